This design comes from an exercise in tuning for small area, a short achievable clock period and few clock cycles per item on the open sky130 flow, not from production work.
Function was checked by simulation only, so behaviour that the tests miss may differ from the original.
Order is by start time. A run may have started before the one above it ended, and the first run may already hold edits.
The series may have gaps, and a smaller design here may also do less where the tests do not look.

**config.mk**
```make
export PLATFORM = sky130hd
export DESIGN_NAME = data_memory_ctrl
export DESIGN_NICKNAME = data_memory_ctrl
export VERILOG_FILES = /design/flow/design.v
export SDC_FILE = /design/flow/constraint.sdc
export NUM_CORES = 4
export LEC_CHECK = 0
export CAP_MARGIN = 20
export CORE_MARGIN = 2
export CORE_UTILIZATION = 40
export SLEW_MARGIN = 20
```
**constraint.sdc**
```tcl
create_clock -name core_clock -period 5.5 [get_ports {clk}]
set_input_delay 1.1000 -clock core_clock [delete_from_list [all_inputs] [get_ports {clk}]]
set_output_delay 1.1000 -clock core_clock [all_outputs]
set_load 0.01 [all_outputs]
```
**design.v**
```verilog
module data_memory_ctrl #(
  parameter int unsigned DEPTH     = 64,
  parameter logic [31:0] BASE_ADDR = 32'h0000_0000,
  parameter int unsigned LATENCY   = 1
) (
  input  logic        clk,
  input  logic        rst,
  input  logic        req_valid,
  output logic        req_ready,
  input  logic        req_we,
  input  logic [2:0]  req_funct3,
  input  logic [31:0] req_addr,
  input  logic [31:0] req_wdata,
  output logic        rsp_valid,
  output logic [31:0] rsp_rdata,
  output logic        rsp_err
);
  localparam int unsigned IDX_W = (DEPTH > 1) ? $clog2(DEPTH) : 1;
  localparam int unsigned CNT_W = 4;
  localparam logic [CNT_W-1:0] CNT_INIT = (LATENCY == 0) ? '0 : CNT_W'(LATENCY - 1);
  typedef enum logic [1:0] {
    S_IDLE,
    S_WAIT,
    S_RESP
  } state_t;
  state_t             state_q;
  logic [CNT_W-1:0]   cnt_q;
  logic               we_q;
  logic [2:0]         f3_q;
  logic [31:0]        addr_q;
  logic [31:0]        wdata_q;
  logic               req_ready_q;
  logic               rsp_valid_q;
  logic               rsp_err_q;
  logic [31:0]        rsp_rdata_q;
  logic [31:0]        mem_q [DEPTH];
  logic               accept;
  logic               enter_resp;
  logic               eff_we;
  logic [2:0]         eff_f3;
  logic [31:0]        eff_addr;
  logic [31:0]        eff_wdata;
  logic [32:0]        diff;
  logic [IDX_W-1:0]   idx;
  logic [3:0]         be;
  logic [31:0]        wlanes;
  logic               misalign;
  logic               illegal;
  logic               out_of_range;
  logic               fault;
  logic [31:0]        word;
  logic [31:0]        shifted;
  logic [31:0]        load_val;
  assign req_ready = req_ready_q;
  assign rsp_valid = rsp_valid_q;
  assign rsp_rdata = rsp_rdata_q;
  assign rsp_err   = rsp_err_q;
  always_comb begin
    accept     = (state_q == S_IDLE) && req_valid;
    enter_resp = (accept && (LATENCY == 0)) || ((state_q == S_WAIT) && (cnt_q == '0));
    if (state_q == S_IDLE) begin
      eff_we    = req_we;
      eff_f3    = req_funct3;
      eff_addr  = req_addr;
      eff_wdata = req_wdata;
    end else begin
      eff_we    = we_q;
      eff_f3    = f3_q;
      eff_addr  = addr_q;
      eff_wdata = wdata_q;
    end
  end
  always_comb begin
    diff     = {1'b0, eff_addr} - {1'b0, BASE_ADDR};
    idx      = diff[IDX_W+1:2];
    be       = 4'b0000;
    wlanes   = eff_wdata;
    misalign = 1'b0;
    illegal  = 1'b0;
    case (eff_f3)
      3'b000, 3'b100: begin
        be      = 4'b0001 << diff[1:0];
        wlanes  = {4{eff_wdata[7:0]}};
        illegal = eff_we && eff_f3[2];
      end
      3'b001, 3'b101: begin
        be       = diff[1] ? 4'b1100 : 4'b0011;
        wlanes   = {2{eff_wdata[15:0]}};
        misalign = diff[0];
        illegal  = eff_we && eff_f3[2];
      end
      3'b010: begin
        be       = 4'b1111;
        misalign = |diff[1:0];
      end
      default: illegal = 1'b1;
    endcase
    out_of_range = diff[32] || (diff[31:2] >= 30'(DEPTH));
    fault        = illegal || misalign || out_of_range;
    word    = mem_q[idx];
    shifted = word >> {diff[1:0], 3'b000};
    case (eff_f3)
      3'b000:  load_val = {{24{shifted[7]}}, shifted[7:0]};
      3'b100:  load_val = {24'h000000, shifted[7:0]};
      3'b001:  load_val = {{16{shifted[15]}}, shifted[15:0]};
      3'b101:  load_val = {16'h0000, shifted[15:0]};
      default: load_val = word;
    endcase
  end
  always_ff @(posedge clk) begin
    if (!rst && enter_resp && eff_we && !fault) begin
      for (int i = 0; i < 4; i++) begin
        if (be[i]) begin
          mem_q[idx][8*i +: 8] <= wlanes[8*i +: 8];
        end
      end
    end
  end
  always_ff @(posedge clk) begin
    if (rst) begin
      state_q     <= S_IDLE;
      cnt_q       <= '0;
      we_q        <= 1'b0;
      f3_q        <= 3'b000;
      addr_q      <= '0;
      wdata_q     <= '0;
      req_ready_q <= 1'b1;
      rsp_valid_q <= 1'b0;
      rsp_err_q   <= 1'b0;
      rsp_rdata_q <= '0;
    end else begin
      case (state_q)
        S_IDLE: begin
          if (req_valid) begin
            we_q        <= req_we;
            f3_q        <= req_funct3;
            addr_q      <= req_addr;
            wdata_q     <= req_wdata;
            req_ready_q <= 1'b0;
            if (LATENCY == 0) begin
              state_q <= S_RESP;
            end else begin
              state_q <= S_WAIT;
              cnt_q   <= CNT_INIT;
            end
          end
        end
        S_WAIT: begin
          if (cnt_q == '0) begin
            state_q <= S_RESP;
          end else begin
            cnt_q <= cnt_q - CNT_W'(1);
          end
        end
        S_RESP: begin
          state_q     <= S_IDLE;
          req_ready_q <= 1'b1;
        end
        default: begin
          state_q     <= S_IDLE;
          req_ready_q <= 1'b1;
        end
      endcase
      rsp_valid_q <= enter_resp;
      rsp_err_q   <= enter_resp && fault;
      rsp_rdata_q <= (enter_resp && !fault && !eff_we) ? load_val : 32'h0000_0000;
    end
  end
endmodule
```
**run.sh**
```bash
#!/bin/bash
# synth_recipe.tcl (not shown) runs the flow's synth.tcl, then flattens the netlist and writes it again
# the make line also repeats each setting of config.mk as NAME=value (left out here)
make -C /OpenROAD-flow-scripts/flow DESIGN_CONFIG=/design/flow/config.mk WORK_HOME=/design/flow/orfs CLKGATE_MAP_FILE= SYNTH_SCRIPT=/design/flow/synth_recipe.tcl finish
```
==> impl_metrics.ini, run 1 <==
[detailed_routing]
drt_wl_total_um = 271700
wl_per_cell_um = 29.49
num_vias = 56270
ant_nets = 0
avgViaCountPerCell = 6.106
drc_errors = 0
firstDrtPassIters = 6
dr.first_iter.drc_count = 7713

[timing]
whs_ps = 436.2
max_clock_freq_mhz = 190.9
hold_viol = 0
fin_tns_setup_ps = 0
setup_viol = 0
fin_crit_sh_pct = 95.25
worst_slew_pin_slew_ps = 1201
skew_ps = 84.61
slew_headroom_pct = 19.90
period_minus_slack_ps = 5239
slew_viol_final = 0
rsz0062_at_grt = false

[worst_setup_path]
end_kind = flop
cpPeakStageDelay_ps = 760
r2r_cells = 12
crit_type = flop to flop
crit_fanout = 40
crit_end = rsp_rdata_q[10]
regToRegSetupSlack_ps = 260
reg2reg_from = state_q[1]
cp_slowest_cell = a221oi_1
cpMostUsedCell = a221oi_1
crit_start = state_q[1]
crit_chain = o21a_1 > nor2_4 > buf_4 > buf_12 > nand2_1 > a32o_1 > a221oi_1 > o2111ai_1 > o22a_2 > a31oi_4 > nor2_2 > a221oi_1
critPathRequiredTime_ps = 6230
crit_arrival_ps = 5970
cp-start-kind = flop
r2r_end = rsp_rdata_q[10]

[global_routing]
grtUsageTotal_pct = 24.80
antenna_found_initial = 15
grt_pass1_vias = 53750
grt_pass1_wl_um = 390700
overflow = 0
grt_max_degree = 140

[worst_hold_path]
hold_path_class = input port to flop

[synthesis]
ys_types = 87
yosys.cell_count.top_type = edfxtp_1
post-synth-top-area-cell = edfxtp_1
yosysTopAreaCellShare_pct = 73.06
synthTopCellsByArea = edfxtp_1, o22ai_1, nand2_1
synth_nets = 5802
syn_area_mm2 = 0.08418
ys.flop_type = edfxtp_1
synth-seq-cells = 2157
synth_async_sr_flop_share_pct = 0
avgSynthCellArea_um2 = 14.69
synth_cells = 5729
ys_warn_count = 1
synth_commonest_cells = edfxtp_1, nand2_1, o22ai_1, nor3_1, nor2_1
synth-edff-count = 2048
synth_seq_area_share_pct = 75.65

[floorplanning]
ioPinCount = 106
core_area_mm2 = 0.2094
initial_core_util_pct = 40.21
die_h_um = 462.7
die_area_mm2 = 0.2141
die_w_um = 462.7
rows = 168

[cts]
cts_tree = built
clkSlewWorstSetupHoldPaths_ps = 70
cts_sinks = 2157
htree_levels = 4
cts_resized = 0
cts_made_buffers = 209
postCtsHoldBufs = 0
clock_latency_ps = 890
cts_setup_buffers = 0
clockRootBuffer = clkbuf_16
clock_path_buffers = 3

[finish]
syn2layout_area_growth_pct = 18.38
drive_gt1_share_pct = 16.23
fill_cells = 18050
finalNetCount = 6302

[placement]
place_congestion = 0.9143
hpwl_um = 172200
numPortBuffers = 105

[flow_run]
maxCapViolCount = 0

[outcome]
status = timing/DRC/antenna clean
[worst min path at each step]
stage,start,end,slack [ps],cells after the start
global route,rst,state_q[1],420,2
CTS,rst,state_q[1],390,2
global placement,f3_q[1],f3_q[1],440,2
floorplan,f3_q[1],f3_q[1],430,2
detailed placement,wdata_q[15],wdata_q[15],450,2
finish,rst,state_q[1],440,2
[cells by family after synthesis]
family | synth area share (%)
flip-flops | 75.65
AND/OR/NAND/NOR | 8.257
AO/OA/AOI/OAI | 11.52
buffers and inverters | 2.545
multiplexers | 1.980
XOR/XNOR | 0.02081
adder cells (fa/ha/maj) | 0.02972
[layer usage]
metal | vias up | GRT usage, % | share of wire, %
met4 | 8 | 8.205 | 3.3
met3 | 447 | 5.022 | 11
met1 | 28590 | 35.27 | 41
met2 | 3362 | 38.12 | 45
met5 | - | 0 | 0.021
li1 | 23860 | - | -
[final cells by class]
type	count	area, um^2	share of cell area, %
Antenna cell	3	7.507	0.007533
Clock inverter	108	1216	1.220
Tap cell	2805	3510	3.522
Timing Repair Buffer	746	6646	6.669
Inverter	6	22.52	0.02260
Sequential cell	2157	63680	63.91
Multi-Input combinational cell	3109	18930	19.00
Clock buffer	281	5634	5.654
[critical path, delay by kind of cell, from the launching register on]
| kind | cells | cell delay [ps] |
|---|---|---|
| and+or+nand+nor | 3 | 690 |
| buffers and inverters | 2 | 730 |
| AOI/OAI and AO/OA | 7 | 3090 |
| DFF | 1 | 500 |
[state kept, by name (all words and copies together), names as in the netlist]
signal / flops
rsp_rdata_q: 32
req_ready_q: 1
cnt_q: 4
wdata_q: 32
addr_q: 32
rsp_valid_q: 1
we_q: 1
f3_q: 3
state_q: 2
rsp_err_q: 1
mem_q: 2048
[metrics by stage]
step           setup WS, ps  instance area [um^2]  util (%)  cells
2_1_floorplan         26.33                 84200         -   5729
3_3_place_gp         -48.11                 92770     44.31   8821
3_5_place_dp         -181.7                 92780     44.32   8822
4_1_cts               417.6                 99630     47.59   9211
5_1_grt               95.16                 99650     47.60   9213
6_report              261.1                 99650     47.60   9215
[cells in the final DEF, fill, tap and decap left out, types with 12 or more instances in the layout]
cell type and instances:
dfxtp_1 108, nor2_1 190, a41o_1 14, nand3_1 137, nand2b_1 73, a21oi_1 155
o21ai_0 100, a2111oi_0 12, o21ai_4 16, a222oi_1 12, bufinv_16 19, buf_4 577
nand2_1 584, a32oi_1 30, clkbuf_1 60, mux2i_1 161, nand4_1 20, nor4_1 47
and3_1 34, edfxtp_1 2048, nor3_1 346, o22ai_1 542, a32o_1 16, o211ai_1 145
o221ai_1 101, clkinv_2 25, a31oi_1 69, clkinv_1 43, clkbuf_16 211, o31ai_1 17
a211oi_1 42, clkdlybuf4s50_1 103, buf_12 62, o22a_1 31
Testbench counts, summed over its fixed seeds: cycles 36,000, items 12,000.
Power of run 1 is not shown: the default activity estimate is doubtful for this run.
==> inputs of run 2 (changes only) <==
==> design.v (replaced) <==
module data_memory_ctrl (
  input  logic        clk,
  input  logic        rst,
  input  logic        req_valid,
  output logic        req_ready,
  input  logic        req_we,
  input  logic [2:0]  req_funct3,
  input  logic [31:0] req_addr,
  input  logic [31:0] req_wdata,
  output logic        rsp_valid,
  output logic [31:0] rsp_rdata,
  output logic        rsp_err
);
  logic        illegal, misalign, out_of_range, fault;
  logic [3:0]  be;
  logic [31:0] wlanes;
  always_comb begin
    be       = 4'b0000;
    wlanes   = req_wdata;
    misalign = 1'b0;
    illegal  = 1'b0;
    case (req_funct3)
      3'b000, 3'b100: begin
        be      = 4'b0001 << req_addr[1:0];
        wlanes  = {4{req_wdata[7:0]}};
        illegal = req_we && req_funct3[2];
      end
      3'b001, 3'b101: begin
        be       = req_addr[1] ? 4'b1100 : 4'b0011;
        wlanes   = {2{req_wdata[15:0]}};
        misalign = req_addr[0];
        illegal  = req_we && req_funct3[2];
      end
      3'b010: begin
        be       = 4'b1111;
        misalign = |req_addr[1:0];
      end
      default: illegal = 1'b1;
    endcase
    out_of_range = |req_addr[31:8];
    fault        = illegal || misalign || out_of_range;
  end
  logic        ready_q;
  logic        v1_q;        
  logic        err1_q;      
  logic        ld1_q;       
  logic [3:0]  wbe1_q;      
  logic [5:0]  idx1_q;
  logic [1:0]  off1_q;
  logic [2:0]  f31_q;
  logic [31:0] wd1_q;
  wire accept = req_valid && ready_q;
  always_ff @(posedge clk) begin
    if (rst) begin
      ready_q <= 1'b0;
      v1_q    <= 1'b0;
      err1_q  <= 1'b0;
      ld1_q   <= 1'b0;
      wbe1_q  <= 4'b0000;
    end else begin
      ready_q <= 1'b1;
      v1_q    <= accept;
      err1_q  <= accept && fault;
      ld1_q   <= accept && !fault && !req_we;
      wbe1_q  <= (accept && !fault && req_we) ? be : 4'b0000;
    end
  end
  always_ff @(posedge clk) begin
    idx1_q <= req_addr[7:2];
    off1_q <= req_addr[1:0];
    f31_q  <= req_funct3;
    wd1_q  <= wlanes;
  end
  assign req_ready = ready_q;
  logic [31:0] mem_q [64];
  always_ff @(posedge clk) begin
    for (int w = 0; w < 64; w++) begin
      for (int b = 0; b < 4; b++) begin
        if (wbe1_q[b] && idx1_q == 6'(w)) mem_q[w][8*b +: 8] <= wd1_q[8*b +: 8];
      end
    end
  end
  logic [31:0] word, shifted, load_val;
  always_comb begin
    word    = mem_q[idx1_q];
    shifted = word >> {off1_q, 3'b000};
    case (f31_q)
      3'b000:  load_val = {{24{shifted[7]}}, shifted[7:0]};
      3'b100:  load_val = {24'h000000, shifted[7:0]};
      3'b001:  load_val = {{16{shifted[15]}}, shifted[15:0]};
      3'b101:  load_val = {16'h0000, shifted[15:0]};
      default: load_val = word;
    endcase
  end
  logic        rsp_valid_q, rsp_err_q;
  logic [31:0] rsp_rdata_q;
  always_ff @(posedge clk) begin
    if (rst) begin
      rsp_valid_q <= 1'b0;
      rsp_err_q   <= 1'b0;
      rsp_rdata_q <= '0;
    end else begin
      rsp_valid_q <= v1_q;
      rsp_err_q   <= err1_q;
      rsp_rdata_q <= ld1_q ? load_val : 32'h0;
    end
  end
  assign rsp_valid = rsp_valid_q;
  assign rsp_rdata = rsp_rdata_q;
  assign rsp_err   = rsp_err_q;
endmodule
==> impl_metrics.ini, run 2 <==
[worst_setup_path]
end_kind = flop
crit_start = idx1_q[2]
reg2reg_from = idx1_q[2]
crit_end = rsp_rdata_q[18]
crit_type = flop to flop
crit_fanout = 32
regToRegSetupSlack_ps = 720
r2r_end = rsp_rdata_q[18]
r2r_cells = 9
critPathRequiredTime_ps = 6200
cp-start-kind = flop
crit_arrival_ps = 5480

[cts]
clock_latency_ps = 890
cts_sinks = 2133
clkSlewWorstSetupHoldPaths_ps = 60
cts_tree = built
cts_setup_buffers = 0
htree_levels = 4
postCtsHoldBufs = 0
cts_resized = 0
clockRootBuffer = clkbuf_16
cts_made_buffers = 213
clock_path_buffers = 3

[outcome]
status = timing/DRC/antenna clean

[detailed_routing]
wl_per_cell_um = 39.94
num_vias = 55430
ant_nets = 0
drc_errors = 0
firstDrtPassIters = 8
avgViaCountPerCell = 6.761
drt_wl_total_um = 327400
dr.first_iter.drc_count = 11610

[finish]
layout_common_cells = edfxtp_1, nand3_1, a22oi_1
final_common_cell = edfxtp_1
top_regs = mem_q (2048), rsp_rdata_q (32), wd1_q (32)
largest-register = mem_q
fin_util_pct = 45.99
fin_cells = 8198
largest_reg_flops = 2048
syn2layout_area_growth_pct = 14.14
drive_gt1_share_pct = 12.52
final_area_mm2 = 0.09304
finalNetCount = 5417

[global_routing]
grt_pass1_wl_um = 440000
antenna_found_initial = 18
grt_pass1_vias = 51390
overflow = 0
grtUsageTotal_pct = 30.65
grt_max_degree = 118

[timing]
fin_crit_sh_pct = 86.98
slew_headroom_pct = 16.67
skew_ps = 54.39
setup_viol = 0
period_minus_slack_ps = 4784
max_clock_freq_mhz = 209.0
fin_tns_setup_ps = 0
hold_viol = 0
slew_viol_final = 0
worst_slew_pin_slew_ps = 1250
rsz0062_at_grt = false

[synthesis]
synth-edff-count = 2048
ys_warn_count = 2
synth_commonest_cells = edfxtp_1, nand3_1, a22oi_1, and3_1, nand4_1
yosysTopAreaCellShare_pct = 75.45
synth-seq-cells = 2133
synth_cells = 5248
synth_nets = 5319
ys.flop_type = edfxtp_1
avgSynthCellArea_um2 = 15.53
synthTopCellsByArea = edfxtp_1, nand3_1, a22oi_1
synth_seq_area_share_pct = 77.53
ys_types = 77
syn_area_mm2 = 0.08151
post-synth-top-area-cell = edfxtp_1
synth_async_sr_flop_share_pct = 0
yosys.cell_count.top_type = edfxtp_1

[placement]
hpwl_um = 202700
post_dp_cell_area_mm2 = 0.08627
numPortBuffers = 105
placed_cells = 7802
place_congestion = 0.9459

[floorplanning]
initial_core_util_pct = 40.29
die_h_um = 455.4
rows = 165
die_area_mm2 = 0.2074
die_w_um = 455.4
core_area_mm2 = 0.2023
ioPinCount = 106

[worst_hold_path]
hold_path_class = flop to flop

[flow_run]
maxCapViolCount = 0
## run 2: changes by cell type after synthesis, sizes merged, moves of 122 or more
cell,previous run,this run
nand3,137,820
o22ai,542,0
nand2,604,125
a22oi,10,486
and3,34,353
nor3,349,43
nand4,20,292
a21oi,174,24
mux2i,162,25
nor2,197,75
## run 2: cells by family after synthesis
| kind of cell | count (synthesis) | synth area share, % |
|---|---|---|
| buffers and inverters | 439 | 2.261 |
| AND/OR/NAND/NOR | 1938 | 13.22 |
| multiplexers | 49 | 0.6524 |
| flip-flops | 2133 | 77.53 |
| AO/OA/AOI/OAI | 689 | 6.333 |
## run 2: area by class of cell
| class | count | area, um^2 |
|---|---|---|
| Fill cell | 17450 | 109300 |
| Sequential cell | 2133 | 63270 |
| Multi-Input combinational cell | 2676 | 16780 |
| Clock buffer | 259 | 5557 |
| Tap cell | 2672 | 3343 |
| Timing Repair Buffer | 316 | 2870 |
| Clock inverter | 131 | 1187 |
| Inverter | 6 | 22.52 |
| Antenna cell | 5 | 12.51 |
## run 2: layer usage
metal / part of all wire [%] / vias up / track usage [%]
met2: 43 / 5162 / 44.55
met1: 35 / 27890 / 40.64
li1: - / 21420 / -
met4: 6.9 / 18 / 17.27
met3: 15 / 941 / 9.770
met5: 0.034 / - / 0
## run 2: worst min-delay path by stage
stage,slack (ps),to,from,cells past startpoint
2_1_floorplan,410,rsp_err_q,err1_q,1
3_3_place_gp,420,rsp_err_q,err1_q,1
3_5_place_dp,430,rsp_err_q,err1_q,1
4_1_cts,440,rsp_err_q,err1_q,1
5_1_grt,460,rsp_err_q,err1_q,1
6_report,440,rsp_err_q,err1_q,1
## run 2: per-stage QoR
step | setup slack (ps) | hold WS [ps]
floorplan | 2564 | 413.8
global placement | 981.2 | 421.8
detailed placement | 870.5 | 428.5
CTS | 800.5 | 442.8
global route | 706.0 | 460.1
finish | 716.3 | 439.3
## run 2: worst max-delay path, stage by stage (launching register included)
cell      delay (ps)
dfxtp_2          800
buf_4            340
nand2b_1         500
or4b_2           240
nand4_1           90
or4_1            490
nor4_2           910
o32ai_1          300
o21ai_2          670
o211ai_1         200
Testbench counts for the RTL of run 2, summed over its fixed seeds: cycles 12,016, items 12,000.
Power of run 2 is not shown: the default activity estimate is doubtful for this run.
==> inputs of run 3 (changes only) <==
--- a/design.v
+++ b/design.v
@@ -47,3 +47,3 @@
   logic [3:0]  wbe1_q;      
-  logic [5:0]  idx1_q;
+  logic [63:0] sel1_q;      
   logic [1:0]  off1_q;
@@ -68,3 +68,3 @@
   always_ff @(posedge clk) begin
-    idx1_q <= req_addr[7:2];
+    sel1_q <= 64'b1 << req_addr[7:2];
     off1_q <= req_addr[1:0];
@@ -75,2 +75,12 @@
   logic [31:0] mem_q [64];
+  logic [63:0] wsel_n;
+  logic [3:0]  wbe_n;
+  logic [3:0]  we_lane [64];
+  assign wsel_n = ~sel1_q;
+  assign wbe_n  = ~wbe1_q;
+  for (genvar w = 0; w < 64; w++) begin : g_we
+    for (genvar b = 0; b < 4; b++) begin : g_lane
+      dm_nor2 u_we (.a(wsel_n[w]), .b(wbe_n[b]), .y(we_lane[w][b]));
+    end
+  end
   always_ff @(posedge clk) begin
@@ -78,3 +88,3 @@
       for (int b = 0; b < 4; b++) begin
-        if (wbe1_q[b] && idx1_q == 6'(w)) mem_q[w][8*b +: 8] <= wd1_q[8*b +: 8];
+        if (we_lane[w][b]) mem_q[w][8*b +: 8] <= wd1_q[8*b +: 8];
       end
@@ -83,4 +93,21 @@
   logic [31:0] word, shifted, load_val;
+  wire  [63:0] sel1 = sel1_q;
+  for (genvar b = 0; b < 32; b++) begin : g_rd
+    logic [21:0] grp_n;
+    for (genvar g = 0; g < 20; g++) begin : g_ao3
+      dm_aoi222 u_ao (
+        .d ({mem_q[3*g+2][b], mem_q[3*g+1][b], mem_q[3*g][b]}),
+        .s (sel1[3*g+2 -: 3]),
+        .yn(grp_n[g])
+      );
+    end
+    dm_aoi222 u_ao20 (
+      .d ({mem_q[62][b], mem_q[61][b], mem_q[60][b]}),
+      .s (sel1[62:60]),
+      .yn(grp_n[20])
+    );
+    dm_nand2 u_nd63 (.a(mem_q[63][b]), .b(sel1[63]), .y(grp_n[21]));
+    assign word[b] = ~&grp_n;
+  end
   always_comb begin
-    word    = mem_q[idx1_q];
     shifted = word >> {off1_q, 3'b000};
@@ -111 +138,22 @@
 endmodule
+module dm_aoi222 (
+  input  logic [2:0] d,
+  input  logic [2:0] s,
+  output logic       yn
+);
+  assign yn = ~|(d & s);
+endmodule
+module dm_nand2 (
+  input  logic a,
+  input  logic b,
+  output logic y
+);
+  assign y = ~(a & b);
+endmodule
+module dm_nor2 (
+  input  logic a,
+  input  logic b,
+  output logic y
+);
+  assign y = ~(a | b);
+endmodule
--- a/config.mk
+++ b/config.mk
@@ -7,5 +7,9 @@
 export LEC_CHECK = 0
+export ABC_CLOCK_PERIOD_IN_PS = 2500
 export CAP_MARGIN = 20
 export CORE_MARGIN = 2
-export CORE_UTILIZATION = 40
+export CORE_UTILIZATION = 70
+export CTS_CLUSTER_SIZE = 30
+export SETUP_SLACK_MARGIN = 3.0
 export SLEW_MARGIN = 20
+export SYNTH_HIERARCHICAL = 1
==> impl_metrics.ini, run 3 <==
[outcome]
status = timing/DRC/antenna clean

[cts]
htree_levels = 4
cts_made_buffers = 196
clock_latency_ps = 810
cts_sinks = 2191
clockRootBuffer = clkbuf_16
cts_tree = built
clkSlewWorstSetupHoldPaths_ps = 60
clock_path_buffers = 3

[floorplanning]
die_area_mm2 = 0.1108
rows = 120
initial_core_util_pct = 70.59
die_w_um = 332.8
core_area_mm2 = 0.1072
die_h_um = 332.8
ioPinCount = 106

[timing]
fin_crit_sh_pct = 60.89
hold_viol = 0
slew_viol_final = 0
fin_tns_setup_ps = 0
slew_headroom_pct = 12.42
skew_ps = 35.71
worst_slew_pin_slew_ps = 1314
rsz0062_at_grt = true
period_minus_slack_ps = 3349
setup_viol = 0
max_clock_freq_mhz = 298.6

[detailed_routing]
num_vias = 44890
dr.first_iter.drc_count = 10920
firstDrtPassIters = 14
wl_per_cell_um = 38.40
drt_wl_total_um = 223600
ant_nets = 0
drc_errors = 0
avgViaCountPerCell = 7.710

[flow_run]
maxCapViolCount = 0

[placement]
hpwl_um = 141200
post_dp_cell_area_mm2 = 0.07930
place_congestion = 0.9880
numPortBuffers = 105

[synthesis]
synth-edff-count = 2048
yosysTopAreaCellShare_pct = 81.27
yosys.cell_count.top_type = edfxtp_1
synth_cells = 3764
synthTopCellsByArea = edfxtp_1, a222oi_1, dfxtp_1
synth-seq-cells = 2191
synth_nets = 3835
ys_warn_count = 10
avgSynthCellArea_um2 = 20.11
syn_area_mm2 = 0.07568
synth_commonest_cells = edfxtp_1, a222oi_1, nor2_1, nand4_1, dfxtp_1
synth_async_sr_flop_share_pct = 0
post-synth-top-area-cell = edfxtp_1
ys.flop_type = edfxtp_1
synth_seq_area_share_pct = 85.05
ys_types = 41

[finish]
drive_gt1_share_pct = 16.37
largest_reg_flops = 2048
layout_common_cells = edfxtp_1, a222oi_1, nor2_1
final_area_mm2 = 0.08748
final_common_cell = edfxtp_1
largest-register = mem_q
syn2layout_area_growth_pct = 15.60
area.sequential_mm2 = 0.06462
multi_input_area_mm2 = 0.01154
fill_cells = 5107
finalNetCount = 4317
top_regs = mem_q (2048), sel1_q (64)
fin_util_pct = 81.60

[global_routing]
grtUsageTotal_pct = 40.50
antenna_found_initial = 15
grt_pass1_wl_um = 313200
grt_max_degree = 65
grt_pass1_vias = 43630
overflow = 0

[worst_setup_path]
crit_fanout = 26
crit_type = flop to flop
critPathRequiredTime_ps = 6130
cp-start-kind = flop
crit_arrival_ps = 3980
end_kind = flop

[worst_hold_path]
hold_path_class = flop to flop
-- run 3: cell types whose count changed after synthesis, moves of 58 or more --
| cell | delta |
|---|---|
| nand3_1 | -812 |
| a222oi_1 | +677 |
| a22oi_1 | -478 |
| and3_1 | -346 |
| nor2_1 | +243 |
| clkbuf_1 | -230 |
| nand4_1 | -130 |
| buf_2 | -123 |
| inv_1 | +73 |
| dfxtp_1 | +58 |
-- run 3: area by class of cell --
type / count / area share, %
diodes: 3 / 0.008582
clock inverters: 88 / 0.9268
well taps: 1403 / 2.007
inverters: 79 / 0.3404
multi-input cells: 1470 / 13.20
clock buffers: 280 / 6.368
repair buffers: 308 / 3.284
flip-flops and latches: 2191 / 73.87
-- run 3: per-layer routing --
| layer | global-route usage [%] | up-vias | wire [um] |
|---|---|---|---|
| met5 | 0 | - | 95 |
| met4 | 25.71 | 16 | 17140 |
| li1 | - | 17860 | - |
| met3 | 10.34 | 726 | 32680 |
| met1 | 51.83 | 22170 | 68660 |
| met2 | 62.96 | 4115 | 105000 |
-- run 3: critical path: stages (launching register included) --
cell	delay [ps]
dfxtp_1	420
buf_6	260
a222oi_1	270
nand4_1	470
nor4_4	650
nand4_1	180
buf_6	180
mux2_4	280
a222oi_1	370
o21bai_1	100
-- run 3: through the flow --
stage	hold WS, ps	instances	worst slack (ps)
finish	472.1	5822	2151
global placement	456.5	5362	1490
CTS	469.1	5789	2297
global route	485.2	5819	2171
floorplan	413.8	3764	2804
detailed placement	460.5	5363	1387
-- run 3: logic make-up after synthesis --
group                  Yosys count  share of synthesized area (%)
AO/OA/AOI/OAI                  755                          9.608
multiplexers                    31                         0.4448
buffers and inverters          104                         0.5208
flip-flops                    2191                          85.05
AND/OR/NAND/NOR                683                          4.378
-- run 3: modules after synthesis (local to each module, per instance) --
module	flip-flops and latches	cell area, um^2
dm_nand2	0	3.754
dm_aoi222	0	10.01
dm_nor2	0	3.754
data_memory_ctrl	2191	67870
-- run 3: worst paths after layout --
check             start               to  slack, ps  depth (start not counted)
max          sel1_q[10]  rsp_rdata_q[11]       2150                          9
min              err1_q        rsp_err_q        470                          1
max reg2reg  sel1_q[10]  rsp_rdata_q[11]       2150                          9
min reg2reg      err1_q        rsp_err_q        470                          1
-- run 3: repair_timing --
action,CTS,global route
pin swaps,79,71
hold buffers,0,0
cloned,5,1
setup endpoints to repair,384,122
gates resized for setup,382,74
setup buffers,53,29
Testbench counts for the RTL of run 3, summed over its fixed seeds: cycles 12,016, items 12,000.
Power of run 3 is not shown: the default activity estimate is doubtful for this run.
==> inputs of run 4 (changes only) <==
--- a/design.v
+++ b/design.v
@@ -56,4 +56,2 @@
       v1_q    <= 1'b0;
-      err1_q  <= 1'b0;
-      ld1_q   <= 1'b0;
       wbe1_q  <= 4'b0000;
@@ -62,4 +60,2 @@
       v1_q    <= accept;
-      err1_q  <= accept && fault;
-      ld1_q   <= accept && !fault && !req_we;
       wbe1_q  <= (accept && !fault && req_we) ? be : 4'b0000;
@@ -68,2 +64,4 @@
   always_ff @(posedge clk) begin
+    err1_q <= fault;
+    ld1_q  <= !fault && !req_we;
     sel1_q <= 64'b1 << req_addr[7:2];
@@ -92,10 +90,9 @@
   end
-  logic [31:0] word, shifted, load_val;
-  wire  [63:0] sel1 = sel1_q;
+  logic [31:0] word;
   for (genvar b = 0; b < 32; b++) begin : g_rd
     logic [21:0] grp_n;
-    for (genvar g = 0; g < 20; g++) begin : g_ao3
+    for (genvar g = 0; g < 21; g++) begin : g_ao3
       dm_aoi222 u_ao (
         .d ({mem_q[3*g+2][b], mem_q[3*g+1][b], mem_q[3*g][b]}),
-        .s (sel1[3*g+2 -: 3]),
+        .s (sel1_q[3*g+2 -: 3]),
         .yn(grp_n[g])
@@ -103,13 +100,24 @@
     end
-    dm_aoi222 u_ao20 (
-      .d ({mem_q[62][b], mem_q[61][b], mem_q[60][b]}),
-      .s (sel1[62:60]),
-      .yn(grp_n[20])
-    );
-    dm_nand2 u_nd63 (.a(mem_q[63][b]), .b(sel1[63]), .y(grp_n[21]));
+    dm_nand2 u_nd63 (.a(mem_q[63][b]), .b(sel1_q[63]), .y(grp_n[21]));
     assign word[b] = ~&grp_n;
   end
+  logic        v2_q, err2_q, ld2_q;
+  logic [1:0]  off2_q;
+  logic [2:0]  f32_q;
+  logic [31:0] word2_q;
+  always_ff @(posedge clk) begin
+    if (rst) v2_q <= 1'b0;
+    else     v2_q <= v1_q;
+  end
+  always_ff @(posedge clk) begin
+    err2_q  <= err1_q;
+    ld2_q   <= ld1_q;
+    off2_q  <= off1_q;
+    f32_q   <= f31_q;
+    word2_q <= word;
+  end
+  logic [31:0] shifted, load_val;
   always_comb begin
-    shifted = word >> {off1_q, 3'b000};
-    case (f31_q)
+    shifted = word2_q >> {off2_q, 3'b000};
+    case (f32_q)
       3'b000:  load_val = {{24{shifted[7]}}, shifted[7:0]};
@@ -118,3 +126,3 @@
       3'b101:  load_val = {16'h0000, shifted[15:0]};
-      default: load_val = word;
+      default: load_val = word2_q;
     endcase
@@ -124,11 +132,8 @@
   always_ff @(posedge clk) begin
-    if (rst) begin
-      rsp_valid_q <= 1'b0;
-      rsp_err_q   <= 1'b0;
-      rsp_rdata_q <= '0;
-    end else begin
-      rsp_valid_q <= v1_q;
-      rsp_err_q   <= err1_q;
-      rsp_rdata_q <= ld1_q ? load_val : 32'h0;
-    end
+    if (rst) rsp_valid_q <= 1'b0;
+    else     rsp_valid_q <= v2_q;
+  end
+  always_ff @(posedge clk) begin
+    rsp_err_q   <= err2_q;
+    rsp_rdata_q <= ld2_q ? load_val : 32'h0;
   end
==> impl_metrics.ini, run 4 <==
[synthesis]
yosysTopAreaCellShare_pct = 80.43
synthXorXnorAreaFrac_pct = 0
ys.flop_type = edfxtp_1
avgSynthCellArea_um2 = 20.12
synthSimpleGateAreaFrac_pct = 4.446
synth_commonest_cells = edfxtp_1, a222oi_1, nor2_1, dfxtp_1, nand4_1
post-synth-top-area-cell = edfxtp_1
synth_compound_area_share_pct = 9.379
synthMuxAreaShare_pct = 0.4712
synthTopCellsByArea = edfxtp_1, a222oi_1, dfxtp_1
synth_nets = 3871
synth_comb_area_leader = compound AO/OA/AOI/OAI gates
yosys.cell_count.top_type = edfxtp_1
synth_seq_area_share_pct = 85.22
syn_area_mm2 = 0.07647
synth_async_sr_flop_share_pct = 0
synth_cells = 3800
ys_warn_count = 10
synth_adder_area_share_pct = 0
synth-seq-cells = 2231
ys_types = 40
synth-edff-count = 2048

[global_routing]
grt_pass1_wl_um = 294600
grt_pass1_vias = 42410
grtUsageTotal_pct = 37.59
antenna_found_initial = 11
grt_max_degree = 65
overflow = 0

[floorplanning]
rows = 121
die_area_mm2 = 0.1119
core_area_mm2 = 0.1086
ioPinCount = 106
die_h_um = 334.5
die_w_um = 334.5
initial_core_util_pct = 70.44

[finish]
fill_cells = 5439
top_regs = mem_q (2048), sel1_q (64)
fin_cells = 5813
syn2layout_area_growth_pct = 13.66
final_common_cell = edfxtp_1
layout_common_cells = edfxtp_1, a222oi_1, nor2_1
finalNetCount = 4295
drive_gt1_share_pct = 11.70
largest_reg_flops = 2048
largest-register = mem_q

[detailed_routing]
dr.first_iter.drc_count = 10020
wl_per_cell_um = 36.35
ant_nets = 0
drt_wl_total_um = 211300
firstDrtPassIters = 14
num_vias = 43910
drc_errors = 0
avgViaCountPerCell = 7.553

[cts]
htree_levels = 4
cts_sinks = 2231
cts_tree = built
clock_latency_ps = 810
clock_path_buffers = 3
cts_made_buffers = 200
clkSlewWorstSetupHoldPaths_ps = 70
clockRootBuffer = clkbuf_16

[placement]
hpwl_um = 127700
dp_slack_ps = 2289
numPortBuffers = 105
place_congestion = 0.9389
placed_cells = 5410

[timing]
skew_ps = 28.66
slew_headroom_pct = 24.12
fin_crit_sh_pct = 49.81
slew_viol_final = 0
period_minus_slack_ps = 2740
whs_ps = 331.1
hold_viol = 0
rsz0062_at_grt = true
max_clock_freq_mhz = 365.0
setup_slack_ps = 2761
setup_viol = 0
worst_slew_pin_slew_ps = 1134
fin_tns_setup_ps = 0

[worst_setup_path]
cp_slowest_cell = nand4_1
crit_fanout = 8
end_kind = flop
crit_chain = buf_12 > a222oi_1 > nand4_1 > nor4_4 > buf_4 > nand4_1
critPathRequiredTime_ps = 6140
cp.buffers_inverters = 2
crit_type = flop to flop
cp-start-kind = flop
cpMostUsedCell = nand4_1
crit_family = simple AND/OR/NAND/NOR gates
crit_arrival_ps = 3380
cpPeakStageDelay_ps = 670

[outcome]
status = timing/DRC/antenna clean

[worst_hold_path]
hold_path_class = flop to flop

[flow_run]
maxCapViolCount = 0
==> run 4: cell count changes after synthesis, moves of 10 or more <==
cell     previous run  this run
o21ai_1             0        11
nor2_1            317       333
o21ai_0            26        46
dfxtp_1           143       183
and4_1             22        32
nor3_1             23         1
==> run 4: cells by family after synthesis <==
kind of cell / after synthesis
flops: 2231
compound gates: 754
buf+inv: 94
simple gates: 687
mux: 34
==> run 4: repair_timing <==
action	in CTS	in global routing
setup buffers	10	9
hold endpoints to repair	0	0
gates cloned	3	4
setup endpoints to repair	80	14
pin swaps	12	13
gates resized for setup	103	26
hold buffers	0	0
==> run 4: per-module statistics from Yosys, one instance, submodules excluded <==
module,flip-flops and latches,cells inside,copies in the design,area [um^2]
dm_nand2,0,1,32,3.754
dm_aoi222,0,1,672,10.01
data_memory_ctrl,2231,2840,1,68660
dm_nor2,0,1,256,3.754
==> run 4: layer usage <==
| layer | routed length [um] | up-vias | track usage (%) |
|---|---|---|---|
| met1 | 72200 | 22030 | 51.61 |
| met2 | 98930 | 3590 | 58.51 |
| li1 | - | 17770 | - |
| met5 | 95 | - | 0 |
| met4 | 10480 | 14 | 16.97 |
| met3 | 29590 | 507 | 9.056 |
==> run 4: layout make-up <==
class / count / area, um^2 / share of cell area [%]
Multi-Input combinational cell: 1475 / 11060 / 12.73
Clock buffer: 269 / 5524 / 6.356
Timing Repair Buffer: 245 / 2338 / 2.691
Clock inverter: 104 / 706.9 / 0.8134
Sequential cell: 2231 / 65230 / 75.06
Antenna cell: 4 / 10.01 / 0.01152
Tap cell: 1414 / 1769 / 2.036
Inverter: 71 / 266.5 / 0.3066
==> run 4: path summary, 6_finish.rpt <==
kind / startpoint / end / depth (start not counted) / slack, ps
hold reg to reg: err2_q / rsp_err_q / 0 / 330
setup / recovery: sel1_q[30] / word2_q[10] / 6 / 2760
setup reg to reg: sel1_q[30] / word2_q[10] / 6 / 2760
hold / removal: err2_q / rsp_err_q / 0 / 330
==> run 4: metrics by stage <==
stage	area (um^2)	util (%)
floorplan	76470	-
global placement	80090	73.78
detailed placement	80090	73.78
CTS	86650	79.82
global route	86900	80.05
finish	86910	80.06
Testbench counts for the RTL of run 4, summed over its fixed seeds: cycles 12,024, items 12,000.
Power of run 4 is not shown: the default activity estimate is doubtful for this run.
==> inputs of run 5 (changes only) <==
--- a/config.mk
+++ b/config.mk
@@ -11,3 +11,4 @@
 export CORE_UTILIZATION = 70
-export CTS_CLUSTER_SIZE = 30
+export CTS_CLUSTER_DIAMETER = 120
+export CTS_CLUSTER_SIZE = 25
 export SETUP_SLACK_MARGIN = 3.0
==> impl_metrics.ini, run 5 <==
[outcome]
status = timing/DRC/antenna clean

[floorplanning]
ioPinCount = 106
core_area_mm2 = 0.1086
initial_core_util_pct = 70.44
die_h_um = 334.5
die_w_um = 334.5
die_area_mm2 = 0.1119
rows = 121

[worst_setup_path]
r2r_end = word2_q[10]
r2r_cells = 6
critPathRequiredTime_ps = 6060
cp-start-kind = flop
regToRegSetupSlack_ps = 2760
crit_type = flop to flop
end_kind = flop
crit_fanout = 12
reg2reg_from = sel1_q[30]
crit_arrival_ps = 3300

[synthesis]
synthTopCellsByArea = edfxtp_1, a222oi_1, dfxtp_1
ys_warn_count = 10
syn_area_mm2 = 0.07647
ys_types = 40
synth_seq_area_share_pct = 85.22
synth_async_sr_flop_share_pct = 0
synth-edff-count = 2048
post-synth-top-area-cell = edfxtp_1
synth_cells = 3800
yosys.cell_count.top_type = edfxtp_1
ys.flop_type = edfxtp_1
synth_nets = 3871
avgSynthCellArea_um2 = 20.12
synth_commonest_cells = edfxtp_1, a222oi_1, nor2_1, dfxtp_1, nand4_1
synth-seq-cells = 2231
yosysTopAreaCellShare_pct = 80.43

[finish]
layout_common_cells = edfxtp_1, a222oi_1, nor2_1
largest_reg_flops = 2048
drive_gt1_share_pct = 8.073
syn2layout_area_growth_pct = 9.227
area.sequential_mm2 = 0.06523
final_common_cell = edfxtp_1
largest-register = mem_q
multi_input_area_mm2 = 0.01108
top_regs = mem_q (2048), sel1_q (64)
fill_cells = 5832
finalNetCount = 4193

[timing]
period_minus_slack_ps = 2737
max_clock_freq_mhz = 365.3
slew_headroom_pct = 23.33
fin_tns_setup_ps = 0
rsz0062_at_grt = true
slew_viol_final = 0
hold_viol = 0
worst_slew_pin_slew_ps = 1146
fin_crit_sh_pct = 49.77
skew_ps = 43.89
setup_viol = 0

[cts]
clkSlewWorstSetupHoldPaths_ps = 100
cts_tree = built
cts_made_buffers = 99
clock_latency_ps = 740
clock_path_buffers = 3
htree_levels = 3
cts_sinks = 2231
postCtsHoldBufs = 0
clockRootBuffer = clkbuf_16

[detailed_routing]
ant_nets = 0
drt_wl_total_um = 207600
dr.first_iter.drc_count = 9862
wl_per_cell_um = 37.05
avgViaCountPerCell = 7.684
num_vias = 43060
firstDrtPassIters = 13
drc_errors = 0

[global_routing]
overflow = 0
grt_max_degree = 65
grt_pass1_vias = 41030
grt_pass1_wl_um = 290100
antenna_found_initial = 9
grtUsageTotal_pct = 36.94

[flow_run]
maxCapViolCount = 0

[placement]
numPortBuffers = 105
hpwl_um = 127700
place_congestion = 0.9389

[worst_hold_path]
holdCritStartpoint = f31_q[1]
hold_path_class = flop to flop
hold_depth = 0
hold_end = f32_q[1]
run 5: cell type report:
cell class / count / share of cell area, %
inverters: 71 / 0.3191
clock inverters: 1 / 0.02397
clock buffers: 165 / 3.416
repair buffers: 244 / 2.752
well taps: 1414 / 2.118
diodes: 2 / 0.005992
flip-flops and latches: 2231 / 78.09
multi-input cells: 1475 / 13.27
run 5: critical path: stages (launching register included):
cell,delay [ps]
dfxtp_4,360
buf_12,150
a222oi_1,530
nand4_1,680
nor4_4,440
buf_4,210
nand4_1,160
run 5: cell families (layout without fill, tap and decap cells):
logic type	count (synthesis)	count (layout)	synth area share [%]
buf+inv	94	481	0.4876
compound gates	754	754	9.379
simple gates	687	687	4.446
flops	2231	2231	85.22
other cells	0	2	0
mux	34	34	0.4712
run 5: per-layer routing:
metal	routed length (um)	GRT usage (%)	share of wire, %
met1	71240	52.04	34
met3	28360	7.367	14
met2	98450	58.49	47
met5	63	0	0.030
met4	9473	14.13	4.6
run 5: worst max path at each step:
stage | depth (start not counted) | end | startpoint | slack, ps
2_1_floorplan | 4 | err1_q | req_addr[22] | 3420
3_3_place_gp | 5 | wbe1_q[3] | req_funct3[1] | 2330
3_5_place_dp | 3 | wd1_q[13] | req_funct3[1] | 2290
4_1_cts | 6 | word2_q[10] | sel1_q[30] | 2810
5_1_grt | 6 | word2_q[10] | sel1_q[32] | 2770
6_report | 6 | word2_q[10] | sel1_q[30] | 2760
run 5: what timing repair did:
item,CTS,global route
gates resized for setup,68,29
gates cloned,3,2
setup buffers,10,10
pin swaps,13,24
endpoints found under the hold margin,0,0
endpoints found under the setup margin,79,17
run 5: per-module statistics from Yosys (local to each module, per instance):
module,cells,flip-flops and latches
dm_aoi222,1,0
dm_nand2,1,0
data_memory_ctrl,2840,2231
dm_nor2,1,0
run 5: per-stage QoR:
step | worst slack [ps] | cells | cell area, um^2 | utilization (%) | hold slack [ps]
6_report | 2763 | 5603 | 83520 | 76.94 | 322.5
5_1_grt | 2774 | 5601 | 83520 | 76.94 | 347.9
4_1_cts | 2806 | 5589 | 83270 | 76.71 | 333.0
3_5_place_dp | 2289 | 5410 | 80090 | 73.78 | 318.6
3_3_place_gp | 2334 | 5410 | 80090 | 73.78 | 311.2
2_1_floorplan | 3420 | 3800 | 76470 | - | 309.6
Power of run 5 is not shown: the default activity estimate is doubtful for this run.
==> inputs of run 6 (changes only) <==
--- a/design.v
+++ b/design.v
@@ -101,3 +101,13 @@
     dm_nand2 u_nd63 (.a(mem_q[63][b]), .b(sel1_q[63]), .y(grp_n[21]));
-    assign word[b] = ~&grp_n;
+    logic [7:0] l1;
+    logic [2:0] l2_n;
+    for (genvar k = 0; k < 6; k++) begin : g_l1
+      dm_nand3 u_n3 (.a(grp_n[3*k]), .b(grp_n[3*k+1]), .c(grp_n[3*k+2]), .y(l1[k]));
+    end
+    dm_nand2 u_n2a (.a(grp_n[18]), .b(grp_n[19]), .y(l1[6]));
+    dm_nand2 u_n2b (.a(grp_n[20]), .b(grp_n[21]), .y(l1[7]));
+    dm_nor3  u_r0 (.a(l1[0]), .b(l1[1]), .c(l1[2]), .y(l2_n[0]));
+    dm_nor3  u_r1 (.a(l1[3]), .b(l1[4]), .c(l1[5]), .y(l2_n[1]));
+    dm_nor2  u_r2 (.a(l1[6]), .b(l1[7]), .y(l2_n[2]));
+    dm_nand3 u_w  (.a(l2_n[0]), .b(l2_n[1]), .c(l2_n[2]), .y(word[b]));
   end
@@ -164 +174,17 @@
 endmodule
+module dm_nand3 (
+  input  logic a,
+  input  logic b,
+  input  logic c,
+  output logic y
+);
+  assign y = ~(a & b & c);
+endmodule
+module dm_nor3 (
+  input  logic a,
+  input  logic b,
+  input  logic c,
+  output logic y
+);
+  assign y = ~(a | b | c);
+endmodule
==> impl_metrics.ini, run 6 <==
[outcome]
status = timing/DRC/antenna clean

[detailed_routing]
firstDrtPassIters = 14
drt_wl_total_um = 204100
dr.first_iter.drc_count = 9790
wl_per_cell_um = 35.29
ant_nets = 0
drc_errors = 0
num_vias = 43130
avgViaCountPerCell = 7.457

[worst_setup_path]
crit_cells = 1
reg2reg_from = sel1_q[14]
crit_arrival_ps = 1390
crit_end = rsp_rdata[19]
crit_start = rsp_rdata_q[19]
crit_family = flip-flops
r2r_cells = 5
end_kind = primary output
crit_chain = dlygate4sd2_1
critPathRequiredTime_ps = 4400
cpPeakStageDelay_ps = 380
crit_fanout = 1
cp_slowest_cell = dfxtp_1
cp-start-kind = flop
cp.buffers_inverters = 1
regToRegSetupSlack_ps = 3060
crit_type = flop to primary output
r2r_end = word2_q[17]

[synthesis]
yosysTopAreaCellShare_pct = 79.71
synth-edff-count = 2048
yosys.cell_count.top_type = edfxtp_1
avgSynthCellArea_um2 = 19.46
syn_area_mm2 = 0.07715
ys.flop_type = edfxtp_1
synth-seq-cells = 2231
ys_warn_count = 10
synth_cells = 3965
synth_async_sr_flop_share_pct = 0
synth_commonest_cells = edfxtp_1, a222oi_1, nor2_1, nand3_1, dfxtp_1
synth_seq_area_share_pct = 84.46
synthTopCellsByArea = edfxtp_1, a222oi_1, dfxtp_1
ys_types = 38
post-synth-top-area-cell = edfxtp_1
synth_nets = 4036

[cts]
clock_path_buffers = 3
clkSlewWorstSetupHoldPaths_ps = 100
cts_tree = built
clockRootBuffer = clkbuf_16
cts_made_buffers = 99
htree_levels = 3
clock_latency_ps = 730
cts_sinks = 2231
postCtsHoldBufs = 0

[floorplanning]
initial_core_util_pct = 70.68
die_h_um = 336.0
die_w_um = 336.0
core_area_mm2 = 0.1092
die_area_mm2 = 0.1129
ioPinCount = 106
rows = 121

[finish]
fin_cells = 5784
largest-register = mem_q
drive_gt1_share_pct = 7.900
syn2layout_area_growth_pct = 8.308
largest_reg_flops = 2048
top_regs = mem_q (2048), sel1_q (64)
fill_cells = 6210
finalNetCount = 4319
final_common_cell = edfxtp_1
layout_common_cells = edfxtp_1, a222oi_1, nor2_1

[timing]
hold_viol = 0
setup_viol = 0
fin_tns_setup_ps = 0
max_clock_freq_mhz = 402.3
rsz0062_at_grt = false
slew_viol_final = 0
fin_crit_sh_pct = 45.20
period_minus_slack_ps = 2486
worst_slew_pin_slew_ps = 985.4
slew_headroom_pct = 34.31
skew_ps = 33.64

[placement]
numPortBuffers = 105
hpwl_um = 124900
place_congestion = 0.9351
placed_cells = 5623

[global_routing]
grtUsageTotal_pct = 36.04
grt_max_degree = 65
grt_pass1_wl_um = 283700
overflow = 0
grt_pass1_vias = 39950
antenna_found_initial = 10

[flow_run]
maxCapViolCount = 0

[worst_hold_path]
hold_path_class = flop to flop
run 6: cell count changes in the layout (fill, tap and decap cells not counted), moves of 7 or more:
cell | previous run | this run
and4_1 | 32 | 0
buf_12 | 9 | 0
buf_4 | 118 | 102
clkbuf_1 | 60 | 51
dfxtp_1 | 140 | 148
nand2_1 | 78 | 138
nand2b_1 | 7 | 14
nand3_1 | 10 | 232
nand4_1 | 161 | 1
nor2_1 | 333 | 353
nor3_1 | 1 | 13
nor3_2 | 0 | 64
nor4_1 | 18 | 3
nor4_2 | 13 | 3
run 6: what timing repair did:
action	in CTS	in global routing
setup endpoints to repair	35	3
setup buffers	0	0
endpoints found under the hold margin	0	0
gates resized for setup	42	3
run 6: cell families (layout without fill, tap and decap cells):
| kind of cell | after synthesis | count (layout) | share of synthesized area, % |
|---|---|---|---|
| compound gates | 754 | 754 | 9.286 |
| buf+inv | 96 | 435 | 0.4898 |
| flops | 2231 | 2231 | 84.46 |
| mux | 34 | 34 | 0.4671 |
| other cells | 0 | 4 | 0 |
| simple gates | 850 | 850 | 5.294 |
run 6: metrics by stage:
step,setup slack (ps),area [um^2],hold slack [ps],utilization [%]
after floorplan,3420,77150,309.6,-
after global placement,2667,80740,365.0,73.97
after detailed placement,2624,80740,358.3,73.97
after CTS,2990,83550,380.9,76.54
after global routing,3002,83550,385.8,76.54
final,3014,83560,380.2,76.55
run 6: worst min path at each step:
stage | startpoint | endpoint | slack [ps] | cells past startpoint
after detailed placement | err2_q | rsp_err_q | 360 | 0
final | f31_q[2] | f32_q[2] | 380 | 0
after global placement | err2_q | rsp_err_q | 360 | 0
after CTS | f31_q[2] | f32_q[2] | 380 | 0
after floorplan | err1_q | err2_q | 310 | 0
after global routing | err2_q | rsp_err_q | 390 | 0
run 6: per-module statistics from Yosys (local to each module, per instance):
| module | times used | flops+latches | cells inside | area [um^2] |
|---|---|---|---|---|
| data_memory_ctrl | 1 | 2231 | 2621 | 67220 |
| dm_nor2 | 288 | 0 | 1 | 3.754 |
| dm_nor3 | 64 | 0 | 1 | 10.01 |
| dm_nand2 | 96 | 0 | 1 | 3.754 |
| dm_nand3 | 224 | 0 | 1 | 5.005 |
| dm_aoi222 | 672 | 0 | 1 | 10.01 |
run 6: area by class of cell:
type	instances	area (um^2)	area share (%)
tap	1476	1847	2.210
inverter	71	266.5	0.3189
timing repair buffer	207	1782	2.132
clock inverter	1	20.02	0.02396
clock buffer	156	2819	3.374
antenna	4	10.01	0.01198
sequential	2231	65210	78.04
multi-input combinational	1638	11610	13.89
run 6: routing by layer:
layer | vias up | routed length, um | track usage (%) | share of wire (%)
met3 | 299 | 30040 | 7.318 | 15
li1 | 17710 | - | - | -
met4 | 10 | 7195 | 11.77 | 3.5
met2 | 3357 | 93650 | 54.40 | 46
met5 | - | 59 | 0 | 0.029
met1 | 21760 | 73160 | 54.16 | 36
run 6: worst reg2reg max path, delay by kind of cell, from the launching register on:
kind,cells,cell delay [ps]
buffers and inverters,1,360
AO/OA/AOI/OAI,1,570
flip-flops,1,570
AND/OR/NAND/NOR,3,820
Testbench counts for the RTL of run 6, summed over its fixed seeds: cycles 12,024, items 12,000.
Power of run 6 is not shown: the default activity estimate is doubtful for this run.
==> inputs of run 7 (changes only) <==
==> flow/run.sh (new file) <==
#!/bin/bash
set -euo pipefail
bash standard.sh \
  MATCH_CELL_FOOTPRINT=0 \
  "BUFFER_PORTS_ARGS=-buffer_cell sky130_fd_sc_hd__buf_2" \
  "CTS_ARGS=-sink_clustering_enable -repair_clock_nets -sink_clustering_size 25 -sink_clustering_max_diameter 120 -dont_use_dummy_load" \
  finish > flow_make.log 2>&1
==> standard.sh (new file) <==
#!/bin/bash
# synth_recipe.tcl (not shown) runs the flow's synth.tcl, then flattens the netlist and writes it again
# the make line also repeats each setting of config.mk as NAME=value (left out here)
make -C /OpenROAD-flow-scripts/flow DESIGN_CONFIG=/design/flow/config.mk WORK_HOME=/design/flow/orfs CLKGATE_MAP_FILE= SYNTH_SCRIPT=/design/flow/synth_recipe.tcl "${@:-finish}"
removed: run.sh
==> impl_metrics.ini, run 7 <==
[cts]
cts_resized = 0
clock_latency_ps = 720
postCtsHoldBufs = 0
cts_sinks = 2231
cts_tree = built
htree_levels = 3
cts_setup_buffers = 0
clock_path_buffers = 3
clkSlewWorstSetupHoldPaths_ps = 100
clockRootBuffer = clkbuf_16
cts_made_buffers = 99

[worst_setup_path]
end_kind = flop
crit_type = flop to flop
r2r_cells = 5
critPathRequiredTime_ps = 6040
r2r_end = word2_q[22]
reg2reg_from = sel1_q[42]
regToRegSetupSlack_ps = 3040
crit_arrival_ps = 3000
crit_fanout = 33
cp-start-kind = flop

[finish]
fin_util_pct = 75.75
area.sequential_mm2 = 0.06521
syn2layout_area_growth_pct = 7.173
largest-register = mem_q
layout_common_cells = edfxtp_1, a222oi_1, nor2_1
multi_input_area_mm2 = 0.01161
finalNetCount = 4316
drive_gt1_share_pct = 10.23
top_regs = mem_q (2048), sel1_q (64)
final_common_cell = edfxtp_1
largest_reg_flops = 2048
fill_cells = 6161

[timing]
max_clock_freq_mhz = 407.3
setup_viol = 0
period_minus_slack_ps = 2455
slew_headroom_pct = 30.39
fin_tns_setup_ps = 0
rsz0062_at_grt = false
slew_viol_final = 0
skew_ps = 41.59
hold_viol = 0
fin_crit_sh_pct = 44.64
worst_slew_pin_slew_ps = 1044

[placement]
hpwl_um = 126100
numPortBuffers = 105
place_congestion = 0.9292

[outcome]
status = timing/DRC/antenna clean

[detailed_routing]
wl_met1_um = 72530
dr.first_iter.drc_count = 9786
firstDrtPassIters = 13
routed-wl-met2_um = 94350
met3_wirelength_um = 29810
ant_nets = 0
drt_wl_total_um = 204200
drc_errors = 0
wl_per_cell_um = 35.68
avgViaCountPerCell = 7.482
top_layer_used = met5
num_vias = 42820

[synthesis]
syn_area_mm2 = 0.07715
synth_cells = 3965
synth_commonest_cells = edfxtp_1, a222oi_1, nor2_1, nand3_1, dfxtp_1
post-synth-top-area-cell = edfxtp_1
synth-edff-count = 2048
yosys.cell_count.top_type = edfxtp_1
avgSynthCellArea_um2 = 19.46
synth_seq_area_share_pct = 84.46
yosysTopAreaCellShare_pct = 79.71
ys_warn_count = 10
synth-seq-cells = 2231
synth_nets = 4036
synthTopCellsByArea = edfxtp_1, a222oi_1, dfxtp_1
ys_types = 38
ys.flop_type = edfxtp_1
synth_async_sr_flop_share_pct = 0

[worst_hold_path]
hold_depth = 0
holdCritStartpoint = err2_q
hold_path_class = flop to flop
hold_end = rsp_err_q

[global_routing]
grt_pass1_wl_um = 284800
antenna_found_initial = 13
grt_max_degree = 65
overflow = 0
grt_pass1_vias = 40100
grtUsageTotal_pct = 36.18

[floorplanning]
die_h_um = 336.0
initial_core_util_pct = 70.68
rows = 121
ioPinCount = 106
die_area_mm2 = 0.1129
die_w_um = 336.0
core_area_mm2 = 0.1092

[flow_run]
maxCapViolCount = 0
-- run 7: cell counts after synthesis --
Identical to the previous run, type by type.
-- run 7: cells by family after synthesis --
| kind of cell | Yosys count | synth area share [%] |
|---|---|---|
| multiplexers | 34 | 0.4671 |
| buffers and inverters | 96 | 0.4898 |
| AND/OR/NAND/NOR | 850 | 5.294 |
| flip-flops | 2231 | 84.46 |
| AO/OA/AOI/OAI | 754 | 9.286 |
-- run 7: area by class of cell --
| cell class | instances | share of cell area (%) |
|---|---|---|
| diodes | 4 | 0.01211 |
| clock buffers | 99 | 2.996 |
| inverters | 71 | 0.3223 |
| multi-input cells | 1638 | 14.04 |
| flip-flops and latches | 2231 | 78.86 |
| well taps | 1476 | 2.234 |
| repair buffers | 204 | 1.534 |
-- run 7: worst max-delay path by stage --
stage | from | end
finish | sel1_q[42] | word2_q[22]
detailed placement | req_addr[5] | sel1_q[59]
global placement | req_addr[5] | sel1_q[59]
global route | sel1_q[21] | mem_q[21][21]
floorplan | req_addr[22] | err1_q
CTS | rsp_rdata_q[17] | rsp_rdata[17]
-- run 7: stage by stage --
step / setup slack [ps] / hold WS, ps / instances / instance area (um^2)
final: 3045 / 354.4 / 5723 / 82680
after global routing: 3045 / 368.0 / 5720 / 82680
after CTS: 3100 / 363.4 / 5719 / 82670
after detailed placement: 3063 / 346.1 / 5620 / 80200
after global placement: 3021 / 337.8 / 5620 / 80200
after floorplan: 3420 / 309.6 / 3965 / 77150
-- run 7: per-module statistics from Yosys (local to each module, per instance) --
module / copies in the design / cells inside / area [um^2] / flops+latches
dm_nor3: 64 / 1 / 10.01 / 0
data_memory_ctrl: 1 / 2621 / 67220 / 2231
dm_nor2: 288 / 1 / 3.754 / 0
dm_nand2: 96 / 1 / 3.754 / 0
dm_aoi222: 672 / 1 / 10.01 / 0
dm_nand3: 224 / 1 / 5.005 / 0
-- run 7: worst max-delay path, cell delays in order, from the launching register on --
cell      delay [ps]
dfxtp_1          360
buf_4            270
a222oi_1         560
nand3_1          270
nor3_2           640
nand3_1          170
-- run 7: per-layer routing --
layer,vias to the layer above,GRT usage (%)
li1,17640,-
met1,21510,53.53
met2,3356,55.05
met3,296,8.103
met4,12,11.46
met5,-,0
Power of run 7 is not shown: the default activity estimate is doubtful for this run.
==> inputs of run 8 (changes only) <==
--- a/design.v
+++ b/design.v
@@ -46,3 +46,2 @@
   logic        ld1_q;       
-  logic [3:0]  wbe1_q;      
   logic [63:0] sel1_q;      
@@ -50,3 +49,2 @@
   logic [2:0]  f31_q;
-  logic [31:0] wd1_q;
   wire accept = req_valid && ready_q;
@@ -56,3 +54,2 @@
       v1_q    <= 1'b0;
-      wbe1_q  <= 4'b0000;
     end else begin
@@ -60,3 +57,2 @@
       v1_q    <= accept;
-      wbe1_q  <= (accept && !fault && req_we) ? be : 4'b0000;
     end
@@ -69,3 +65,2 @@
     f31_q  <= req_funct3;
-    wd1_q  <= wlanes;
   end
@@ -76,4 +71,4 @@
   logic [3:0]  we_lane [64];
-  assign wsel_n = ~sel1_q;
-  assign wbe_n  = ~wbe1_q;
+  assign wsel_n = ~(64'b1 << req_addr[7:2]);
+  assign wbe_n  = (accept && !rst && !fault && req_we) ? ~be : 4'b1111;
   for (genvar w = 0; w < 64; w++) begin : g_we
@@ -86,3 +81,3 @@
       for (int b = 0; b < 4; b++) begin
-        if (we_lane[w][b]) mem_q[w][8*b +: 8] <= wd1_q[8*b +: 8];
+        if (we_lane[w][b]) mem_q[w][8*b +: 8] <= wlanes[8*b +: 8];
       end
==> impl_metrics.ini, run 8 <==
[cts]
cts_tree = built
cts_sinks = 2195
clockRootBuffer = clkbuf_16
clock_latency_ps = 730
htree_levels = 3
clkSlewWorstSetupHoldPaths_ps = 90
cts_made_buffers = 97
clock_path_buffers = 3
postCtsHoldBufs = 0

[timing]
hold_viol = 0
slew_viol_final = 0
skew_ps = 39.61
max_clock_freq_mhz = 386.8
rsz0062_at_grt = true
period_minus_slack_ps = 2586
slew_headroom_pct = 22.79
fin_tns_setup_ps = 0
fin_crit_sh_pct = 47.01
worst_slew_pin_slew_ps = 1154
setup_viol = 0

[finish]
top_regs = mem_q (2048), sel1_q (64)
final_area_mm2 = 0.08516
finalNetCount = 4275
largest_reg_flops = 2048
drive_gt1_share_pct = 18.87
area.sequential_mm2 = 0.06451
syn2layout_area_growth_pct = 11.55
layout_common_cells = edfxtp_1, a222oi_1, nor2_4
final_common_cell = edfxtp_1
largest-register = mem_q
multi_input_area_mm2 = 0.01401
fin_util_pct = 78.45
fill_cells = 5526
fin_cells = 5618

[detailed_routing]
firstDrtPassIters = 22
ant_nets = 0
drc_errors = 0
wl_per_cell_um = 40.92
dr.first_iter.drc_count = 13040
num_vias = 44960
avgViaCountPerCell = 8.002
drt_wl_total_um = 229900

[synthesis]
synth-seq-cells = 2195
ys.flop_type = edfxtp_1
yosysTopAreaCellShare_pct = 80.56
syn_area_mm2 = 0.07634
avgSynthCellArea_um2 = 19.51
post-synth-top-area-cell = edfxtp_1
synth_seq_area_share_pct = 84.41
synth_async_sr_flop_share_pct = 0
synth_commonest_cells = edfxtp_1, a222oi_1, nor2_1, nand3_1, nand2_1
ys_types = 40
yosys.cell_count.top_type = edfxtp_1
synth_nets = 3983
synth-edff-count = 2048
synth_cells = 3912
synthTopCellsByArea = edfxtp_1, a222oi_1, dfxtp_1
ys_warn_count = 10

[placement]
place_congestion = 1.076
hpwl_um = 142500
post_dp_cell_area_mm2 = 0.07933
placed_cells = 5459
numPortBuffers = 105

[worst_hold_path]
holdCritStartpoint = err1_q
hold_end = err2_q
hold_path_class = flop to flop
hold_depth = 0

[global_routing]
grt_pass1_wl_um = 314000
antenna_found_initial = 14
overflow = 0
grt_max_degree = 65
grtUsageTotal_pct = 40.96
grt_pass1_vias = 41430

[worst_setup_path]
end_kind = flop
r2r_end = word2_q[15]
cp-start-kind = input port
crit_type = input port to flop
reg2reg_from = sel1_q[36]
regToRegSetupSlack_ps = 2940
crit_fanout = 26
r2r_cells = 4
critPathRequiredTime_ps = 6010
crit_arrival_ps = 3100

[floorplanning]
ioPinCount = 106
die_h_um = 334.2
rows = 121
core_area_mm2 = 0.1086
die_w_um = 334.2
initial_core_util_pct = 70.33
die_area_mm2 = 0.1117

[flow_run]
maxCapViolCount = 0

[outcome]
status = timing/DRC/antenna clean
## run 8: cell types whose count changed after synthesis, sizes merged, moves of 2 or more
cell | previous run | this run
nand2 | 138 | 198
nor2 | 354 | 306
dfxtp | 183 | 147
nand2b | 14 | 3
nor3 | 77 | 69
nand3 | 232 | 226
nor3b | 0 | 5
and3b | 1 | 5
inv | 71 | 67
nor2b | 8 | 4
or2 | 6 | 2
a21boi | 3 | 1
and3 | 0 | 2
clkbuf | 15 | 13
## run 8: per-stage QoR
stage	setup WS (ps)	hold slack, ps
2_1_floorplan	2298	309.6
3_3_place_gp	1391	319.6
3_5_place_dp	1201	327.9
4_1_cts	2879	354.1
5_1_grt	2899	356.3
6_report	2914	351.9
## run 8: metal layers
| metal | vias up | global-route usage, % | wire, um |
|---|---|---|---|
| li1 | 17570 | - | - |
| met1 | 21760 | 57.25 | 74720 |
| met2 | 4933 | 58.04 | 98250 |
| met3 | 678 | 16.52 | 44590 |
| met4 | 14 | 17.54 | 12240 |
| met5 | - | 0 | 87 |
## run 8: area by class of cell
class | count | share of cell area (%)
inverters | 67 | 0.2953
flip-flops and latches | 2195 | 75.75
clock buffers | 97 | 2.850
diodes | 2 | 0.005877
multi-input cells | 1628 | 16.45
well taps | 1414 | 2.077
repair buffers | 215 | 2.568
## run 8: per-module statistics from Yosys, one instance, submodules excluded
| module | cells inside | times used | flip-flops and latches |
|---|---|---|---|
| data_memory_ctrl | 2568 | 1 | 2195 |
| dm_aoi222 | 1 | 672 | 0 |
| dm_nand2 | 1 | 96 | 0 |
| dm_nand3 | 1 | 224 | 0 |
| dm_nor2 | 1 | 288 | 0 |
| dm_nor3 | 1 | 64 | 0 |
## run 8: worst max-delay path by stage
stage	from	end	slack, ps	cells after the start
floorplan	req_addr[19]	mem_q[10][0]	2300	5
global placement	req_funct3[1]	mem_q[45][16]	1390	5
detailed placement	req_funct3[1]	mem_q[42][21]	1200	5
CTS	req_funct3[0]	mem_q[26][29]	2880	6
global route	req_addr[29]	mem_q[42][20]	2900	10
finish	req_wdata[2]	mem_q[59][26]	2910	4
## run 8: critical path: stages
cell and delay, ps:
buf_2 430, mux2i_1 210, o21ai_4 910, buf_4 400
## run 8: kinds of logic after synthesis
family / after synthesis / share of synthesized area (%)
multiplexers: 34 / 0.4720
AND/OR/NAND/NOR: 840 / 5.241
flip-flops: 2195 / 84.41
buffers and inverters: 92 / 0.5031
AO/OA/AOI/OAI: 751 / 9.371
## run 8: timing repair
| action | in CTS | in global routing |
|---|---|---|
| resized for setup | 569 | 123 |
| pin swaps | 67 | 72 |
| setup buffers | 37 | 7 |
| endpoints found under the hold margin | 0 | 0 |
| setup endpoints to repair | 2903 | 2366 |
| cloned | 13 | 3 |
Testbench counts for the RTL of run 8, summed over its fixed seeds: cycles 12,024, items 12,000.
Power of run 8 is not shown: the default activity estimate is doubtful for this run.
==> inputs of run 9 (changes only) <==
--- a/design.v
+++ b/design.v
@@ -46,2 +46,3 @@
   logic        ld1_q;       
+  logic [3:0]  wbe1_q;      
   logic [63:0] sel1_q;      
@@ -49,2 +50,3 @@
   logic [2:0]  f31_q;
+  logic [31:0] wd1_q;
   wire accept = req_valid && ready_q;
@@ -54,2 +56,3 @@
       v1_q    <= 1'b0;
+      wbe1_q  <= 4'b0000;
     end else begin
@@ -57,2 +60,3 @@
       v1_q    <= accept;
+      wbe1_q  <= (accept && !fault && req_we) ? be : 4'b0000;
     end
@@ -65,2 +69,3 @@
     f31_q  <= req_funct3;
+    wd1_q  <= wlanes;
   end
@@ -71,4 +76,4 @@
   logic [3:0]  we_lane [64];
-  assign wsel_n = ~(64'b1 << req_addr[7:2]);
-  assign wbe_n  = (accept && !rst && !fault && req_we) ? ~be : 4'b1111;
+  assign wsel_n = ~sel1_q;
+  assign wbe_n  = ~wbe1_q;
   for (genvar w = 0; w < 64; w++) begin : g_we
@@ -81,3 +86,3 @@
       for (int b = 0; b < 4; b++) begin
-        if (we_lane[w][b]) mem_q[w][8*b +: 8] <= wlanes[8*b +: 8];
+        if (we_lane[w][b]) mem_q[w][8*b +: 8] <= wd1_q[8*b +: 8];
       end
--- a/config.mk
+++ b/config.mk
@@ -13,3 +13,3 @@
 export CTS_CLUSTER_SIZE = 25
-export SETUP_SLACK_MARGIN = 3.0
+export SETUP_SLACK_MARGIN = 3.3
 export SLEW_MARGIN = 20
==> impl_metrics.ini, run 9 <==
[timing]
worst_slew_pin_slew_ps = 1042
setup_viol = 0
period_minus_slack_ps = 2315
slew_viol_final = 0
whs_ps = 349.8
slew_headroom_pct = 30.51
skew_ps = 48.21
fin_tns_setup_ps = 0
fin_crit_sh_pct = 42.08
rsz0062_at_grt = true
max_clock_freq_mhz = 432.1
hold_viol = 0

[detailed_routing]
drt_wl_total_um = 205000
avgViaCountPerCell = 7.513
met3_wirelength_um = 29940
num_vias = 43020
wl_met1_um = 72820
ant_nets = 0
routed-wl-met2_um = 94530
firstDrtPassIters = 14
dr.first_iter.drc_count = 9612
top_layer_used = met5
drc_errors = 0
wl_per_cell_um = 35.80

[floorplanning]
die_h_um = 336.0
initial_core_util_pct = 70.68
rows = 121
core_area_mm2 = 0.1092
die_area_mm2 = 0.1129
ioPinCount = 106
die_w_um = 336.0

[synthesis]
post-synth-top-area-cell = edfxtp_1
yosys.cell_count.top_type = edfxtp_1
syn_area_mm2 = 0.07715
yosysTopAreaCellShare_pct = 79.71
synth_commonest_cells = edfxtp_1, a222oi_1, nor2_1, nand3_1, dfxtp_1
synth_seq_area_share_pct = 84.46
synth_async_sr_flop_share_pct = 0
synthTopCellsByArea = edfxtp_1, a222oi_1, dfxtp_1
ys_types = 38
synth-seq-cells = 2231
ys.flop_type = edfxtp_1
synth-edff-count = 2048
ys_warn_count = 10
synth_nets = 4036
avgSynthCellArea_um2 = 19.46
synth_cells = 3965

[finish]
finalNetCount = 4318
final_common_cell = edfxtp_1
layout_common_cells = edfxtp_1, a222oi_1, nor2_1
syn2layout_area_growth_pct = 7.937
top_regs = mem_q (2048), sel1_q (64)
largest_reg_flops = 2048
largest-register = mem_q
drive_gt1_share_pct = 12.46

[global_routing]
grt_pass1_wl_um = 284900
grt_pass1_vias = 40110
grt_max_degree = 65
overflow = 0
grtUsageTotal_pct = 36.20
antenna_found_initial = 15

[outcome]
status = timing/DRC/antenna clean

[cts]
clock_latency_ps = 720
postCtsHoldBufs = 0
cts_made_buffers = 99
clockRootBuffer = clkbuf_16
cts_tree = built
htree_levels = 3
clkSlewWorstSetupHoldPaths_ps = 90
clock_path_buffers = 3
cts_sinks = 2231

[worst_hold_path]
hold_path_class = flop to flop

[placement]
place_congestion = 0.9292
numPortBuffers = 105
hpwl_um = 126100

[worst_setup_path]
critPathRequiredTime_ps = 4400
end_kind = primary output
cp_slowest_cell = dfxtp_2
crit_chain = buf_6
cpPeakStageDelay_ps = 390
crit_arrival_ps = 1210
cp.buffers_inverters = 1
crit_family = flip-flops
crit_fanout = 1
cp-start-kind = flop
crit_type = flop to primary output

[flow_run]
maxCapViolCount = 0
## run 9: Yosys stat by module, one instance, submodules excluded
module,flops+latches,copies in the design
data_memory_ctrl,2231,1
dm_nor2,0,288
dm_nor3,0,64
dm_nand2,0,96
dm_aoi222,0,672
dm_nand3,0,224
## run 9: final timing paths
path | start | to | slack, ps | cells after the start
worst max-delay path | rsp_rdata_q[17] | rsp_rdata[17] | 3190 | 1
worst min-delay path | err2_q | rsp_err_q | 350 | 0
worst max register to register | sel1_q[0] | word2_q[25] | 3250 | 5
worst min register to register | err2_q | rsp_err_q | 350 | 0
## run 9: worst register-to-register path, cell delays in order, from the launching register on
cell,delay [ps]
dfxtp_1,400
buf_4,300
a222oi_1,580
nand3_1,340
nor3_2,370
nand3_1,130
## run 9: per-layer routing
layer	global-route usage, %	vias up
met2	54.95	3384
met1	53.53	21670
met5	0	-
li1	-	17640
met3	8.068	314
met4	11.91	14
## run 9: layout make-up
| class | instances | area (um^2) |
|---|---|---|
| Multi-Input combinational cell | 1638 | 11940 |
| Inverter | 71 | 274.0 |
| Tap cell | 1476 | 1847 |
| Fill cell | 6084 | 25880 |
| Sequential cell | 2231 | 65250 |
| Clock buffer | 99 | 2477 |
| Timing Repair Buffer | 206 | 1468 |
| Antenna cell | 5 | 12.51 |
## run 9: cell families (layout without fill, tap and decap cells)
family | Yosys count | count (layout) | synth area share (%)
AO/OA/AOI/OAI | 754 | 754 | 9.286
buffers and inverters | 96 | 376 | 0.4898
flip-flops | 2231 | 2231 | 84.46
multiplexers | 34 | 34 | 0.4671
other | 0 | 5 | 0
AND/OR/NAND/NOR | 850 | 850 | 5.294
## run 9: repair_timing
| action | CTS | global route |
|---|---|---|
| gates cloned | 0 | 1 |
| setup endpoints to repair | 215 | 347 |
| setup buffers | 0 | 1 |
| pin swaps | 1 | 17 |
| resized for setup | 75 | 78 |
## run 9: stage by stage
step / utilization, % / instances / cell area [um^2] / setup slack (ps)
after floorplan: - / 3965 / 77150 / 3420
after global placement: 73.47 / 5620 / 80200 / 3021
after detailed placement: 73.47 / 5620 / 80200 / 3063
after CTS: 75.98 / 5719 / 82940 / 3152
after global routing: 76.28 / 5722 / 83260 / 3157
final: 76.29 / 5726 / 83270 / 3185
Testbench counts for the RTL of run 9, summed over its fixed seeds: cycles 12,024, items 12,000.
Power of run 9 is not shown: the default activity estimate is doubtful for this run.
==> inputs of run 10 (changes only) <==
--- a/config.mk
+++ b/config.mk
@@ -13,3 +13,3 @@
 export CTS_CLUSTER_SIZE = 25
-export SETUP_SLACK_MARGIN = 3.3
+export SETUP_SLACK_MARGIN = 3.5
 export SLEW_MARGIN = 20
==> impl_metrics.ini, run 10 <==
[timing]
max_clock_freq_mhz = 441.3
slew_viol_final = 0
slew_headroom_pct = 33.97
period_minus_slack_ps = 2266
skew_ps = 40.83
setup_viol = 0
fin_tns_setup_ps = 0
worst_slew_pin_slew_ps = 990.4
fin_crit_sh_pct = 41.20
hold_viol = 0
rsz0062_at_grt = true

[worst_setup_path]
cp-start-kind = flop
crit_arrival_ps = 1170
cp_slowest_cell = dfxtp_2
cpPeakStageDelay_ps = 340
critPathRequiredTime_ps = 4400
cp.buffers_inverters = 1
crit_chain = buf_6
crit_type = flop to primary output
crit_fanout = 2
end_kind = primary output
crit_family = flip-flops

[synthesis]
synth_async_sr_flop_share_pct = 0
post-synth-top-area-cell = edfxtp_1
synth_cells = 3965
synth-seq-cells = 2231
synth_seq_area_share_pct = 84.46
synthTopCellsByArea = edfxtp_1, a222oi_1, dfxtp_1
synth_comb_area_leader = compound AO/OA/AOI/OAI gates
synth_adder_area_share_pct = 0
synthXorXnorAreaFrac_pct = 0
synth_commonest_cells = edfxtp_1, a222oi_1, nor2_1, nand3_1, dfxtp_1
yosys.cell_count.top_type = edfxtp_1
ys_types = 38
synthSimpleGateAreaFrac_pct = 5.294
synthMuxAreaShare_pct = 0.4671
synth_nets = 4036
ys.flop_type = edfxtp_1
ys_warn_count = 10
avgSynthCellArea_um2 = 19.46
syn_area_mm2 = 0.07715
yosysTopAreaCellShare_pct = 79.71
synth-edff-count = 2048
synth_compound_area_share_pct = 9.286

[detailed_routing]
firstDrtPassIters = 15
drc_errors = 0
drt_wl_total_um = 211000
avgViaCountPerCell = 7.558
dr.first_iter.drc_count = 9939
num_vias = 43590
ant_nets = 0
wl_per_cell_um = 36.58

[finish]
largest_reg_flops = 2048
layout_common_cells = edfxtp_1, a222oi_1, nor2_1
fill_cells = 6011
finalNetCount = 4358
final_common_cell = edfxtp_1
drive_gt1_share_pct = 17.29
largest-register = mem_q
syn2layout_area_growth_pct = 9.713
top_regs = mem_q (2048), sel1_q (64)

[floorplanning]
rows = 121
ioPinCount = 106
die_h_um = 336.0
core_area_mm2 = 0.1092
die_w_um = 336.0
die_area_mm2 = 0.1129
initial_core_util_pct = 70.68

[global_routing]
grt_pass1_vias = 40300
overflow = 0
grt_max_degree = 65
grtUsageTotal_pct = 37.35
grt_pass1_wl_um = 293200
antenna_found_initial = 15

[cts]
htree_levels = 3
clock_latency_ps = 720
cts_made_buffers = 99
clock_path_buffers = 3
cts_tree = built
clkSlewWorstSetupHoldPaths_ps = 100
cts_sinks = 2231
clockRootBuffer = clkbuf_16

[placement]
numPortBuffers = 105
place_congestion = 0.9102
hpwl_um = 129600

[outcome]
status = timing/DRC/antenna clean

[worst_hold_path]
hold_path_class = flop to flop

[flow_run]
maxCapViolCount = 0
run 10: cell counts after synthesis:
No cell type changed its count.
run 10: what timing repair did:
| item | in CTS | in global routing |
|---|---|---|
| setup buffers | 23 | 10 |
| hold buffers | 0 | 0 |
| gates cloned | 6 | 4 |
| endpoints found under the setup margin | 1124 | 1013 |
| gates resized for setup | 241 | 167 |
| pin swaps | 71 | 74 |
run 10: stage by stage:
stage,hold WS (ps),cells,cell area (um^2),utilization (%),setup slack [ps]
global placement,311.7,5619,80250,73.52,2843
global route,353.8,5761,84630,77.53,3200
detailed placement,317.8,5619,80260,73.53,2799
finish,339.9,5767,84640,77.54,3234
CTS,341.5,5747,83930,76.89,3203
floorplan,309.6,3965,77220,-,3477
run 10: cell families after synthesis:
group | Yosys count
multiplexers | 34
AO/OA/AOI/OAI | 754
AND/OR/NAND/NOR | 850
flip-flops | 2231
buffers and inverters | 96
run 10: area by class of cell:
type	instances	area, um^2	share of cell area (%)
Multi-Input combinational cell	1638	12640	14.93
Clock buffer	99	2477	2.927
Antenna cell	6	15.01	0.01774
Sequential cell	2231	65290	77.14
Inverter	71	271.5	0.3208
Tap cell	1476	1847	2.182
Timing Repair Buffer	246	2106	2.488
run 10: worst register-to-register path: cells and delay by family, from the launching register on:
kind,cells,cell delay (ps)
simple gates,3,770
compound gates,1,650
flops,1,380
buf+inv,2,300
run 10: final timing paths:
check,slack [ps],cells past startpoint,startpoint,to
worst max-delay path,3230,1,ready_q,req_ready
worst min-delay path,340,0,err1_q,err2_q
worst max register to register,3270,6,sel1_q[39],word2_q[14]
worst min register to register,340,0,err1_q,err2_q
run 10: per-module statistics from Yosys, one instance, submodules excluded:
module            area, um^2  copies in the design
data_memory_ctrl       67220                     1
dm_aoi222              10.01                   672
dm_nor2                3.754                   288
dm_nand2               3.754                    96
dm_nor3                10.01                    64
dm_nand3               5.005                   224
run 10: layer usage:
layer	track usage (%)	vias to the layer above	share of wire (%)	wire length, um
met4	11.25	14	3.5	7286
met3	9.181	341	16	33750
met5	0	-	0.040	85
met1	55.68	21890	35	73440
li1	-	17730	-	-
met2	56.10	3613	46	96420
Power of run 10 is not shown: the default activity estimate is doubtful for this run.
==> inputs of run 11 (changes only) <==
--- a/design.v
+++ b/design.v
@@ -47,3 +47,4 @@
   logic [3:0]  wbe1_q;      
-  logic [63:0] sel1_q;      
+  logic [7:0]  hi1_n_q;     
+  logic [7:0]  lo1_n_q;     
   logic [1:0]  off1_q;
@@ -66,3 +67,4 @@
     ld1_q  <= !fault && !req_we;
-    sel1_q <= 64'b1 << req_addr[7:2];
+    hi1_n_q <= ~(8'b1 << req_addr[7:5]);
+    lo1_n_q <= ~(8'b1 << req_addr[4:2]);
     off1_q <= req_addr[1:0];
@@ -73,2 +75,6 @@
   logic [31:0] mem_q [64];
+  logic [63:0] sel1;
+  for (genvar w = 0; w < 64; w++) begin : g_sel
+    dm_nor2 u_sel (.a(hi1_n_q[w / 8]), .b(lo1_n_q[w % 8]), .y(sel1[w]));
+  end
   logic [63:0] wsel_n;
@@ -76,3 +82,3 @@
   logic [3:0]  we_lane [64];
-  assign wsel_n = ~sel1_q;
+  assign wsel_n = ~sel1;
   assign wbe_n  = ~wbe1_q;
@@ -96,3 +102,3 @@
         .d ({mem_q[3*g+2][b], mem_q[3*g+1][b], mem_q[3*g][b]}),
-        .s (sel1_q[3*g+2 -: 3]),
+        .s (sel1[3*g+2 -: 3]),
         .yn(grp_n[g])
@@ -100,3 +106,3 @@
     end
-    dm_nand2 u_nd63 (.a(mem_q[63][b]), .b(sel1_q[63]), .y(grp_n[21]));
+    dm_nand2 u_nd63 (.a(mem_q[63][b]), .b(sel1[63]), .y(grp_n[21]));
     logic [7:0] l1;
--- a/config.mk
+++ b/config.mk
@@ -13,3 +13,3 @@
 export CTS_CLUSTER_SIZE = 25
-export SETUP_SLACK_MARGIN = 3.5
+export SETUP_SLACK_MARGIN = 3.3
 export SLEW_MARGIN = 20
==> impl_metrics.ini, run 11 <==
[finish]
largest-register = mem_q
drive_gt1_share_pct = 21.35
syn2layout_area_growth_pct = 11.76
finalNetCount = 4358
final_common_cell = edfxtp_1
largest_reg_flops = 2048
layout_common_cells = edfxtp_1, a222oi_1, nor2_2

[detailed_routing]
firstDrtPassIters = 15
ant_nets = 0
wl_per_cell_um = 40.99
avgViaCountPerCell = 8.081
dr.first_iter.drc_count = 13140
num_vias = 46040
drt_wl_total_um = 233500
drc_errors = 0

[worst_setup_path]
regToRegSetupSlack_ps = 2750
crit_end = word2_q[5]
r2r_cells = 7
cp_slowest_cell = a222oi_1
crit_fanout = 17
crit_type = flop to flop
cpPeakStageDelay_ps = 700
reg2reg_from = lo1_n_q[4]
crit_family = simple AND/OR/NAND/NOR gates
r2r_end = word2_q[5]
cp.buffers_inverters = 2
critPathRequiredTime_ps = 6070
crit_cells = 7
end_kind = flop
crit_start = lo1_n_q[4]
cp-start-kind = flop
crit_arrival_ps = 3320
crit_chain = buf_12 > nor2_4 > buf_12 > a222oi_1 > nand3_1 > nor3_4 > nand3_1

[synthesis]
synth_nets = 3960
ys_warn_count = 10
ys_types = 34
post-synth-top-area-cell = edfxtp_1
synth-seq-cells = 2183
yosys.cell_count.top_type = edfxtp_1
yosysTopAreaCellShare_pct = 80.91
syn_area_mm2 = 0.07601
synth_commonest_cells = edfxtp_1, a222oi_1, nor2_1, nand3_1, nand2_1
synth-edff-count = 2048
synth_cells = 3889
synth_seq_area_share_pct = 84.47
synth_async_sr_flop_share_pct = 0
synthTopCellsByArea = edfxtp_1, a222oi_1, dfxtp_1
avgSynthCellArea_um2 = 19.54
ys.flop_type = edfxtp_1

[placement]
numPortBuffers = 105
place_congestion = 0.9870
hpwl_um = 141600

[timing]
rsz0062_at_grt = true
fin_tns_setup_ps = 0
slew_headroom_pct = 20.92
max_clock_freq_mhz = 363.6
skew_ps = 47.42
worst_slew_pin_slew_ps = 1186
fin_crit_sh_pct = 50.01
setup_viol = 0
hold_viol = 0
period_minus_slack_ps = 2751
slew_viol_final = 0

[global_routing]
grt_max_degree = 65
grt_pass1_vias = 41900
antenna_found_initial = 10
grt_pass1_wl_um = 318400
grtUsageTotal_pct = 41.40
overflow = 0

[floorplanning]
die_h_um = 333.5
ioPinCount = 106
initial_core_util_pct = 70.80
die_area_mm2 = 0.1112
core_area_mm2 = 0.1074
rows = 120
die_w_um = 333.5

[worst_hold_path]
hold_depth = 0
hold_path_class = flop to flop

[cts]
cts_tree = built
clockRootBuffer = clkbuf_16
clkSlewWorstSetupHoldPaths_ps = 100
cts_sinks = 2183
clock_path_buffers = 3
clock_latency_ps = 740
htree_levels = 3
cts_made_buffers = 97

[flow_run]
maxCapViolCount = 0

[outcome]
status = timing/DRC/antenna clean
## run 11: changes by cell type in the layout (fill, tap and decap cells not counted), moves of 28 or more
| cell | delta |
|---|---|
| nor2_1 | -106 |
| dfxtp_1 | -39 |
| nor2_4 | +116 |
| buf_4 | +28 |
| nor2_2 | +36 |
| dfxtp_2 | -31 |
## run 11: worst min-delay path by stage
stage / startpoint / end / slack, ps
3_5_place_dp: err2_q / rsp_err_q / 330
4_1_cts: err2_q / rsp_err_q / 360
5_1_grt: err2_q / rsp_err_q / 360
6_report: err2_q / rsp_err_q / 350
3_3_place_gp: err2_q / rsp_err_q / 320
2_1_floorplan: err1_q / err2_q / 310
## run 11: layout make-up
type | count | area, um^2
well taps | 1403 | 1755
repair buffers | 285 | 2595
multi-input cells | 1650 | 13510
clock buffers | 97 | 2427
inverters | 70 | 269.0
flip-flops and latches | 2183 | 64370
diodes | 9 | 22.52
fillers | 5500 | 22400
## run 11: timing repair
action,CTS,global route
gates cloned,27,11
setup buffers,56,54
endpoints found under the hold margin,0,0
resized for setup,336,195
setup endpoints to repair,2011,1401
hold buffers,0,0
pin swaps,146,115
## run 11: per-layer routing
layer	GRT usage, %	vias to the layer above	wire, um
met4	16.69	4	13850
met2	60.99	4956	102600
li1	-	17720	-
met5	0	-	27
met3	12.70	718	42220
met1	59.05	22640	74860
## run 11: per-module statistics from Yosys, one instance, submodules excluded
module	times used	cell area [um^2]	cells inside
data_memory_ctrl	1	65840	2481
dm_aoi222	672	10.01	1
dm_nor3	64	10.01	1
dm_nand3	224	5.005	1
dm_nand2	96	3.754	1
dm_nor2	352	3.754	1
## run 11: cell families (layout without fill, tap and decap cells)
group	count (synthesis)	count (layout)	synth area share [%]
AND/OR/NAND/NOR	836	865	5.198
multiplexers	34	34	0.5070
AO/OA/AOI/OAI	751	751	9.383
other	0	9	0
flip-flops	2183	2183	84.47
buffers and inverters	85	452	0.4461
## run 11: per-stage QoR
step	setup WS [ps]	cell area (um^2)	std cells	util, %	hold slack, ps
after floorplan	3086	76010	3889	-	309.6
after global placement	2295	78860	5435	73.46	319.9
after detailed placement	2283	79160	5443	73.74	328.6
after CTS	3044	83670	5623	77.94	358.0
after global routing	2860	84930	5689	79.11	358.6
final	2749	84950	5697	79.13	354.8
Testbench counts for the RTL of run 11, summed over its fixed seeds: cycles 12,024, items 12,000.
Power of run 11 is not shown: the default activity estimate is doubtful for this run.
==> inputs of run 12 (changes only) <==
--- a/design.v
+++ b/design.v
@@ -47,4 +47,3 @@
   logic [3:0]  wbe1_q;      
-  logic [7:0]  hi1_n_q;     
-  logic [7:0]  lo1_n_q;     
+  logic [63:0] sel1_q;      
   logic [1:0]  off1_q;
@@ -53,2 +52,4 @@
   wire accept = req_valid && ready_q;
+  logic phase_q;
+  always_ff @(posedge clk) phase_q <= ~phase_q;
   always_ff @(posedge clk) begin
@@ -67,7 +68,6 @@
     ld1_q  <= !fault && !req_we;
-    hi1_n_q <= ~(8'b1 << req_addr[7:5]);
-    lo1_n_q <= ~(8'b1 << req_addr[4:2]);
+    sel1_q <= 64'b1 << req_addr[7:2];
     off1_q <= req_addr[1:0];
     f31_q  <= req_funct3;
-    wd1_q  <= wlanes;
+    wd1_q  <= wlanes ^ {32{~phase_q}};    
   end
@@ -75,6 +75,2 @@
   logic [31:0] mem_q [64];
-  logic [63:0] sel1;
-  for (genvar w = 0; w < 64; w++) begin : g_sel
-    dm_nor2 u_sel (.a(hi1_n_q[w / 8]), .b(lo1_n_q[w % 8]), .y(sel1[w]));
-  end
   logic [63:0] wsel_n;
@@ -82,3 +78,4 @@
   logic [3:0]  we_lane [64];
-  assign wsel_n = ~sel1;
+  logic [3:0]  hold_lane [64];
+  assign wsel_n = ~sel1_q;
   assign wbe_n  = ~wbe1_q;
@@ -86,11 +83,18 @@
     for (genvar b = 0; b < 4; b++) begin : g_lane
-      dm_nor2 u_we (.a(wsel_n[w]), .b(wbe_n[b]), .y(we_lane[w][b]));
-    end
-  end
-  always_ff @(posedge clk) begin
-    for (int w = 0; w < 64; w++) begin
-      for (int b = 0; b < 4; b++) begin
-        if (we_lane[w][b]) mem_q[w][8*b +: 8] <= wd1_q[8*b +: 8];
-      end
-    end
+      dm_nor2  u_we (.a(wsel_n[w]), .b(wbe_n[b]), .y(we_lane[w][b]));
+      dm_nand2 u_hd (.a(sel1_q[w]), .b(wbe1_q[b]), .y(hold_lane[w][b]));
+    end
+  end
+  logic [31:0] mem_d [64];
+  for (genvar w = 0; w < 64; w++) begin : g_nx
+    for (genvar i = 0; i < 32; i++) begin : g_bit
+      dm_oai22 u_nx (
+        .a1(mem_q[w][i]), .a2(we_lane[w][i / 8]),
+        .b1(hold_lane[w][i / 8]), .b2(wd1_q[i]),
+        .y (mem_d[w][i])
+      );
+    end
+  end
+  always_ff @(posedge clk) begin
+    for (int w = 0; w < 64; w++) mem_q[w] <= mem_d[w];
   end
@@ -102,3 +106,3 @@
         .d ({mem_q[3*g+2][b], mem_q[3*g+1][b], mem_q[3*g][b]}),
-        .s (sel1[3*g+2 -: 3]),
+        .s (sel1_q[3*g+2 -: 3]),
         .yn(grp_n[g])
@@ -106,3 +110,3 @@
     end
-    dm_nand2 u_nd63 (.a(mem_q[63][b]), .b(sel1[63]), .y(grp_n[21]));
+    dm_nand2 u_nd63 (.a(mem_q[63][b]), .b(sel1_q[63]), .y(grp_n[21]));
     logic [7:0] l1;
@@ -134,5 +138,6 @@
   end
-  logic [31:0] shifted, load_val;
+  logic [31:0] shifted, load_val, word3;
+  assign word3 = word2_q ^ {32{~phase_q}};
   always_comb begin
-    shifted = word2_q >> {off2_q, 3'b000};
+    shifted = word3 >> {off2_q, 3'b000};
     case (f32_q)
@@ -142,3 +147,3 @@
       3'b101:  load_val = {16'h0000, shifted[15:0]};
-      default: load_val = word2_q;
+      default: load_val = word3;
     endcase
@@ -196 +201,10 @@
 endmodule
+module dm_oai22 (
+  input  logic a1,
+  input  logic a2,
+  input  logic b1,
+  input  logic b2,
+  output logic y
+);
+  assign y = ~((a1 | a2) & (b1 | b2));
+endmodule
==> impl_metrics.ini, run 12 <==
[outcome]
status = timing/DRC/antenna clean

[worst_setup_path]
cp.buffers_inverters = 1
cp-start-kind = flop
crit_chain = clkinvlp_4 > nor2_1 > o22ai_1
cpPeakStageDelay_ps = 730
crit_family = simple AND/OR/NAND/NOR gates
crit_fanout = 27
cp_slowest_cell = nor2_1
end_kind = flop
crit_type = flop to flop
regToRegSetupSlack_ps = 3030
critPathRequiredTime_ps = 6050
crit_arrival_ps = 3020
r2r_cells = 3
r2r_end = mem_q[49][20]
reg2reg_from = wbe1_q[2]

[timing]
rsz0062_at_grt = true
fin_tns_setup_ps = 0
fin_crit_sh_pct = 44.97
hold_viol = 0
slew_viol_final = 0
worst_slew_pin_slew_ps = 1163
period_minus_slack_ps = 2473
max_clock_freq_mhz = 404.3
skew_ps = 35.83
setup_viol = 0
slew_headroom_pct = 22.47

[finish]
finalNetCount = 6699
multi_input_area_mm2 = 0.02684
area.sequential_mm2 = 0.04490
syn2layout_area_growth_pct = 9.235
layout_common_cells = dfxtp_1, o22ai_1, a222oi_1
largest-register = mem_q
drive_gt1_share_pct = 9.915
largest_reg_flops = 2048
final_common_cell = dfxtp_1
top_regs = mem_q (2048), sel1_q (64)
fill_cells = 6857
fin_util_pct = 76.82

[cts]
cts_tree = built
htree_levels = 3
clock_path_buffers = 3
cts_sinks = 2232
clock_latency_ps = 730
cts_made_buffers = 99
clkSlewWorstSetupHoldPaths_ps = 100
clockRootBuffer = clkbuf_16

[worst_hold_path]
hold_end = off2_q[1]
hold_path_class = flop to flop
holdCritStartpoint = off1_q[1]
hold_depth = 0

[synthesis]
ys_warn_count = 12
synth-seq-cells = 2232
synthTopCellsByArea = dfxtp_1, o22ai_1, a222oi_1
yosys.cell_count.top_type = dfxtp_1
synth_cells = 6368
synth-edff-count = 0
avgSynthCellArea_um2 = 11.19
post-synth-top-area-cell = dfxtp_1
synth_seq_area_share_pct = 62.72
synth_commonest_cells = dfxtp_1, o22ai_1, a222oi_1, nand2_1, nor2_1
ys_types = 41
synth_nets = 6439
synth_async_sr_flop_share_pct = 0
syn_area_mm2 = 0.07124
ys.flop_type = dfxtp_1
yosysTopAreaCellShare_pct = 62.72

[floorplanning]
rows = 117
ioPinCount = 106
die_area_mm2 = 0.1043
core_area_mm2 = 0.1013
die_w_um = 323.0
initial_core_util_pct = 70.33
die_h_um = 323.0

[placement]
hpwl_um = 153900
numPortBuffers = 105
place_congestion = 0.9476

[detailed_routing]
ant_nets = 0
wl_per_cell_um = 30.97
avgViaCountPerCell = 8.023
drt_wl_total_um = 247800
drc_errors = 0
firstDrtPassIters = 14
dr.first_iter.drc_count = 13380
num_vias = 64180

[global_routing]
grt_pass1_wl_um = 363300
antenna_found_initial = 9
overflow = 0
grt_pass1_vias = 58710
grtUsageTotal_pct = 45.25
grt_max_degree = 65

[flow_run]
maxCapViolCount = 0
## run 12: changes by cell type after synthesis, sizes merged, moves of 21 or more
| cell | change |
|---|---|
| nand2 | +251 |
| dfxtp | +2097 |
| xor2 | +31 |
| o22ai | +2063 |
| edfxtp | -2048 |
| nor3 | +21 |
| o21ai | -23 |
| xnor2 | +42 |
## run 12: repair_timing
| action | CTS | global route |
|---|---|---|
| cloned | 2 | 1 |
| setup buffers | 9 | 10 |
| resized for setup | 230 | 98 |
| hold buffers | 0 | 0 |
| endpoints found under the setup margin | 1975 | 665 |
| pin swaps | 29 | 23 |
## run 12: final cells by class
cell class              instances  share of cell area, %
multi-input cells            4025                  34.49
well taps                    1368                  2.199
repair inverters                2                0.01608
diodes                          6                0.01929
flip-flops and latches       2232                  57.70
inverters                      74                 0.3811
clock buffers                  99                  3.183
repair buffers                194                  2.003
## run 12: per-stage QoR
step / instance area (um^2) / hold slack, ps / setup slack, ps / std cells
4_1_cts: 77330 / 332.2 / 3197 / 7983
5_1_grt: 77810 / 342.6 / 3134 / 7995
3_5_place_dp: 73980 / 312.1 / 2401 / 7873
6_report: 77820 / 332.1 / 3027 / 8000
2_1_floorplan: 71280 / 309.6 / 3299 / 6368
3_3_place_gp: 73980 / 312.1 / 2370 / 7873
## run 12: how the worst max path moves through the flow
stage / from / to / slack, ps / cells past startpoint
after floorplan: wbe1_q[0] / mem_q[0][0] / 3300 / 3
after detailed placement: req_addr[17] / wbe1_q[2] / 2400 / 5
final: wbe1_q[2] / mem_q[49][20] / 3030 / 3
after global placement: req_addr[17] / wbe1_q[2] / 2370 / 5
after global routing: wbe1_q[2] / mem_q[49][17] / 3130 / 3
after CTS: rsp_rdata_q[12] / rsp_rdata[12] / 3200 / 1
## run 12: kinds of logic after synthesis
kind of cell | synth area share [%]
and+or+nand+nor | 6.929
buffers and inverters | 0.6358
xor gates and xnor gates | 0.8975
muxes | 0.5111
AOI/OAI and AO/OA | 28.31
DFF | 62.72
## run 12: per-layer routing
metal | global-route usage (%) | wire length [um] | part of all wire [%] | vias to the layer above
li1 | - | - | - | 27270
met1 | 62.69 | 92290 | 37 | 31110
met2 | 63.15 | 101500 | 41 | 5050
met3 | 14.09 | 39540 | 16 | 751
met4 | 24.50 | 14380 | 5.8 | 4
met5 | 0 | 25 | 0.010 | -
## run 12: per-module statistics from Yosys, one instance, submodules excluded
module / cells inside / cell area [um^2] / copies in the design / flops+latches
data_memory_ctrl: 2720 / 47540 / 1 / 2232
dm_aoi222: 1 / 10.01 / 672 / 0
dm_nand2: 1 / 3.754 / 352 / 0
dm_nand3: 1 / 5.005 / 224 / 0
dm_nor2: 1 / 3.754 / 288 / 0
dm_nor3: 1 / 10.01 / 64 / 0
dm_oai22: 1 / 6.256 / 2048 / 0
## run 12: worst register-to-register path: stages, from the launching register on
cell and delay [ps]:
dfxtp_4 660, clkinvlp_4 730, nor2_1 740, o22ai_1 200
Testbench counts for the RTL of run 12, summed over its fixed seeds: cycles 12,024, items 12,000.
Power of run 12 is not shown: the default activity estimate is doubtful for this run.
==> inputs of run 13 (changes only) <==
--- a/config.mk
+++ b/config.mk
@@ -13,3 +13,3 @@
 export CTS_CLUSTER_SIZE = 25
-export SETUP_SLACK_MARGIN = 3.3
+export SETUP_SLACK_MARGIN = 3.5
 export SLEW_MARGIN = 20
==> impl_metrics.ini, run 13 <==
[synthesis]
yosys.cell_count.top_type = dfxtp_1
synth_async_sr_flop_share_pct = 0
synth_seq_area_share_pct = 62.72
synth_cells = 6368
yosysTopAreaCellShare_pct = 62.72
synth-edff-count = 0
syn_area_mm2 = 0.07124
ys_warn_count = 12
synthTopCellsByArea = dfxtp_1, o22ai_1, a222oi_1
ys.flop_type = dfxtp_1
avgSynthCellArea_um2 = 11.19
ys_types = 41
synth_commonest_cells = dfxtp_1, o22ai_1, a222oi_1, nand2_1, nor2_1
post-synth-top-area-cell = dfxtp_1
synth_nets = 6439
synth-seq-cells = 2232

[detailed_routing]
drt_wl_total_um = 250200
ant_nets = 0
wl_per_cell_um = 31.00
num_vias = 64320
avgViaCountPerCell = 7.968
dr.first_iter.drc_count = 14450
firstDrtPassIters = 15
drc_errors = 0

[placement]
place_congestion = 1.022
numPortBuffers = 105
hpwl_um = 155600

[timing]
hold_viol = 0
setup_viol = 0
worst_slew_pin_slew_ps = 1199
skew_ps = 38.27
slew_viol_final = 0
fin_tns_setup_ps = 0
rsz0062_at_grt = true
period_minus_slack_ps = 2395
fin_crit_sh_pct = 43.55
max_clock_freq_mhz = 417.5
slew_headroom_pct = 20.09

[floorplanning]
core_area_mm2 = 0.1013
die_h_um = 323.0
die_w_um = 323.0
initial_core_util_pct = 70.33
die_area_mm2 = 0.1043
ioPinCount = 106
rows = 117

[global_routing]
antenna_found_initial = 8
grtUsageTotal_pct = 45.50
grt_pass1_vias = 58120
grt_pass1_wl_um = 363500
grt_max_degree = 65
overflow = 0

[finish]
largest-register = mem_q
final_common_cell = dfxtp_1
finalNetCount = 6771
top_regs = mem_q (2048), sel1_q (64)
syn2layout_area_growth_pct = 11.14
largest_reg_flops = 2048
drive_gt1_share_pct = 11.15
layout_common_cells = dfxtp_1, o22ai_1, a222oi_1

[worst_setup_path]
end_kind = primary output
cpPeakStageDelay_ps = 440
crit_fanout = 1
regToRegSetupSlack_ps = 3160
crit_chain = buf_6
cp.buffers_inverters = 1
crit_arrival_ps = 1300
cp_slowest_cell = dfxtp_4
cp-start-kind = flop
critPathRequiredTime_ps = 4400
crit_family = flip-flops
crit_type = flop to primary output

[cts]
cts_made_buffers = 99
postCtsHoldBufs = 0
clockRootBuffer = clkbuf_16
cts_tree = built
clock_path_buffers = 3
clock_latency_ps = 720
htree_levels = 3
cts_sinks = 2232
clkSlewWorstSetupHoldPaths_ps = 100

[flow_run]
maxCapViolCount = 0

[outcome]
status = timing/DRC/antenna clean

[worst_hold_path]
hold_path_class = flop to flop
-- run 13: cell type report --
class / count / area [um^2]
sequential: 2232 / 44980
multi-input combinational: 4025 / 27120
fill: 6747 / 22130
timing repair buffer: 265 / 2561
clock buffer: 99 / 2477
tap: 1368 / 1712
inverter: 74 / 296.5
timing repair inverter: 3 / 20.02
antenna: 6 / 15.01
-- run 13: modules after synthesis (local to each module, per instance) --
module | flops+latches | times used | cells
dm_aoi222 | 0 | 672 | 1
dm_oai22 | 0 | 2048 | 1
dm_nor3 | 0 | 64 | 1
data_memory_ctrl | 2232 | 1 | 2720
dm_nor2 | 0 | 288 | 1
dm_nand3 | 0 | 224 | 1
dm_nand2 | 0 | 352 | 1
-- run 13: per-stage QoR --
| step | area (um^2) | setup slack [ps] | utilization [%] | hold slack (ps) | instances |
|---|---|---|---|---|---|
| global placement | 74040 | 2110 | 73.09 | 311.0 | 7883 |
| floorplan | 71280 | 3299 | - | 309.6 | 6368 |
| CTS | 78300 | 3108 | 77.30 | 338.4 | 8028 |
| detailed placement | 74040 | 2061 | 73.09 | 316.0 | 7883 |
| finish | 79180 | 3105 | 78.16 | 339.1 | 8072 |
| global route | 79160 | 3085 | 78.14 | 349.3 | 8066 |
-- run 13: metal layers --
layer / GRT usage [%] / wire length (um)
met1: 62.44 / 92200
met4: 23.57 / 15270
met3: 16.12 / 40300
met2: 63.18 / 102400
met5: 0 / 47
-- run 13: repair_timing --
item | in CTS | in global routing
cloned | 6 | 7
resized for setup | 358 | 108
setup buffers | 40 | 31
setup endpoints to repair | 1740 | 544
pin swaps | 85 | 89
-- run 13: kinds of logic after synthesis --
logic type / count (synthesis) / synth area share, %
mux: 35 / 0.5111
buf+inv: 111 / 0.6358
flops: 2232 / 62.72
xor+xnor: 73 / 0.8975
simple gates: 1096 / 6.929
compound gates: 2821 / 28.31
-- run 13: final timing paths --
| path | cells after the start | to | from |
|---|---|---|---|
| min | 0 | rsp_err_q | err2_q |
| max | 1 | rsp_rdata[5] | rsp_rdata_q[5] |
| max reg2reg | 6 | word2_q[8] | sel1_q[48] |
| min reg2reg | 0 | rsp_err_q | err2_q |
Power of run 13 is not shown: the default activity estimate is doubtful for this run.
==> inputs of run 14 (changes only) <==
--- a/design.v
+++ b/design.v
@@ -46,3 +46,4 @@
   logic        ld1_q;       
-  logic [3:0]  wbe1_q;      
+  logic [3:0]  wbe1_q [4];    
+  logic [3:0]  wbe1_n_q [4];  
   logic [63:0] sel1_q;      
@@ -58,3 +59,6 @@
       v1_q    <= 1'b0;
-      wbe1_q  <= 4'b0000;
+      for (int g = 0; g < 4; g++) begin
+        wbe1_q[g]   <= 4'b0000;
+        wbe1_n_q[g] <= 4'b1111;
+      end
     end else begin
@@ -62,3 +66,6 @@
       v1_q    <= accept;
-      wbe1_q  <= (accept && !fault && req_we) ? be : 4'b0000;
+      for (int g = 0; g < 4; g++) begin
+        wbe1_q[g]   <= (accept && !fault && req_we && req_addr[7:6] == 2'(g)) ? be : 4'b0000;
+        wbe1_n_q[g] <= (accept && !fault && req_we && req_addr[7:6] == 2'(g)) ? ~be : 4'b1111;
+      end
     end
@@ -76,3 +83,2 @@
   logic [63:0] wsel_n;
-  logic [3:0]  wbe_n;
   logic [3:0]  we_lane [64];
@@ -80,7 +86,6 @@
   assign wsel_n = ~sel1_q;
-  assign wbe_n  = ~wbe1_q;
   for (genvar w = 0; w < 64; w++) begin : g_we
     for (genvar b = 0; b < 4; b++) begin : g_lane
-      dm_nor2  u_we (.a(wsel_n[w]), .b(wbe_n[b]), .y(we_lane[w][b]));
-      dm_nand2 u_hd (.a(sel1_q[w]), .b(wbe1_q[b]), .y(hold_lane[w][b]));
+      dm_nor2  u_we (.a(wsel_n[w]), .b(wbe1_n_q[w / 16][b]), .y(we_lane[w][b]));
+      dm_nand2 u_hd (.a(sel1_q[w]), .b(wbe1_q[w / 16][b]), .y(hold_lane[w][b]));
     end
--- a/config.mk
+++ b/config.mk
@@ -13,3 +13,3 @@
 export CTS_CLUSTER_SIZE = 25
-export SETUP_SLACK_MARGIN = 3.5
+export SETUP_SLACK_MARGIN = 3.3
 export SLEW_MARGIN = 20
==> impl_metrics.ini, run 14 <==
[detailed_routing]
drc_errors = 0
wl_per_cell_um = 30.51
drt_wl_total_um = 246400
num_vias = 64000
avgViaCountPerCell = 7.922
dr.first_iter.drc_count = 12290
ant_nets = 0
firstDrtPassIters = 15

[worst_setup_path]
cp_slowest_cell = nor3_2
cpPeakStageDelay_ps = 600
r2r_cells = 5
crit_type = flop to flop
crit_chain = buf_4 > a222oi_1 > nand3_1 > nor3_2 > nand3_1
reg2reg_from = sel1_q[9]
cp-start-kind = flop
crit_fanout = 37
critPathRequiredTime_ps = 6060
end_kind = flop
r2r_end = word2_q[16]
regToRegSetupSlack_ps = 3160
crit_cells = 5
crit_arrival_ps = 2900
crit_family = simple AND/OR/NAND/NOR gates
cpMostUsedCell = nand3_1
cp.buffers_inverters = 1

[global_routing]
grt_pass1_wl_um = 363900
antenna_found_initial = 10
grt_max_degree = 65
overflow = 0
grtUsageTotal_pct = 44.41
grt_pass1_vias = 59100

[synthesis]
ys_types = 45
post-synth-top-area-cell = dfxtp_1
syn_area_mm2 = 0.07208
ys.flop_type = dfxtp_1
synthTopCellsByArea = dfxtp_1, o22ai_1, a222oi_1
synth_commonest_cells = dfxtp_1, o22ai_1, a222oi_1, nand2_1, nor2_1
synth_async_sr_flop_share_pct = 0
yosys.cell_count.top_type = dfxtp_1
synth-edff-count = 0
synth_cells = 6445
avgSynthCellArea_um2 = 11.18
synth_seq_area_share_pct = 62.77
synth-seq-cells = 2260
yosysTopAreaCellShare_pct = 62.77
ys_warn_count = 16
synth_nets = 6516

[floorplanning]
die_w_um = 324.9
core_area_mm2 = 0.1019
rows = 117
ioPinCount = 106
initial_core_util_pct = 70.75
die_h_um = 324.9
die_area_mm2 = 0.1056

[timing]
hold_viol = 0
rsz0062_at_grt = true
slew_headroom_pct = 24.57
fin_tns_setup_ps = 0
setup_viol = 0
max_clock_freq_mhz = 427.7
worst_slew_pin_slew_ps = 1130
slew_viol_final = 0
skew_ps = 41.96
fin_crit_sh_pct = 42.52
period_minus_slack_ps = 2338

[finish]
top_regs = mem_q (2048), sel1_q (64)
multi_input_area_mm2 = 0.02669
largest_reg_flops = 2048
largest-register = mem_q
drive_gt1_share_pct = 7.055
fill_cells = 7084
syn2layout_area_growth_pct = 8.115
area.sequential_mm2 = 0.04538
layout_common_cells = dfxtp_1, o22ai_1, a222oi_1
fin_cells = 8078
final_common_cell = dfxtp_1
finalNetCount = 6777

[placement]
numPortBuffers = 105
hpwl_um = 160700
placed_cells = 7970
place_congestion = 0.9718

[cts]
clock_path_buffers = 3
clock_latency_ps = 740
cts_made_buffers = 100
clockRootBuffer = clkbuf_16
clkSlewWorstSetupHoldPaths_ps = 100
postCtsHoldBufs = 0
cts_tree = built
cts_sinks = 2260
htree_levels = 3

[worst_hold_path]
holdCritStartpoint = off1_q[1]
hold_end = off2_q[1]
hold_depth = 0
hold_path_class = flop to flop

[flow_run]
maxCapViolCount = 0

[outcome]
status = timing/DRC/antenna clean
[run 14: timing repair]
action / in CTS / in global routing
setup endpoints to repair: 238 / 276
gates resized for setup: 68 / 56
setup buffers: 2 / 0
pin swaps: 4 / 14
gates cloned: 0 / 0
[run 14: how the worst max path moves through the flow]
stage | startpoint | end
after floorplan | req_addr[10] | wbe1_q[0][3]
after global placement | req_funct3[1] | wbe1_q[1][2]
after detailed placement | req_funct3[1] | wbe1_n_q[1][3]
after CTS | rsp_rdata_q[6] | rsp_rdata[6]
after global routing | rsp_rdata_q[6] | rsp_rdata[6]
final | sel1_q[9] | word2_q[16]
[run 14: per-stage QoR]
step / setup WS, ps / cell area, um^2 / hold slack (ps) / utilization, %
detailed placement: 2314 / 74910 / 312.1 / 73.53
CTS: 3166 / 77700 / 332.7 / 76.26
floorplan: 3262 / 72120 / 309.6 / -
global placement: 2382 / 74910 / 313.7 / 73.53
global route: 3162 / 77920 / 334.4 / 76.47
finish: 3162 / 77930 / 330.0 / 76.49
[run 14: area by class of cell]
cell class	count	area share, %
diodes	6	0.01927
clock buffers	100	3.211
inverters	71	0.3452
multi-input cells	4081	34.25
flip-flops and latches	2260	58.23
well taps	1368	2.196
repair buffers	192	1.744
[run 14: per-module statistics from Yosys, one instance, submodules excluded]
module / cell area [um^2] / flip-flops and latches / times used / cells
data_memory_ctrl: 48380 / 2260 / 1 / 2797
dm_aoi222: 10.01 / 0 / 672 / 1
dm_nand2: 3.754 / 0 / 352 / 1
dm_nand3: 5.005 / 0 / 224 / 1
dm_nor2: 3.754 / 0 / 288 / 1
dm_nor3: 10.01 / 0 / 64 / 1
dm_oai22: 6.256 / 0 / 2048 / 1
[run 14: cells by family (layout without fill, tap and decap cells)]
family / count (synthesis) / count (layout) / share of synthesized area [%]
flip-flops: 2260 / 2260 / 62.77
AO/OA/AOI/OAI: 2804 / 2804 / 27.84
multiplexers: 40 / 40 / 0.5728
XOR/XNOR: 66 / 66 / 0.8124
other: 0 / 6 / 0
buffers and inverters: 104 / 363 / 0.6301
AND/OR/NAND/NOR: 1171 / 1171 / 7.382
[run 14: layer usage]
layer | routed length, um | GRT usage, % | vias up
li1 | - | - | 27500
met1 | 91970 | 60.66 | 30980
met2 | 101300 | 62.02 | 4800
met3 | 38180 | 15.25 | 699
met4 | 14890 | 23.85 | 12
met5 | 78 | 0 | -
Testbench counts for the RTL of run 14, summed over its fixed seeds: cycles 12,024, items 12,000.
Power of run 14 is not shown: the default activity estimate is doubtful for this run.
==> inputs of run 15 (changes only) <==
--- a/config.mk
+++ b/config.mk
@@ -13,3 +13,3 @@
 export CTS_CLUSTER_SIZE = 25
-export SETUP_SLACK_MARGIN = 3.3
+export SETUP_SLACK_MARGIN = 3.5
 export SLEW_MARGIN = 20
==> impl_metrics.ini, run 15 <==
[cts]
postCtsHoldBufs = 0
htree_levels = 3
clock_latency_ps = 740
cts_sinks = 2260
clkSlewWorstSetupHoldPaths_ps = 100
cts_made_buffers = 100
cts_tree = built
clock_path_buffers = 3
clockRootBuffer = clkbuf_16

[synthesis]
synth_nets = 6516
synth_seq_area_share_pct = 62.77
ys_warn_count = 16
synth_commonest_cells = dfxtp_1, o22ai_1, a222oi_1, nand2_1, nor2_1
avgSynthCellArea_um2 = 11.18
yosysTopAreaCellShare_pct = 62.77
synth_async_sr_flop_share_pct = 0
ys_types = 45
yosys.cell_count.top_type = dfxtp_1
syn_area_mm2 = 0.07208
post-synth-top-area-cell = dfxtp_1
synth-seq-cells = 2260
synth-edff-count = 0
synth_cells = 6445
synthTopCellsByArea = dfxtp_1, o22ai_1, a222oi_1
ys.flop_type = dfxtp_1

[finish]
layout_common_cells = dfxtp_1, o22ai_1, a222oi_1
finalNetCount = 6815
syn2layout_area_growth_pct = 9.922
fin_util_pct = 77.77
largest-register = mem_q
final_common_cell = dfxtp_1
drive_gt1_share_pct = 9.893
largest_reg_flops = 2048
top_regs = mem_q (2048), sel1_q (64)

[worst_setup_path]
crit_type = flop to primary output
end_kind = primary output
crit_fanout = 1
cp.buffers_inverters = 1
crit_chain = buf_6
cpPeakStageDelay_ps = 380
critPathRequiredTime_ps = 4400
cp_slowest_cell = dfxtp_4
cp-start-kind = flop
crit_family = flip-flops
crit_arrival_ps = 1220

[global_routing]
grtUsageTotal_pct = 44.04
grt_pass1_wl_um = 361500
grt_pass1_vias = 59220
antenna_found_initial = 4
grt_max_degree = 65
overflow = 0

[detailed_routing]
drc_errors = 0
firstDrtPassIters = 17
wl_per_cell_um = 30.56
avgViaCountPerCell = 7.971
dr.first_iter.drc_count = 13430
ant_nets = 0
num_vias = 64670
drt_wl_total_um = 247900

[timing]
slew_headroom_pct = 9.505
hold_viol = 0
whs_ps = 336.1
skew_ps = 41.39
rsz0062_at_grt = true
max_clock_freq_mhz = 431.6
worst_slew_pin_slew_ps = 1356
fin_crit_sh_pct = 42.13
period_minus_slack_ps = 2317
slew_viol_final = 0
fin_tns_setup_ps = 0
setup_viol = 0

[outcome]
status = timing/DRC/antenna clean

[floorplanning]
rows = 117
die_area_mm2 = 0.1056
die_h_um = 324.9
die_w_um = 324.9
ioPinCount = 106
initial_core_util_pct = 70.75
core_area_mm2 = 0.1019

[placement]
numPortBuffers = 105
place_congestion = 0.9837
hpwl_um = 159500

[worst_hold_path]
hold_path_class = flop to flop

[flow_run]
maxCapViolCount = 0
run 15: cell counts after synthesis:
Identical to the previous run, type by type.
run 15: layout make-up:
class / count / area (um^2)
Inverter: 71 / 276.5
Multi-Input combinational cell: 4081 / 27200
Antenna cell: 3 / 7.507
Fill cell: 6878 / 22650
Timing Repair Buffer: 230 / 2117
Tap cell: 1368 / 1712
Clock buffer: 100 / 2502
Sequential cell: 2260 / 45420
run 15: metal layers:
metal  track usage (%)  wire [um]  vias to the layer above
met5                 0          7                        -
met4             22.80      14310                        2
met3             14.33      40780                      778
met2             61.10     101500                     5147
met1             61.39      91350                    31170
li1                  -          -                    27570
run 15: worst paths after layout:
kind | slack, ps | cells past startpoint | startpoint | end
min reg2reg | 340 | 0 | f31_q[2] | f32_q[2]
max reg2reg | 3400 | 5 | sel1_q[8] | word2_q[21]
max | 3180 | 1 | rsp_rdata_q[1] | rsp_rdata[1]
min | 340 | 0 | f31_q[2] | f32_q[2]
run 15: logic make-up (layout without fill, tap and decap cells):
group	after synthesis	after routing	share of synthesized area, %
AO/OA/AOI/OAI	2804	2804	27.84
flip-flops	2260	2260	62.77
XOR/XNOR	66	66	0.8124
AND/OR/NAND/NOR	1171	1171	7.382
other	0	3	0
multiplexers	40	40	0.5728
buffers and inverters	104	401	0.6301
run 15: repair_timing:
action / CTS / global route
pin swaps: 36 / 62
gates cloned: 0 / 5
setup endpoints to repair: 475 / 1537
gates resized for setup: 172 / 233
setup buffers: 2 / 25
run 15: modules after synthesis (local to each module, per instance):
module            flops+latches  copies in the design  cells inside
dm_nand3                      0                   224             1
dm_aoi222                     0                   672             1
dm_nor2                       0                   288             1
dm_nor3                       0                    64             1
dm_nand2                      0                   352             1
dm_oai22                      0                  2048             1
data_memory_ctrl           2260                     1          2797
run 15: metrics by stage:
stage,std cells,setup slack (ps),instance area (um^2)
2_1_floorplan,6445,3262,72130
3_3_place_gp,7978,2573,74940
3_5_place_dp,7978,2470,74940
4_1_cts,8080,3166,78120
5_1_grt,8112,3159,79230
6_report,8113,3183,79230
Power of run 15 is not shown: the default activity estimate is doubtful for this run.
==> inputs of run 16 (changes only) <==
--- a/config.mk
+++ b/config.mk
@@ -10,6 +10,6 @@
 export CORE_MARGIN = 2
-export CORE_UTILIZATION = 70
+export CORE_UTILIZATION = 65
 export CTS_CLUSTER_DIAMETER = 120
 export CTS_CLUSTER_SIZE = 25
-export SETUP_SLACK_MARGIN = 3.5
+export SETUP_SLACK_MARGIN = 3.3
 export SLEW_MARGIN = 20
==> impl_metrics.ini, run 16 <==
[outcome]
status = timing/DRC/antenna clean

[synthesis]
synth-edff-count = 0
post-synth-top-area-cell = dfxtp_1
ys_types = 45
synth-seq-cells = 2260
syn_area_mm2 = 0.07208
yosys.cell_count.top_type = dfxtp_1
ys.flop_type = dfxtp_1
synth_cells = 6445
ys_warn_count = 16
synth_async_sr_flop_share_pct = 0
synth_seq_area_share_pct = 62.77
synth_nets = 6516
synthTopCellsByArea = dfxtp_1, o22ai_1, a222oi_1
avgSynthCellArea_um2 = 11.18
synth_commonest_cells = dfxtp_1, o22ai_1, a222oi_1, nand2_1, nor2_1
yosysTopAreaCellShare_pct = 62.77

[placement]
numPortBuffers = 105
hpwl_um = 160700
dp_slack_ps = 2305
place_congestion = 0.9640

[timing]
rsz0062_at_grt = true
setup_viol = 0
hold_viol = 0
worst_slew_pin_slew_ps = 1353
skew_ps = 40.34
fin_tns_setup_ps = 0
slew_headroom_pct = 9.679
period_minus_slack_ps = 2318
setup_slack_ps = 3182
max_clock_freq_mhz = 431.5
fin_crit_sh_pct = 42.14
whs_ps = 334.8
slew_viol_final = 0

[detailed_routing]
num_vias = 62950
firstDrtPassIters = 13
drt_wl_total_um = 248700
ant_nets = 0
wl_per_cell_um = 30.41
dr.first_iter.drc_count = 11270
avgViaCountPerCell = 7.698
drc_errors = 0

[finish]
final_common_cell = dfxtp_1
largest-register = mem_q
layout_common_cells = dfxtp_1, o22ai_1, a222oi_1
top_regs = mem_q (2048), sel1_q (64)
syn2layout_area_growth_pct = 8.042
finalNetCount = 6759
largest_reg_flops = 2048
fin_util_pct = 70.57
drive_gt1_share_pct = 6.730

[floorplanning]
rows = 122
ioPinCount = 106
die_area_mm2 = 0.1136
core_area_mm2 = 0.1104
initial_core_util_pct = 65.31
die_w_um = 337.0
die_h_um = 337.0

[global_routing]
antenna_found_initial = 10
overflow = 0
use_met3_pct = 14.60
grt.busiest_layer = met2
grtUsageTotal_pct = 41.92
grt_max_degree = 65
met2_usage_pct = 58.82
grt_pass1_vias = 57810
grt_pass1_wl_um = 363200
gr-usage-met1_pct = 56.94

[cts]
clkSlewWorstSetupHoldPaths_ps = 100
cts_sinks = 2260
cts_tree = built
clockRootBuffer = clkbuf_16
postCtsHoldBufs = 0
clock_latency_ps = 740
htree_levels = 3
cts_made_buffers = 100
clock_path_buffers = 3

[worst_setup_path]
crit_chain = buf_6
end_kind = primary output
regToRegSetupSlack_ps = 3220
crit_type = flop to primary output
critPathRequiredTime_ps = 4400
crit_family = flip-flops
cp.buffers_inverters = 1
cp-start-kind = flop
cp_slowest_cell = dfxtp_4
cpPeakStageDelay_ps = 400
crit_arrival_ps = 1220
crit_fanout = 1

[flow_run]
maxCapViolCount = 0

[worst_hold_path]
hold_path_class = flop to flop
-- run 16: kinds of logic (layout without fill, tap and decap cells) --
logic type / after synthesis / in the layout / synth area share, %
buf+inv: 104 / 345 / 0.6301
mux: 40 / 40 / 0.5728
simple gates: 1171 / 1171 / 7.382
flops: 2260 / 2260 / 62.77
xor+xnor: 66 / 66 / 0.8124
other cells: 0 / 4 / 0
compound gates: 2804 / 2804 / 27.84
-- run 16: area by class of cell --
class,instances,area [um^2]
antenna,4,10.01
clock buffer,100,2502
fill,8374,32480
inverter,71,269.0
multi-input combinational,4081,26620
sequential,2260,45430
tap,1488,1862
timing repair buffer,174,1187
-- run 16: final timing paths --
check	from	end	cells after the start
worst max-delay path	rsp_rdata_q[5]	rsp_rdata[5]	1
worst min register to register	f31_q[1]	f32_q[1]	0
worst min-delay path	f31_q[1]	f32_q[1]	0
worst max register to register	sel1_q[2]	word2_q[13]	5
-- run 16: what timing repair did --
item	4_1_cts	5_1_grt
endpoints found under the setup margin	192	177
pin swaps	4	4
gates resized for setup	49	53
setup buffers	3	0
-- run 16: layer usage --
| metal | share of wire (%) | routed length [um] |
|---|---|---|
| met1 | 38 | 95170 |
| met2 | 41 | 102400 |
| met3 | 15 | 36450 |
| met4 | 5.9 | 14610 |
| met5 | 0.023 | 58 |
-- run 16: per-stage QoR --
step	area, um^2	cells
after CTS	77660	8174
after global routing	77870	8175
after floorplan	72120	6445
after detailed placement	74950	8071
after global placement	74950	8071
final	77880	8178
-- run 16: modules after synthesis (local to each module, per instance) --
module | flops+latches | copies in the design | cells inside
dm_nor2 | 0 | 288 | 1
dm_oai22 | 0 | 2048 | 1
dm_aoi222 | 0 | 672 | 1
data_memory_ctrl | 2260 | 1 | 2797
dm_nand3 | 0 | 224 | 1
dm_nor3 | 0 | 64 | 1
dm_nand2 | 0 | 352 | 1
Power of run 16 is not shown: the default activity estimate is doubtful for this run.
==> inputs of run 17 (changes only) <==
--- a/config.mk
+++ b/config.mk
@@ -13,3 +13,3 @@
 export CTS_CLUSTER_SIZE = 25
-export SETUP_SLACK_MARGIN = 3.3
+export SETUP_SLACK_MARGIN = 3.5
 export SLEW_MARGIN = 20
==> impl_metrics.ini, run 17 <==
[outcome]
status = timing/DRC/antenna clean

[synthesis]
synthTopCellsByArea = dfxtp_1, o22ai_1, a222oi_1
ys_warn_count = 16
synth_nets = 6516
synth_seq_area_share_pct = 62.77
synth_cells = 6445
synth-edff-count = 0
post-synth-top-area-cell = dfxtp_1
synth-seq-cells = 2260
synth_async_sr_flop_share_pct = 0
syn_area_mm2 = 0.07208
ys_types = 45
avgSynthCellArea_um2 = 11.18
synth_commonest_cells = dfxtp_1, o22ai_1, a222oi_1, nand2_1, nor2_1
ys.flop_type = dfxtp_1
yosys.cell_count.top_type = dfxtp_1
yosysTopAreaCellShare_pct = 62.77

[finish]
fill_cells = 8229
area.sequential_mm2 = 0.04547
largest-register = mem_q
finalNetCount = 6799
syn2layout_area_growth_pct = 10.08
top_regs = mem_q (2048), sel1_q (64)
largest_reg_flops = 2048
multi_input_area_mm2 = 0.02728
final_common_cell = dfxtp_1
layout_common_cells = dfxtp_1, o22ai_1, a222oi_1
fin_util_pct = 71.90
drive_gt1_share_pct = 9.277

[detailed_routing]
wl_per_cell_um = 31.99
drc_errors = 0
ant_nets = 0
dr.first_iter.drc_count = 12600
drt_wl_total_um = 263000
avgViaCountPerCell = 7.821
firstDrtPassIters = 13
num_vias = 64310

[cts]
clkSlewWorstSetupHoldPaths_ps = 100
cts_sinks = 2260
clockRootBuffer = clkbuf_16
cts_tree = built
cts_made_buffers = 100
clock_latency_ps = 750
postCtsHoldBufs = 0
htree_levels = 3
clock_path_buffers = 3

[timing]
skew_ps = 36.09
setup_viol = 0
slew_viol_final = 0
period_minus_slack_ps = 2373
max_clock_freq_mhz = 421.4
slew_headroom_pct = 14.82
fin_crit_sh_pct = 43.14
setup_slack_ps = 3127
fin_tns_setup_ps = 0
rsz0062_at_grt = true
worst_slew_pin_slew_ps = 1276
hold_viol = 0

[floorplanning]
die_h_um = 337.0
core_area_mm2 = 0.1104
initial_core_util_pct = 65.31
die_area_mm2 = 0.1136
rows = 122
ioPinCount = 106
die_w_um = 337.0

[worst_setup_path]
crit_type = flop to flop
critPathRequiredTime_ps = 6090
end_kind = flop
crit_fanout = 6
crit_arrival_ps = 2960
cp-start-kind = flop

[worst_hold_path]
hold_path_class = flop to flop

[placement]
dp_slack_ps = 2396
place_congestion = 0.9717
numPortBuffers = 105
hpwl_um = 169100

[global_routing]
grt_pass1_wl_um = 382100
antenna_found_initial = 12
grt_max_degree = 65
overflow = 0
grt_pass1_vias = 58340
grtUsageTotal_pct = 44.46

[flow_run]
maxCapViolCount = 0
## run 17: cell types whose count changed in the layout (fill, tap and decap cells not counted), sizes merged
| cell | delta |
|---|---|
| diode | +5 |
| clkbuf | +5 |
| buf | +35 |
## run 17: worst max-delay path: stages, from the launching register on
cell      delay [ps]
dfxtp_4          380
buf_12           150
a222oi_1         540
nand3_1          280
nor3_4           680
nand3_1          170
## run 17: final timing paths
check             start     endpoint  slack, ps  cells after the start
min           off1_q[0]    off2_q[0]        340                      0
max reg2reg  sel1_q[12]  word2_q[17]       3130                      5
max          sel1_q[12]  word2_q[17]       3130                      5
min reg2reg   off1_q[0]    off2_q[0]        340                      0
## run 17: layout make-up
type,count,share of cell area (%)
repair buffers,214,2.454
clock buffers,100,3.154
diodes,9,0.02838
well taps,1488,2.346
inverters,71,0.3390
multi-input cells,4081,34.38
flip-flops and latches,2260,57.30
## run 17: modules after synthesis (local to each module, per instance), excerpt
module	flops+latches	area, um^2
dm_oai22	0	6.256
dm_nor2	0	3.754
dm_aoi222	0	10.01
dm_nor3	0	10.01
dm_nand2	0	3.754
dm_nand3	0	5.005
## run 17: metrics by stage
| stage | cell area (um^2) | instances | hold slack (ps) |
|---|---|---|---|
| floorplan | 72130 | 6445 | 309.6 |
| global placement | 74960 | 8071 | 315.4 |
| detailed placement | 74960 | 8071 | 319.3 |
| CTS | 78720 | 8204 | 344.8 |
| global route | 79330 | 8217 | 342.5 |
| finish | 79350 | 8223 | 337.0 |
## run 17: kinds of logic after synthesis
family          Yosys count  share of synthesized area (%)
simple gates           1171                          7.382
mux                      40                         0.5728
buf+inv                 104                         0.6301
flops                  2260                          62.77
compound gates         2804                          27.84
xor+xnor                 66                         0.8124
## run 17: metal layers
metal / GRT usage [%] / up-vias / share of wire (%) / wire, um
li1: - / 27550 / - / -
met1: 61.83 / 31270 / 38 / 99560
met2: 61.55 / 4763 / 41 / 107600
met3: 14.28 / 711 / 15 / 39760
met4: 23.29 / 16 / 6.0 / 15910
met5: 0.5106 / - / 0.062 / 164
## run 17: timing repair
action / in CTS / in global routing
setup buffers: 25 / 9
pin swaps: 112 / 71
gates cloned: 8 / 1
setup endpoints to repair: 524 / 550
resized for setup: 207 / 132
Power of run 17 is not shown: the default activity estimate is doubtful for this run.
==> inputs of run 18 (changes only) <==
--- a/config.mk
+++ b/config.mk
@@ -10,6 +10,6 @@
 export CORE_MARGIN = 2
-export CORE_UTILIZATION = 65
+export CORE_UTILIZATION = 60
 export CTS_CLUSTER_DIAMETER = 120
 export CTS_CLUSTER_SIZE = 25
-export SETUP_SLACK_MARGIN = 3.5
+export SETUP_SLACK_MARGIN = 3.3
 export SLEW_MARGIN = 20
==> impl_metrics.ini, run 18 <==
[detailed_routing]
drt_wl_total_um = 261600
avgViaCountPerCell = 7.679
firstDrtPassIters = 13
drc_errors = 0
ant_nets = 0
num_vias = 63780
wl_per_cell_um = 31.50
dr.first_iter.drc_count = 12190

[cts]
clock_latency_ps = 730
cts_tree = built
cts_sinks = 2260
cts_made_buffers = 100
clock_path_buffers = 3
clockRootBuffer = clkbuf_16
clkSlewWorstSetupHoldPaths_ps = 100
postCtsHoldBufs = 0
htree_levels = 3

[worst_setup_path]
crit_family = flip-flops
cp-start-kind = flop
crit_cells = 1
crit_type = flop to primary output
crit_chain = buf_6
crit_fanout = 1
r2r_cells = 5
cp.buffers_inverters = 1
end_kind = primary output
cpPeakStageDelay_ps = 370
crit_arrival_ps = 1210
cp_slowest_cell = dfxtp_4
critPathRequiredTime_ps = 4400

[synthesis]
avgSynthCellArea_um2 = 11.18
synth_commonest_cells = dfxtp_1, o22ai_1, a222oi_1, nand2_1, nor2_1
ys_warn_count = 16
yosys.cell_count.top_type = dfxtp_1
syn_area_mm2 = 0.07208
synth_nets = 6516
synth_cells = 6445
synthTopCellsByArea = dfxtp_1, o22ai_1, a222oi_1
post-synth-top-area-cell = dfxtp_1
synth_async_sr_flop_share_pct = 0
ys.flop_type = dfxtp_1
synth_seq_area_share_pct = 62.77
ys_types = 45
synth-edff-count = 0
yosysTopAreaCellShare_pct = 62.77
synth-seq-cells = 2260

[placement]
place_congestion = 0.9860
dp_slack_ps = 2484
hpwl_um = 166700
numPortBuffers = 105

[floorplanning]
die_h_um = 350.6
die_w_um = 350.6
rows = 127
die_area_mm2 = 0.1229
initial_core_util_pct = 60.32
ioPinCount = 106
core_area_mm2 = 0.1195

[timing]
rsz0062_at_grt = true
max_clock_freq_mhz = 433.4
fin_tns_setup_ps = 0
setup_slack_ps = 3193
skew_ps = 45.64
worst_slew_pin_slew_ps = 1267
slew_viol_final = 0
slew_headroom_pct = 15.50
fin_crit_sh_pct = 41.95
period_minus_slack_ps = 2307
hold_viol = 0
setup_viol = 0

[global_routing]
gr-usage-met1_pct = 58.13
grt_pass1_wl_um = 379000
met2_usage_pct = 55.84
antenna_found_initial = 16
grt_max_degree = 65
grtUsageTotal_pct = 40.76
grt.busiest_layer = met1
use_met3_pct = 12.89
grt_pass1_vias = 57970
overflow = 0

[finish]
drive_gt1_share_pct = 6.565
area.sequential_mm2 = 0.04541
largest_reg_flops = 2048
finalNetCount = 6760
final_common_cell = dfxtp_1
fill_cells = 9701
layout_common_cells = dfxtp_1, o22ai_1, a222oi_1
largest-register = mem_q
top_regs = mem_q (2048), sel1_q (64)
fin_util_pct = 65.29
multi_input_area_mm2 = 0.02661
syn2layout_area_growth_pct = 8.240

[outcome]
status = timing/DRC/antenna clean

[worst_hold_path]
hold_path_class = flop to flop
hold_depth = 0

[flow_run]
maxCapViolCount = 0
## run 18: kinds of logic after synthesis
family	count (synthesis)	share of synthesized area [%]
flops	2260	62.77
buf+inv	104	0.6301
mux	40	0.5728
compound gates	2804	27.84
xor+xnor	66	0.8124
simple gates	1171	7.382
## run 18: final cells by class
| class | count | area share, % |
|---|---|---|
| repair buffers | 175 | 1.528 |
| clock buffers | 100 | 3.207 |
| diodes | 7 | 0.02245 |
| multi-input cells | 4081 | 34.11 |
| inverters | 71 | 0.3448 |
| well taps | 1612 | 2.585 |
| flip-flops and latches | 2260 | 58.20 |
## run 18: path summary, 6_finish.rpt
kind / from / to / slack, ps
worst min register to register: f31_q[0] / f32_q[0] / 330
worst max-delay path: rsp_rdata_q[5] / rsp_rdata[5] / 3190
worst min-delay path: f31_q[0] / f32_q[0] / 330
worst max register to register: sel1_q[18] / word2_q[12] / 3210
## run 18: modules after synthesis, one instance, submodules excluded
module            cell area [um^2]  copies in the design  cells inside  flip-flops and latches
data_memory_ctrl             48380                     1          2797                    2260
dm_aoi222                    10.01                   672             1                       0
dm_nor3                      10.01                    64             1                       0
dm_oai22                     6.256                  2048             1                       0
dm_nand3                     5.005                   224             1                       0
dm_nand2                     3.754                   352             1                       0
dm_nor2                      3.754                   288             1                       0
## run 18: what timing repair did
item | in CTS | in global routing
setup buffers | 2 | 0
pin swaps | 2 | 8
endpoints found under the setup margin | 153 | 142
resized for setup | 42 | 45
## run 18: stage by stage
step / hold slack, ps / std cells / instance area, um^2
global route: 339.5 / 8300 / 78010
finish: 330.5 / 8306 / 78020
global placement: 311.7 / 8197 / 75130
CTS: 329.8 / 8299 / 77810
floorplan: 309.6 / 6445 / 72120
detailed placement: 314.3 / 8197 / 75130
## run 18: routing by layer
layer	share of wire (%)	up-vias
met2	41	4431
met4	5.2	12
met5	0.028	-
met1	39	31230
met3	15	663
li1	-	27450
Power of run 18 is not shown: the default activity estimate is doubtful for this run.

==> what the ideal ports hide <==
No port has a modelled driver above. Below, the same layouts with a new extraction and two added sets of constraints.
Step 1 (the two cells are an assumption about what drives the block):
set clk [get_ports {clk}]
set_driving_cell -lib_cell sky130_fd_sc_hd__clkbuf_16 $clk
set_driving_cell -lib_cell sky130_fd_sc_hd__buf_2 [delete_from_list [all_inputs] $clk]
Step 2 moves the port delays by t, midway between the first and last clock arrival at a register: inputs arrive t later, outputs are due t later. That takes back most of the time a late clock gives input paths.
a / b / c = no drivers / after step 1 / after step 2; a / b = the first two.
run	t (ns)	setup slack, ns	clock arrival spread, ns	pins driven straight from the clock port
run 1	0.932	0.261 / 0.261 / -0.348	0.086 / 0.085	1
run 2	0.955	0.716 / 0.716 / 0.716	0.060 / 0.060	1
run 3	0.869	2.151 / 2.151 / 1.735	0.036 / 0.037	1
run 4	0.865	2.761 / 2.761 / 2.447	0.031 / 0.031	1
run 5	0.800	2.763 / 2.763 / 2.444	0.048 / 0.047	1
run 6	0.790	3.014 / 2.935 / 2.422	0.039 / 0.039	1
run 7	0.778	3.045 / 3.030 / 2.862	0.048 / 0.048	1
run 8	0.791	2.914 / 2.902 / 2.111	0.054 / 0.054	1
run 9	0.780	3.185 / 3.106 / 2.857	0.053 / 0.053	1
run 10	0.790	3.234 / 3.154 / 2.859	0.058 / 0.058	1
run 11	0.798	2.749 / 2.749 / 2.749	0.048 / 0.048	1
run 12	0.776	3.027 / 3.027 / 2.557	0.050 / 0.050	1
run 13	0.791	3.105 / 3.022 / 2.820	0.047 / 0.047	1
run 14	0.798	3.162 / 3.089 / 2.549	0.047 / 0.047	1
run 15	0.798	3.183 / 3.101 / 2.799	0.042 / 0.042	1
run 16	0.795	3.182 / 3.108 / 2.616	0.044 / 0.044	1
run 17	0.799	3.127 / 3.115 / 2.779	0.043 / 0.043	1
run 18	0.786	3.193 / 3.118 / 2.618	0.047 / 0.047	1
Met with ideal ports but missed after step 2: setup timing in run 1. The setup slack of run 8, which loses most, moves by -0.012 ns with the drivers and by -0.803 ns with both steps.
